What follows belongs to an exercise in optimizing a design on an open flow for a short achievable clock period and few clock cycles; a production flow would make more cautious choices.
Only simulation tests tie the RTL to the original design; equivalence was not proved.
Order is by start time. A run may have started before the one above it ended, and the first run may already hold edits.
The series may have gaps, and a smaller design here may also do less where the tests do not look.
Power and IR drop assume default switching activity.

## flow/config.mk

```make
export PLATFORM = sky130hd
export DESIGN_NAME = mipsPipeline
export DESIGN_NICKNAME = mipsPipeline
export VERILOG_FILES = /design/flow/design.v
export SDC_FILE = /design/flow/constraint.sdc
export NUM_CORES = 4
export LEC_CHECK = 0
export ABC_CLOCK_PERIOD_IN_PS = 10
export CAP_MARGIN = 20
export CORE_MARGIN = 2
export CORE_UTILIZATION = 40
export SETUP_SLACK_MARGIN = 5.0
export SLEW_MARGIN = 20
export SYNTH_HIERARCHICAL = 1
export SYNTH_MINIMUM_KEEP_SIZE = 0
```

## flow/standard.sh

```bash
#!/bin/bash
# synth_recipe.tcl (not shown) runs the flow's synth.tcl, then flattens the netlist and writes it again
# the make line also repeats each setting of config.mk as NAME=value (left out here)
make -C /OpenROAD-flow-scripts/flow DESIGN_CONFIG=/design/flow/config.mk WORK_HOME=/design/flow/orfs CLKGATE_MAP_FILE= SYNTH_SCRIPT=/design/flow/synth_recipe.tcl "${@:-finish}"
```

## flow/design.v

```verilog
`timescale 1ns/1ns
module regFile (
	input  logic                   clk,
	input  logic                   rstN,
	input  logic                   writeEn,
	input  logic [5-1:0] writeAddr,
	input  logic [32-1:0]       writeData,
	input  logic [32-1:0]  readSelA,
	input  logic [32-1:0]  readSelB,
	output logic [32-1:0]       readDataA,
	output logic [32-1:0]       readDataB
);
	logic [32-1:0] regs [1:32-1];
	always_ff @(posedge clk or negedge rstN) begin
		if (!rstN) begin
			for (int i = 1; i < 32; i++) begin
				regs[i] <= '0;
			end
		end else if (writeEn && writeAddr != '0) begin
			regs[writeAddr] <= writeData;
		end
	end
	always_comb begin
		readDataA = '0;
		readDataB = '0;
		for (int i = 1; i < 32; i++) begin
			readDataA = readDataA | ({32{readSelA[i]}} & regs[i]);
			readDataB = readDataB | ({32{readSelB[i]}} & regs[i]);
		end
	end
endmodule
`timescale 1ns/1ns
module executeStage (
	input  logic [32-1:0] eA,
	input  logic [32-1:0] eB,
	input  logic             eOpAdd,
	input  logic             eOpSub,
	input  logic             eOpAnd,
	input  logic             eOpOr,
	input  logic             eOpSlt,
	input  logic [6:0]       selA,
	input  logic [6:0]       selB,    
	input  logic [6:0]       selRt,
	input  logic             useImm,
	input  logic [32-1:0] imm,
	input  logic [32-1:0] mwVal,
	input  logic [32-1:0] rfA,
	input  logic [32-1:0] rfB,
	output logic [32-1:0] alu,
	output logic [32-1:0] nextA,     
	output logic [32-1:0] nextB,     
	output logic [32-1:0] nextRt     
);
	function automatic logic [32:0] ksAdd(
		input logic [32-1:0] a,
		input logic [32-1:0] b,
		input logic             cin
	);
		logic [32-1:0] p0, g, p, gn, pn;
		p0 = a ^ b;
		g  = a & b;
		g[0] = (a[0] & b[0]) | (p0[0] & cin);
		p  = p0;
		for (int l = 0; l < 5; l++) begin
			for (int i = 0; i < 32; i++) begin
				if (i >= (1 << l)) begin
					gn[i] = g[i] | (p[i] & g[i - (1 << l)]);
					pn[i] = p[i] & p[i - (1 << l)];
				end else begin
					gn[i] = g[i];
					pn[i] = p[i];
				end
			end
			g = gn;
			p = pn;
		end
		ksAdd = {g[32-1], p0 ^ {g[32-2:0], cin}};
	endfunction
	logic [32:0]   sumC, diffC, ltC;
	logic [32-1:0] sum, diff, andR, orR;
	logic             lt;
	assign sumC  = ksAdd(eA, eB, 1'b0);
	assign diffC = ksAdd(eA, ~eB, 1'b1);
	assign ltC   = ksAdd({~eA[32-1], eA[32-2:0]}, {eB[32-1], ~eB[32-2:0]}, 1'b1);
	assign sum   = sumC[32-1:0];
	assign diff  = diffC[32-1:0];
	assign lt    = !ltC[32];
	assign andR  = eA & eB;
	assign orR   = eA | eB;
	assign alu = ({32{eOpAdd}} & sum) |
	             ({32{eOpSub}} & diff) |
	             ({32{eOpAnd}} & andR) |
	             ({32{eOpOr}}  & orR) |
	             {{(32-1){1'b0}}, eOpSlt & lt};
	function automatic logic [32-1:0] pickOp(
		input logic [6:0]       sel,
		input logic [32-1:0] rf
	);
		pickOp = ({32{sel[6]}} & sum) |
		         ({32{sel[5]}} & diff) |
		         ({32{sel[4]}} & andR) |
		         ({32{sel[3]}} & orR) |
		         {{(32-1){1'b0}}, sel[2] & lt} |
		         ({32{sel[1]}} & mwVal) |
		         ({32{sel[0]}} & rf);
	endfunction
	assign nextA  = pickOp(selA, rfA);
	assign nextRt = pickOp(selRt, rfB);
	assign nextB  = pickOp(selB, rfB) | ({32{useImm}} & imm);
endmodule
module branchUnit (
	input  logic [32-1:0] eA,
	input  logic [32-1:0] eB,
	input  logic             eBranch,
	input  logic             eOff1,
	input  logic             dJumped,   
	output logic             taken,
	output logic             exRedirect
);
	assign taken      = eBranch && eA == eB;
	assign exRedirect = taken && (!eOff1 || dJumped);
endmodule
`timescale 1ns/1ns
module fetchUnit (
	input  logic [32-1:0] pc,
	input  logic [32-1:0] dPc4,
	input  logic [15:0]      dImm,
	output logic [32-1:0] pc4,
	output logic [32-1:0] dTarget
);
	function automatic logic [32:0] ksAdd(
		input logic [32-1:0] a,
		input logic [32-1:0] b
	);
		logic [32-1:0] p0, g, p, gn, pn;
		p0 = a ^ b;
		g  = a & b;
		p  = p0;
		for (int l = 0; l < 5; l++) begin
			for (int i = 0; i < 32; i++) begin
				if (i >= (1 << l)) begin
					gn[i] = g[i] | (p[i] & g[i - (1 << l)]);
					pn[i] = p[i] & p[i - (1 << l)];
				end else begin
					gn[i] = g[i];
					pn[i] = p[i];
				end
			end
			g = gn;
			p = pn;
		end
		ksAdd = {g[32-1], p0 ^ {g[32-2:0], 1'b0}};
	endfunction
	function automatic logic [32-1:0] incr(input logic [32-1:0] a);
		for (int i = 0; i < 32; i++)
			incr[i] = a[i] ^ ((i == 0) ? 1'b1 : &(a | ~((32'(1) << i) - 32'(1))));
	endfunction
	logic [32-1:0] pcInc;
	logic [32:0]   dC;
	assign pcInc = incr({2'b00, pc[32-1:2]});
	assign pc4   = {pcInc[32-3:0], pc[1:0]};
	assign dC      = ksAdd({2'b00, dPc4[32-1:2]}, {{(32-16){dImm[15]}}, dImm});
	assign dTarget = {dC[32-3:0], dPc4[1:0]};
endmodule
module jumpDecode (
	input  logic [32-1:0] imemData,
	input  logic [7:0]       pcLo,      
	output logic             ifJump,    
	output logic             isSame,    
	output logic [7:0]       fLo
);
	logic [15:0] fImm;
	logic [5:0]  a, b, p0, g, p, gn, pn;
	logic        fShort;
	assign fImm   = imemData[15:0];
	assign a      = pcLo[5:0];
	assign b      = fImm[5:0];
	assign fShort = fImm[15:5] == 11'h000 || fImm[15:5] == 11'h7ff;
	always_comb begin
		p0 = a ^ b;
		g  = a & b;
		g[0] = a[0] | b[0];
		p  = p0;
		for (int l = 0; l < 3; l++) begin
			for (int i = 0; i < 6; i++) begin
				if (i >= (1 << l)) begin
					gn[i] = g[i] | (p[i] & g[i - (1 << l)]);
					pn[i] = p[i] & p[i - (1 << l)];
				end else begin
					gn[i] = g[i];
					pn[i] = p[i];
				end
			end
			g = gn;
			p = pn;
		end
	end
	assign fLo = {pcLo[7:6], p0 ^ {g[4:0], 1'b1}};
	assign isSame = imemData[31:26] == 6'h04 && imemData[25:21] == imemData[20:16] &&
	                fImm != 16'h0000;
	assign ifJump = isSame && fShort && g[5] == fImm[15] && pcLo[5:0] != 6'h3f;
endmodule
module pcMux (
	input  logic [32-1:0] pc,
	input  logic [32-1:0] pc4,
	input  logic             idJump,
	input  logic [32-1:0] dTarget,
	input  logic             stall,
	output logic [32-1:0] pcSeq
);
	assign pcSeq = idJump ? dTarget :
	               stall  ? pc : pc4;
endmodule
module hazardUnit (
	input  logic [32-1:0]       imemData,
	input  logic [32-1:0]       dInstr,
	input  logic                   dStall,     
	input  logic [5-1:0] dest,       
	input  logic                   we,
	input  logic                   isLw,
	input  logic [4:0]             ops,        
	input  logic                   eWe,        
	input  logic [5-1:0] eDest,
	output logic [6:0]             selA_i,
	output logic [6:0]             selA_n,
	output logic [6:0]             selB_i,
	output logic [6:0]             selB_n,
	output logic [6:0]             selRt_i,
	output logic [6:0]             selRt_n,
	output logic                   stall_i,    
	output logic [4:0]             nOps,
	output logic                   nIsLw,
	output logic                   nIsSw,
	output logic                   nCondBeq,
	output logic [5-1:0] nDest,
	output logic                   nWe,        
	output logic                   useImm,
	output logic [32-1:0]       immB
);
	logic [32-1:0]       nInstr;
	logic [5:0]             op, fn;
	logic [15:0]            imm16;
	logic [5-1:0] rs, rt;
	logic                   isR, isAddiu, isLui, isOri, condBeq, useRs, useRtAlu;
	logic                   iss;
	logic                   hitEA, hitMA, hitEB, hitMB;
	assign nInstr = dStall ? dInstr : imemData;
	assign op     = nInstr[31:26];
	assign fn     = nInstr[5:0];
	assign imm16  = nInstr[15:0];
	assign rs     = nInstr[25:21];
	assign rt     = nInstr[20:16];
	assign isR      = op == 6'h00 &&
		(fn == 6'h21 || fn == 6'h23 || fn == 6'h24 || fn == 6'h25 || fn == 6'h2a);
	assign isAddiu  = op == 6'h09;
	assign isLui    = op == 6'h0f;
	assign isOri    = op == 6'h0d;
	assign nIsLw    = op == 6'h23;
	assign nIsSw    = op == 6'h2b;
	assign condBeq  = op == 6'h04 && imm16 != 16'h0000 && rs != rt;
	assign nCondBeq = condBeq;
	assign useRs    = isR || isAddiu || isOri || nIsLw || nIsSw || condBeq;
	assign useRtAlu = isR || condBeq;
	assign useImm   = isAddiu || isOri || isLui || nIsLw || nIsSw;
	assign immB     = isLui ? {imm16, 16'h0000} :
	                  isOri ? {16'h0000, imm16} :
	                  {{(32-16){imm16[15]}}, imm16};
	assign nOps  = {(isR && fn == 6'h21) || isAddiu || nIsLw || nIsSw,
	                isR && fn == 6'h23,
	                isR && fn == 6'h24,
	                (isR && fn == 6'h25) || isOri || isLui,
	                isR && fn == 6'h2a};
	assign nDest = isR ? nInstr[15:11] : rt;
	assign nWe   = (isR || isAddiu || isOri || isLui || nIsLw) && nDest != '0;
	assign iss   = !dStall;
	assign hitEA = iss && we && dest == rs;
	assign hitEB = iss && we && dest == rt;
	assign hitMA = eWe && eDest == rs;
	assign hitMB = eWe && eDest == rt;
	assign selA_i  = isLui ? 7'b0 :
	                 {hitEA ? ops : 5'b0, !hitEA && hitMA, !hitEA && !hitMA};
	assign selA_n  = isLui ? 7'b0 : {5'b0, hitMA, !hitMA};
	assign selRt_i = {hitEB ? ops : 5'b0, !hitEB && hitMB, !hitEB && !hitMB};
	assign selRt_n = {5'b0, hitMB, !hitMB};
	assign selB_i  = useImm ? 7'b0 : selRt_i;
	assign selB_n  = useImm ? 7'b0 : selRt_n;
	assign stall_i = iss && isLw && we &&
		((useRs && dest == rs) || (useRtAlu && dest == rt));
endmodule
`timescale 1ns/1ns
module mipsPipeline (
	input  logic             clk,
	input  logic             rstN,
	output logic [32-1:0] imemAddr,
	input  logic [32-1:0] imemData,
	output logic [32-1:0] dataAddr,
	output logic [32-1:0] dataWdata,
	output logic             dataWrite,
	input  logic [32-1:0] dataRdata
);
	logic [32-1:0]       pc;
	logic                   dValid;
	logic                   dJumped;   
	logic                   dSame;     
	logic [32-1:0]       dInstr;
	logic [32-1:0]       dPc4;
	logic [32-1:0]  dRsSel;    
	logic [32-1:0]  dRtSel;
	logic                   dStall;    
	logic [6:0]             dSelA;     
	logic [6:0]             dSelB;
	logic [6:0]             dSelRt;
	logic                   dUseImm;
	logic [32-1:0]       dImmB;
	logic [4:0]             dOps;      
	logic                   dIsLw, dIsSw, dCondBeq, dWe;
	logic [5-1:0] dDest;
	logic                   eWe;       
	logic                   eLoad;     
	logic                   eStore;
	logic                   eBranch;   
	logic                   eOff1;     
	logic                   eStLd;     
	logic                   eOpAdd, eOpSub, eOpAnd, eOpOr, eOpSlt;
	logic [5-1:0] eDest;
	logic [32-1:0]       eA;
	logic [32-1:0]       eB;
	logic [32-1:0]       eRt;
	logic [32-1:0]       eTarget;
	logic                   mWe;
	logic                   mLoad;
	logic                   mWrite;
	logic [5-1:0] mDest;
	logic [32-1:0]       mRes;
	logic [32-1:0]       mSt;
	logic [32-1:0] mwVal;
	assign dataAddr  = mRes;
	assign dataWdata = mSt;
	assign dataWrite = mWrite;
	assign mwVal     = mLoad ? dataRdata : mRes;
	logic [5-1:0] rs, rt;
	logic [15:0]            imm16;
	logic                   opAdd, opSub, opAnd, opOr, opSlt;
	logic                   isLw, isSw, condBeq, we;
	logic [5-1:0] dest;
	logic [32-1:0]       rfA, rfB;
	assign rs    = dInstr[25:21];
	assign rt    = dInstr[20:16];
	assign imm16 = dInstr[15:0];
	assign opAdd   = dOps[4];
	assign opSub   = dOps[3];
	assign opAnd   = dOps[2];
	assign opOr    = dOps[1];
	assign opSlt   = dOps[0];
	assign isLw    = dValid && dIsLw;
	assign isSw    = dValid && dIsSw;
	assign condBeq = dValid && dCondBeq;
	assign dest    = dDest;
	assign we      = dValid && dWe;
	regFile regs (
		.clk       (clk),
		.rstN      (rstN),
		.writeEn   (mWe),
		.writeAddr (mDest),
		.writeData (mwVal),
		.readSelA  (dRsSel),
		.readSelB  (dRtSel),
		.readDataA (rfA),
		.readDataB (rfB)
	);
	logic [32-1:0] alu, nextA, nextB, nextRt;
	logic             taken, exRedirect;
	executeStage ex (
		.eA     (eA),
		.eB     (eB),
		.eOpAdd (eOpAdd),
		.eOpSub (eOpSub),
		.eOpAnd (eOpAnd),
		.eOpOr  (eOpOr),
		.eOpSlt (eOpSlt),
		.selA   (dSelA),
		.selB   (dSelB),
		.selRt  (dSelRt),
		.useImm (dUseImm),
		.imm    (dImmB),
		.mwVal  (mwVal),
		.rfA    (rfA),
		.rfB    (rfB),
		.alu    (alu),
		.nextA  (nextA),
		.nextB  (nextB),
		.nextRt (nextRt)
	);
	branchUnit br (
		.eA         (eA),
		.eB         (eB),
		.eBranch    (eBranch),
		.eOff1      (eOff1),
		.dJumped    (dSame),
		.taken      (taken),
		.exRedirect (exRedirect)
	);
	logic [32-1:0] pc4, dTarget, pcNext;
	logic [7:0]       fLo;
	logic             ifJump, idJump;
	logic ifSame, ifJumpRaw;
	assign idJump = dValid && dSame && !dJumped;
	assign ifJump = ifJumpRaw && !idJump && !dStall;
	fetchUnit fetch (
		.pc      (pc),
		.dPc4    (dPc4),
		.dImm    (imm16),
		.pc4     (pc4),
		.dTarget (dTarget)
	);
	logic [32-1:0] pcSeq;
	jumpDecode jdec (
		.imemData (imemData),
		.pcLo     (pc[9:2]),
		.ifJump   (ifJumpRaw),
		.isSame   (ifSame),
		.fLo      (fLo)
	);
	pcMux pmux (
		.pc      (pc),
		.pc4     (pc4),
		.idJump  (idJump),
		.dTarget (dTarget),
		.stall   (dStall),
		.pcSeq   (pcSeq)
	);
	assign pcNext = exRedirect ? eTarget :
	                ifJump     ? {pcSeq[32-1:10], fLo, pcSeq[1:0]} : pcSeq;
	assign imemAddr = pc;
	logic                   issue;      
	logic                   nValid;
	logic [6:0]             selA_i, selA_n, selB_i, selB_n, selRt_i, selRt_n;
	logic                   stall_i, nUseImm;
	logic [32-1:0]       nImmB;
	logic [4:0]             nOps;
	logic                   nIsLw, nIsSw, nCondBeq, nWe;
	logic [5-1:0] nDest;
	assign issue  = !taken && !dStall;
	assign nValid = exRedirect || idJump ? 1'b0 : dStall ? dValid : 1'b1;
	hazardUnit hz (
		.imemData (imemData),
		.dInstr   (dInstr),
		.dStall   (dStall),
		.dest     (dest),
		.we       (we),
		.isLw     (isLw),
		.ops      ({opAdd, opSub, opAnd, opOr, opSlt}),
		.eWe      (eWe),
		.eDest    (eDest),
		.selA_i   (selA_i),
		.selA_n   (selA_n),
		.selB_i   (selB_i),
		.selB_n   (selB_n),
		.selRt_i  (selRt_i),
		.selRt_n  (selRt_n),
		.stall_i  (stall_i),
		.nOps     (nOps),
		.nIsLw    (nIsLw),
		.nIsSw    (nIsSw),
		.nCondBeq (nCondBeq),
		.nDest    (nDest),
		.nWe      (nWe),
		.useImm   (nUseImm),
		.immB     (nImmB)
	);
	always_ff @(posedge clk or negedge rstN) begin
		if (!rstN) begin
			pc     <= 32'h0000_0000;
			dValid <= 1'b0;
			dStall <= 1'b0;
		end else begin
			pc     <= pcNext;
			dValid <= nValid;
			dStall <= stall_i && !taken;
		end
	end
	always_ff @(posedge clk) begin
		if (!dStall) begin
			dInstr  <= imemData;
			dPc4    <= pc4;
			dJumped <= ifJump;
			dSame   <= ifSame;
			dRsSel  <= 32'(1) << imemData[25:21];
			dRtSel  <= 32'(1) << imemData[20:16];
		end
		dSelA   <= taken ? selA_n : selA_i;
		dSelB   <= taken ? selB_n : selB_i;
		dSelRt  <= taken ? selRt_n : selRt_i;
		dUseImm <= nUseImm;
		dImmB   <= nImmB;
		dOps    <= nOps;
		dIsLw   <= nIsLw;
		dIsSw   <= nIsSw;
		dCondBeq <= nCondBeq;
		dDest   <= nDest;
		dWe     <= nWe;
	end
	always_ff @(posedge clk or negedge rstN) begin
		if (!rstN) begin
			eWe     <= 1'b0;
			eLoad   <= 1'b0;
			eStore  <= 1'b0;
			eBranch <= 1'b0;
			eDest   <= '0;
		end else begin
			eWe     <= issue && we;
			eLoad   <= issue && isLw && we;
			eStore  <= issue && isSw;
			eBranch <= issue && condBeq;
			eDest   <= dest;
		end
	end
	always_ff @(posedge clk) begin
		eOff1   <= imm16 == 16'h0001;
		eStLd   <= isSw && eLoad && eDest == rt;
		eOpAdd  <= opAdd;
		eOpSub  <= opSub;
		eOpAnd  <= opAnd;
		eOpOr   <= opOr;
		eOpSlt  <= opSlt;
		eA      <= nextA;
		eB      <= nextB;
		eRt     <= nextRt;
		eTarget <= dTarget;
	end
	always_ff @(posedge clk or negedge rstN) begin
		if (!rstN) begin
			mWe    <= 1'b0;
			mLoad  <= 1'b0;
			mWrite <= 1'b0;
			mDest  <= '0;
		end else begin
			mWe    <= eWe;
			mLoad  <= eLoad;
			mWrite <= eStore;
			mDest  <= eDest;
		end
	end
	always_ff @(posedge clk) begin
		mRes <= alu;
		mSt  <= eStLd ? dataRdata : eRt;
	end
endmodule
```

## flow/flow/run.sh

```bash
#!/bin/bash
# Layout flow: the standard ORFS flow (standard.sh: the standard
# synthesis script and steps), with these settings changed:
#  - port buffers are buf_6 instead of the default delay-buffer cell,
#  - timing repair may change a cell's footprint, and
#  - the cells in flow/dont_use.txt (4-input OR/NOR, 5-input AOI/OAI,
#    majority and adder cells; slow or hard to optimise around) are added
#    to the platform's don't-use list, so synthesis maps to other gates.
# make's full output goes to flow_make.log in this folder; ORFS keeps each
# step's log under orfs/logs/.
set -euo pipefail
here=$(pwd)
{
	echo "include $here/config.mk"
	echo "export BUFFER_PORTS_ARGS = -buffer_cell sky130_fd_sc_hd__buf_6"
	echo "export DONT_USE_CELLS = $(tr '\n' ' ' < "$here/flow/dont_use.txt")"
} > "$here/flow_config.mk"
bash standard.sh \
	"DESIGN_CONFIG=$here/flow_config.mk" \
	"MATCH_CELL_FOOTPRINT=0" \
	finish > flow_make.log 2>&1
```

## flow/constraint.sdc

```tcl
create_clock -name core_clock -period 7.5 [get_ports {clk}]
set_input_delay 1.5000 -clock core_clock [delete_from_list [all_inputs] [get_ports {clk}]]
set_output_delay 1.5000 -clock core_clock [all_outputs]
set_load 0.01 [all_outputs]
```

## flow/flow/dont_use.txt

```
sky130_fd_sc_hd__or4_0
sky130_fd_sc_hd__or4_1
sky130_fd_sc_hd__or4_2
sky130_fd_sc_hd__or4_4
sky130_fd_sc_hd__or4b_0
sky130_fd_sc_hd__or4b_1
sky130_fd_sc_hd__or4b_2
sky130_fd_sc_hd__or4b_4
sky130_fd_sc_hd__or4bb_0
sky130_fd_sc_hd__or4bb_1
sky130_fd_sc_hd__or4bb_2
sky130_fd_sc_hd__or4bb_4
sky130_fd_sc_hd__nor4_0
sky130_fd_sc_hd__nor4_1
sky130_fd_sc_hd__nor4_2
sky130_fd_sc_hd__nor4_4
sky130_fd_sc_hd__nor4b_0
sky130_fd_sc_hd__nor4b_1
sky130_fd_sc_hd__nor4b_2
sky130_fd_sc_hd__nor4b_4
sky130_fd_sc_hd__nor4bb_0
sky130_fd_sc_hd__nor4bb_1
sky130_fd_sc_hd__nor4bb_2
sky130_fd_sc_hd__nor4bb_4
sky130_fd_sc_hd__a2111o_0
sky130_fd_sc_hd__a2111o_1
sky130_fd_sc_hd__a2111o_2
sky130_fd_sc_hd__a2111o_4
sky130_fd_sc_hd__a2111oi_0
sky130_fd_sc_hd__a2111oi_1
sky130_fd_sc_hd__a2111oi_2
sky130_fd_sc_hd__a2111oi_4
sky130_fd_sc_hd__o2111a_0
sky130_fd_sc_hd__o2111a_1
sky130_fd_sc_hd__o2111a_2
sky130_fd_sc_hd__o2111a_4
sky130_fd_sc_hd__o2111ai_0
sky130_fd_sc_hd__o2111ai_1
sky130_fd_sc_hd__o2111ai_2
sky130_fd_sc_hd__o2111ai_4
sky130_fd_sc_hd__fa_0
sky130_fd_sc_hd__fa_1
sky130_fd_sc_hd__fa_2
sky130_fd_sc_hd__fa_4
sky130_fd_sc_hd__ha_0
sky130_fd_sc_hd__ha_1
sky130_fd_sc_hd__ha_2
sky130_fd_sc_hd__ha_4
sky130_fd_sc_hd__maj3_0
sky130_fd_sc_hd__maj3_1
sky130_fd_sc_hd__maj3_2
sky130_fd_sc_hd__maj3_4
sky130_fd_sc_hd__fah_0
sky130_fd_sc_hd__fah_1
sky130_fd_sc_hd__fah_2
sky130_fd_sc_hd__fah_4
sky130_fd_sc_hd__fahcin_0
sky130_fd_sc_hd__fahcin_1
sky130_fd_sc_hd__fahcin_2
sky130_fd_sc_hd__fahcin_4
sky130_fd_sc_hd__fahcon_0
sky130_fd_sc_hd__fahcon_1
sky130_fd_sc_hd__fahcon_2
sky130_fd_sc_hd__fahcon_4
```

==> impl_metrics.yaml, run 1 <==
setup_path:
  crit_family: "compound AO/OA/AOI/OAI gates"
  r2r_start: "dRsSel[29]"
  reg2reg_slack_ns: 4.49
  required_ns: 8.20
  r2r_cells: 9
  worst_ep_arrival_time_ns: 3.71
  crit_fanout: 15
  crit_buf_inv: 3
  slowest_stage: "nand4_1"
  cp-end-kind: "flip-flop"
  cp_slowest_stage_delay_ns: 0.56
  crit_chain: "buf_12, buf_16, buf_4, a22oi_1, and4_1, nand4_1, a222oi_1, o21ai_1, a221o_1"
  r2r_end: "eA[11]"
  path_depth: 9
  crit_type: "flip-flop to flip-flop"
  startpoint_type: "flip-flop"
die:
  die_w_um: 436.1
  die_area_um2: 190200
  coreArea_um2: 185400
  die_h_um: 436.1
  pin_count: 163
  initial_core_util: 0.4028
  row_count: 158
power:
  peakVddDrop_uv: 204.3
  power_density_nw_per_um2: 204.2
  leakagePower_nw: 37.83
  power_mw: 18.94
sta:
  period_share: 0.4008
  rsz0062_at_grt: "true"
  slew_headroom: 0.1954
  slew_violations: 0
  hold_violations: 0
  period_minus_slack_ns: 3.006
  fmax_mhz: 332.6
  skew_ns: 0.03898
  setup_tns_ns: 0
  worstMarginPinSlew_ns: 1.207
  setup_viol: 0
cells_and_area:
  drive_gt1_frac: 0.3785
  nets: 7116
  fillCellCount: 16294
  final_common_cell: "mux2_2"
  synthToLayoutAreaGrowth_pct: 24.17
  final_cell_mix: "mux2_2 (1039), dfrtp_1 (1016), a22oi_1 (925), buf_4 (429), buf_6 (259)"
cts:
  path_clk_slew_ns: 0.06
  cts_hold_buf: 0
  clock-root-buffer: "clkbuf_16"
  cts_tree: "built"
  clk_latency_ns: 0.83
  cts.sinks: 1438
  cts.htree.levels: 4
  cts_inserted_buffers: 152
  clockBufferDepth: 3
detailed_routing:
  firstDrtPassIters: 11
  ant_nets: 0
  drcViolationCount: 0
  dr.first_iter.drc_count: 14236
  wl_per_cell_um: 37.44
  routed_via_density: 7.142
  vias: 69067
  drt-total-wl_um: 362100
synth:
  netlist_area_um2: 74690
  yosysWarnings: 12
  syn_area_per_cell_um2: 11.16
  synthesis.instances: 6694
global_routing:
  grt_pass1_vias: 65447
  gr-total-overflow: 0
  grt_max_degree: 181
  track_usage: 0.3610
  antenna_found_initial: 10
  grt_first_pass_wirelength_um: 495000
hold_path:
  min_to: "mWrite"
  hp-start: "eStore"
  hold_class: "flip-flop to flip-flop"
  worstHoldPathCells: 0
placement:
  gp_congestion: 0.9621
  dp_hpwl_um: 191200
  portBuffers: 162
flow_run:
  max_cap_viol_count: 0
status:
  status: "finished clean"
[worst max path at each step]
stage / startpoint / to / slack, ns
2_1_floorplan: imemData[26] / dStall / 4.56
3_3_place_gp: imemData[17] / pc[8] / 3.78
3_5_place_dp: eA[7] / mRes[25] / 3.77
4_1_cts: pc[18] / imemAddr[18] / 4.56
5_1_grt: dInstr[11] / pc[31] / 4.49
6_report: dRsSel[29] / eA[11] / 4.49
[through the flow]
stage | std cells | worst slack (ns) | cell area [µm²] | hold WS (ns) | utilization
4_1_cts | 9481 | 4.561 | 89720 | 0.3593 | 0.4838
3_5_place_dp | 8868 | 3.771 | 78960 | 0.3484 | 0.4258
6_report | 9671 | 4.494 | 92740 | 0.3572 | 0.5001
3_3_place_gp | 8868 | 3.780 | 78960 | 0.3378 | 0.4258
5_1_grt | 9655 | 4.492 | 92700 | 0.3643 | 0.4999
2_1_floorplan | 6708 | 4.555 | 75440 | 0.3312 | -
[routing by layer]
layer  routed length (µm)  up-vias  part of all wire  track usage
met4                30490        8             0.084       0.2317
met1               129900    34260              0.36       0.4580
met2               140600     6441              0.39       0.4882
met3                61010     1800              0.17       0.1693
met5                   42        -           0.00012     0.001008
li1                     -    26558                 -            -
[timing repair]
item                       4_1_cts  5_1_grt
hold endpoints to repair         0        0
setup endpoints to repair      996      880
cloned                          16       11
resized for setup              713      292
setup buffers                  318      163
pin swaps                      217      182
[state kept, by name, indices dropped and copies added (netlist names), 5 cells and up]
| register | count |
|---|---|
| dPc4 | 32 |
| regs.regs | 992 |
| dOps | 5 |
| eRt | 32 |
| eDest | 5 |
| mDest | 5 |
| dInstr | 32 |
| dSelRt | 7 |
| mRes | 32 |
| dRsSel | 31 |
| dSelA | 7 |
| pc | 32 |
| eTarget | 32 |
| eA | 32 |
| dDest | 5 |
| dImmB | 32 |
| mSt | 32 |
| eB | 32 |
| dRtSel | 31 |
| dSelB | 7 |
[report_power, final]
group / total (mW) / switching [mW] / internal (mW)
registers: 8.30 / 0.251 / 8.05
logic: 2.62 / 1.46 / 1.17
clock network: 8.02 / 3.40 / 4.61
[cell type report]
| cell class | count | area [µm²] | share of cell area |
|---|---|---|---|
| antenna | 16 | 40.04 | 0.0004317 |
| timing repair buffer | 837 | 9149 | 0.09865 |
| clock inverter | 57 | 718.2 | 0.007744 |
| sequential | 1438 | 35630 | 0.3842 |
| multi-input combinational | 4556 | 39380 | 0.4246 |
| inverter | 65 | 265.3 | 0.002860 |
| tap | 2480 | 3103 | 0.03346 |
| clock buffer | 222 | 4456 | 0.04804 |
[worst register-to-register path: stages (launching register included)]
cell and delay, ns:
edfxtp_1 0.42, buf_12 0.20, buf_16 0.17, buf_4 0.22
a22oi_1 0.22, and4_1 0.22, nand4_1 0.56, a222oi_1 0.52
o21ai_1 0.12, a221o_1 0.27
Testbench counts, summed over its fixed seeds: cycles 57,175.
==> run 2: changes to the inputs <==
--- a/flow/design.v
+++ b/flow/design.v
@@ -203,18 +203,16 @@
 module pcMux (
 	input  logic [32-1:0] pc,
 	input  logic [32-1:0] pc4,
-	input  logic             idJump,
-	input  logic [32-1:0] dTarget,
 	input  logic             stall,
 	output logic [32-1:0] pcSeq
 );
-	assign pcSeq = idJump ? dTarget :
-	               stall  ? pc : pc4;
+	assign pcSeq = stall ? pc : pc4;
 endmodule
 module hazardUnit (
 	input  logic [32-1:0]       imemData,
 	input  logic [32-1:0]       dInstr,
 	input  logic                   dStall,     
+	input  logic                   jumped,     
 	input  logic [5-1:0] dest,       
 	input  logic                   we,
 	input  logic                   isLw,
@@ -258,7 +256,7 @@
 	assign nIsLw    = op == 6'h23;
 	assign nIsSw    = op == 6'h2b;
 	assign condBeq  = op == 6'h04 && imm16 != 16'h0000 && rs != rt;
-	assign nCondBeq = condBeq;
+	assign nCondBeq = op == 6'h04 && imm16 != 16'h0000 && !jumped;
 	assign useRs    = isR || isAddiu || isOri || nIsLw || nIsSw || condBeq;
 	assign useRtAlu = isR || condBeq;
 	assign useImm   = isAddiu || isOri || isLui || nIsLw || nIsSw;
@@ -402,10 +400,9 @@
 	);
 	logic [32-1:0] pc4, dTarget, pcNext;
 	logic [7:0]       fLo;
-	logic             ifJump, idJump;
+	logic             ifJump;
 	logic ifSame, ifJumpRaw;
-	assign idJump = dValid && dSame && !dJumped;
-	assign ifJump = ifJumpRaw && !idJump && !dStall;
+	assign ifJump = ifJumpRaw && !dStall;
 	fetchUnit fetch (
 		.pc      (pc),
 		.dPc4    (dPc4),
@@ -424,8 +421,6 @@
 	pcMux pmux (
 		.pc      (pc),
 		.pc4     (pc4),
-		.idJump  (idJump),
-		.dTarget (dTarget),
 		.stall   (dStall),
 		.pcSeq   (pcSeq)
 	);
@@ -441,11 +436,12 @@
 	logic                   nIsLw, nIsSw, nCondBeq, nWe;
 	logic [5-1:0] nDest;
 	assign issue  = !taken && !dStall;
-	assign nValid = exRedirect || idJump ? 1'b0 : dStall ? dValid : 1'b1;
+	assign nValid = exRedirect ? 1'b0 : dStall ? dValid : 1'b1;
 	hazardUnit hz (
 		.imemData (imemData),
 		.dInstr   (dInstr),
 		.dStall   (dStall),
+		.jumped   (dStall ? dJumped : ifJump),
 		.dest     (dest),
 		.we       (we),
 		.isLw     (isLw),
==> flow/flow/run.sh (replaced) <==
#!/bin/bash
# Layout flow: the standard ORFS flow (standard.sh: the standard
# synthesis script and steps), with these settings changed:
#  - port buffers are buf_6 instead of the default delay-buffer cell, and
#  - the cells in flow/dont_use.txt (4-input OR/NOR, 5-input AOI/OAI,
#    majority and adder cells; slow or hard to optimise around) are added
#    to the platform's don't-use list, so synthesis maps to other gates.
# make's full output goes to flow_make.log in this folder; ORFS keeps each
# step's log under orfs/logs/.
set -euo pipefail
here=$(pwd)
{
	echo "include $here/config.mk"
	echo "export BUFFER_PORTS_ARGS = -buffer_cell sky130_fd_sc_hd__buf_6"
	echo "export DONT_USE_CELLS = $(tr '\n' ' ' < "$here/flow/dont_use.txt")"
} > "$here/flow_config.mk"
bash standard.sh "DESIGN_CONFIG=$here/flow_config.mk" finish > flow_make.log 2>&1
--- a/flow/config.mk
+++ b/flow/config.mk
@@ -7,6 +7,8 @@
 export LEC_CHECK = 0
 export ABC_CLOCK_PERIOD_IN_PS = 10
 export CAP_MARGIN = 20
+export CELL_PAD_IN_SITES_DETAIL_PLACEMENT = 1
+export CELL_PAD_IN_SITES_GLOBAL_PLACEMENT = 2
 export CORE_MARGIN = 2
 export CORE_UTILIZATION = 40
 export SETUP_SLACK_MARGIN = 5.0
==> run 2 against run 1 <==
Clock skew up 0.0016 ns. Register-to-register slack worse by 0.14 ns. Sequential power about the same. Final cell count up 0.55%. Flip-flop and latch count unchanged. Combinational power down 15%. Largest power group is now the clock network. Global-route usage up 5.0 points.
==> impl_metrics.yaml, run 2 <==
cells_and_area:
  largest_reg_flops: 992
  top_register: "regs.regs"
  synthToLayoutAreaGrowth_pct: 27.12
  final_cell_mix: "mux2_2 (1049), dfrtp_1 (1014), a22oi_1 (913), buf_4 (484), buf_6 (271)"
  fin_util: 0.5110
  nets: 7162
  drive_gt1_frac: 0.4032
  final_common_cell: "mux2_2"
sta:
  rsz0062_at_grt: "true"
  worstMarginPinSlew_ns: 1.052
  slew_violations: 0
  setup_viol: 0
  slew_headroom: 0.2987
  fmax_mhz: 317.8
  setup_tns_ns: 0
  hold_violations: 0
  skew_ns: 0.04061
  period_minus_slack_ns: 3.146
  period_share: 0.4195
die:
  die_w_um: 435.5
  pin_count: 163
  initial_core_util: 0.4020
  coreArea_um2: 185200
  die_h_um: 435.5
  row_count: 158
  die_area_um2: 189600
power:
  power_density_nw_per_um2: 201.2
  peakVddDrop_uv: 212.8
  leakagePower_nw: 39.03
cts:
  cts_inserted_buffers: 166
  clockBufferDepth: 3
  clock-root-buffer: "clkbuf_16"
  cts_tree: "built"
  cts.sinks: 1438
  clk_latency_ns: 0.86
  path_clk_slew_ns: 0.06
  cts_hold_buf: 0
  cts.htree.levels: 4
global_routing:
  track_usage: 0.4113
  gr-total-overflow: 0
  antenna_found_initial: 23
  grt_first_pass_wirelength_um: 552200
  grt_pass1_vias: 67248
  grt_max_degree: 143
detailed_routing:
  routed_via_density: 7.033
  dr.first_iter.drc_count: 10219
  drcViolationCount: 0
  firstDrtPassIters: 9
  wl_per_cell_um: 42.28
  drt-total-wl_um: 411200
  ant_nets: 0
  vias: 68385
flow_run:
  max_cap_viol_count: 0
setup_path:
  r2r_cells: 7
  crit_type: "flip-flop to flip-flop"
  crit_fanout: 27
  cp-end-kind: "flip-flop"
  required_ns: 8.22
  worst_ep_arrival_time_ns: 3.87
  reg2reg_slack_ns: 4.35
  startpoint_type: "flip-flop"
placement:
  gp_congestion: 0.8754
  portBuffers: 162
  dp_hpwl_um: 225600
status:
  status: "finished clean"
synth:
  netlist_area_um2: 74470
  syn_area_per_cell_um2: 11.26
  synthesis.instances: 6615
  yosysWarnings: 12
hold_path:
  worstHoldPathCells: 0
  hold_class: "flip-flop to flip-flop"
==> run 2: per-stage QoR <==
step | instances | worst slack (ns) | power, mW | instance area [µm²] | hold slack (ns)
after detailed placement | 8799 | 3.646 | 10.02 | 78770 | 0.3357
after global routing | 9713 | 4.477 | 19.54 | 94630 | 0.3730
after CTS | 9505 | 4.495 | 18.81 | 91220 | 0.3571
final | 9724 | 4.354 | 19.04 | 94660 | 0.3566
after global placement | 8798 | 3.662 | 10.01 | 78750 | 0.3484
after floorplan | 6629 | 4.468 | 9.271 | 75190 | 0.3312
==> run 2: worst max-delay path: stages (launching register included) <==
cell      delay [ns]
edfxtp_1        0.44
buf_8           0.25
a22oi_1         0.29
and4_1          0.22
nand4_1         0.73
a222oi_1        0.59
o21ai_1         0.12
a221o_1         0.26
==> run 2: layout make-up <==
cell class              instances  area [µm²]
flip-flops and latches       1438       35620
multi-input cells            4484       39340
clock buffers                 246        4931
fillers                     18906       90570
well taps                    2480        3103
inverters                      63       266.5
repair inverters                2       12.51
diodes                         15       37.54
clock inverters                55       684.4
repair buffers                941       10670
==> run 2: per-layer routing <==
layer  part of all wire  vias up  global-route usage
met1               0.40    35931              0.5566
met3               0.12     1191              0.1167
met5            0.00057        -                   0
met4              0.065       12              0.2170
met2               0.42     4704              0.5944
li1                   -    26547                   -
==> run 2: report_power, final <==
part,internal [mW],total (mW),switching (mW),leakage [nW]
Clock,4.91,8.56,3.64,2.77
Combinational,0.960,2.22,1.26,18.0
Sequential,8.03,8.27,0.231,18.2
==> run 2: final timing paths <==
path                                endpoint       start
max in group asynchronous   regs.regs[31][1]        rstN
max                                   eA[30]  dRsSel[15]
min reg2reg                       eTarget[1]     dPc4[1]
min                               eTarget[1]     dPc4[1]
min in group asynchronous  regs.regs[28][19]        rstN
max reg2reg                           eA[30]  dRsSel[15]
==> run 2: what timing repair did <==
action	CTS	global route
setup endpoints to repair	1273	811
pin swaps	302	191
setup buffers	386	185
resized for setup	798	309
gates cloned	19	19
Testbench counts for the RTL of run 2, summed over its fixed seeds: cycles 57,508.
==> run 3: changes to the inputs <==
--- a/flow/design.v
+++ b/flow/design.v
@@ -5,8 +5,8 @@
 	input  logic                   writeEn,
 	input  logic [5-1:0] writeAddr,
 	input  logic [32-1:0]       writeData,
-	input  logic [32-1:0]  readSelA,
-	input  logic [32-1:0]  readSelB,
+	input  logic [5-1:0] readAddrA,
+	input  logic [5-1:0] readAddrB,
 	output logic [32-1:0]       readDataA,
 	output logic [32-1:0]       readDataB
 );
@@ -24,8 +24,8 @@
 		readDataA = '0;
 		readDataB = '0;
 		for (int i = 1; i < 32; i++) begin
-			readDataA = readDataA | ({32{readSelA[i]}} & regs[i]);
-			readDataB = readDataB | ({32{readSelB[i]}} & regs[i]);
+			readDataA = readDataA | ({32{readAddrA == i}} & regs[i]);
+			readDataB = readDataB | ({32{readAddrB == i}} & regs[i]);
 		end
 	end
 endmodule
@@ -38,12 +38,13 @@
 	input  logic             eOpAnd,
 	input  logic             eOpOr,
 	input  logic             eOpSlt,
-	input  logic [6:0]       selA,
-	input  logic [6:0]       selB,    
-	input  logic [6:0]       selRt,
+	input  logic [7:0]       selA,
+	input  logic [7:0]       selB,    
+	input  logic [7:0]       selRt,
 	input  logic             useImm,
 	input  logic [32-1:0] imm,
 	input  logic [32-1:0] mwVal,
+	input  logic [32-1:0] wbVal,
 	input  logic [32-1:0] rfA,
 	input  logic [32-1:0] rfB,
 	output logic [32-1:0] alu,
@@ -93,15 +94,16 @@
 	             ({32{eOpOr}}  & orR) |
 	             {{(32-1){1'b0}}, eOpSlt & lt};
 	function automatic logic [32-1:0] pickOp(
-		input logic [6:0]       sel,
+		input logic [7:0]       sel,
 		input logic [32-1:0] rf
 	);
-		pickOp = ({32{sel[6]}} & sum) |
-		         ({32{sel[5]}} & diff) |
-		         ({32{sel[4]}} & andR) |
-		         ({32{sel[3]}} & orR) |
-		         {{(32-1){1'b0}}, sel[2] & lt} |
-		         ({32{sel[1]}} & mwVal) |
+		pickOp = ({32{sel[7]}} & sum) |
+		         ({32{sel[6]}} & diff) |
+		         ({32{sel[5]}} & andR) |
+		         ({32{sel[4]}} & orR) |
+		         {{(32-1){1'b0}}, sel[3] & lt} |
+		         ({32{sel[2]}} & mwVal) |
+		         ({32{sel[1]}} & wbVal) |
 		         ({32{sel[0]}} & rf);
 	endfunction
 	assign nextA  = pickOp(selA, rfA);
@@ -219,12 +221,16 @@
 	input  logic [4:0]             ops,        
 	input  logic                   eWe,        
 	input  logic [5-1:0] eDest,
-	output logic [6:0]             selA_i,
-	output logic [6:0]             selA_n,
-	output logic [6:0]             selB_i,
-	output logic [6:0]             selB_n,
-	output logic [6:0]             selRt_i,
-	output logic [6:0]             selRt_n,
+	input  logic                   mWe,        
+	input  logic [5-1:0] mDest,
+	output logic [5-1:0] nRs,        
+	output logic [5-1:0] nRt,
+	output logic [7:0]             selA_i,
+	output logic [7:0]             selA_n,
+	output logic [7:0]             selB_i,
+	output logic [7:0]             selB_n,
+	output logic [7:0]             selRt_i,
+	output logic [7:0]             selRt_n,
 	output logic                   stall_i,    
 	output logic [4:0]             nOps,
 	output logic                   nIsLw,
@@ -241,13 +247,15 @@
 	logic [5-1:0] rs, rt;
 	logic                   isR, isAddiu, isLui, isOri, condBeq, useRs, useRtAlu;
 	logic                   iss;
-	logic                   hitEA, hitMA, hitEB, hitMB;
+	logic                   hitEA, hitMA, hitEB, hitMB, hitWA, hitWB;
 	assign nInstr = dStall ? dInstr : imemData;
 	assign op     = nInstr[31:26];
 	assign fn     = nInstr[5:0];
 	assign imm16  = nInstr[15:0];
 	assign rs     = nInstr[25:21];
 	assign rt     = nInstr[20:16];
+	assign nRs    = rs;
+	assign nRt    = rt;
 	assign isR      = op == 6'h00 &&
 		(fn == 6'h21 || fn == 6'h23 || fn == 6'h24 || fn == 6'h25 || fn == 6'h2a);
 	assign isAddiu  = op == 6'h09;
@@ -275,13 +283,22 @@
 	assign hitEB = iss && we && dest == rt;
 	assign hitMA = eWe && eDest == rs;
 	assign hitMB = eWe && eDest == rt;
-	assign selA_i  = isLui ? 7'b0 :
-	                 {hitEA ? ops : 5'b0, !hitEA && hitMA, !hitEA && !hitMA};
-	assign selA_n  = isLui ? 7'b0 : {5'b0, hitMA, !hitMA};
-	assign selRt_i = {hitEB ? ops : 5'b0, !hitEB && hitMB, !hitEB && !hitMB};
-	assign selRt_n = {5'b0, hitMB, !hitMB};
-	assign selB_i  = useImm ? 7'b0 : selRt_i;
-	assign selB_n  = useImm ? 7'b0 : selRt_n;
+	assign hitWA = mWe && mDest == rs;
+	assign hitWB = mWe && mDest == rt;
+	function automatic logic [7:0] pick(
+		input logic       e,
+		input logic [4:0] eOps,
+		input logic       m,
+		input logic       w
+	);
+		pick = {e ? eOps : 5'b0, !e && m, !e && !m && w, !e && !m && !w};
+	endfunction
+	assign selA_i  = isLui ? 8'b0 : pick(hitEA, ops, hitMA, hitWA);
+	assign selA_n  = isLui ? 8'b0 : pick(1'b0, ops, hitMA, hitWA);
+	assign selRt_i = pick(hitEB, ops, hitMB, hitWB);
+	assign selRt_n = pick(1'b0, ops, hitMB, hitWB);
+	assign selB_i  = useImm ? 8'b0 : selRt_i;
+	assign selB_n  = useImm ? 8'b0 : selRt_n;
 	assign stall_i = iss && isLw && we &&
 		((useRs && dest == rs) || (useRtAlu && dest == rt));
 endmodule
@@ -302,12 +319,13 @@
 	logic                   dSame;     
 	logic [32-1:0]       dInstr;
 	logic [32-1:0]       dPc4;
-	logic [32-1:0]  dRsSel;    
-	logic [32-1:0]  dRtSel;
+	logic [32-1:0]       dRfA;      
+	logic [32-1:0]       dRfB;
+	logic [32-1:0]       dWbVal;    
 	logic                   dStall;    
-	logic [6:0]             dSelA;     
-	logic [6:0]             dSelB;
-	logic [6:0]             dSelRt;
+	logic [7:0]             dSelA;     
+	logic [7:0]             dSelB;
+	logic [7:0]             dSelRt;
 	logic                   dUseImm;
 	logic [32-1:0]       dImmB;
 	logic [4:0]             dOps;      
@@ -361,8 +379,8 @@
 		.writeEn   (mWe),
 		.writeAddr (mDest),
 		.writeData (mwVal),
-		.readSelA  (dRsSel),
-		.readSelB  (dRtSel),
+		.readAddrA (nRs),
+		.readAddrB (nRt),
 		.readDataA (rfA),
 		.readDataB (rfB)
 	);
@@ -382,8 +400,9 @@
 		.useImm (dUseImm),
 		.imm    (dImmB),
 		.mwVal  (mwVal),
-		.rfA    (rfA),
-		.rfB    (rfB),
+		.wbVal  (dWbVal),
+		.rfA    (dRfA),
+		.rfB    (dRfB),
 		.alu    (alu),
 		.nextA  (nextA),
 		.nextB  (nextB),
@@ -429,7 +448,8 @@
 	assign imemAddr = pc;
 	logic                   issue;      
 	logic                   nValid;
-	logic [6:0]             selA_i, selA_n, selB_i, selB_n, selRt_i, selRt_n;
+	logic [7:0]             selA_i, selA_n, selB_i, selB_n, selRt_i, selRt_n;
+	logic [5-1:0] nRs, nRt;
 	logic                   stall_i, nUseImm;
 	logic [32-1:0]       nImmB;
 	logic [4:0]             nOps;
@@ -448,6 +468,10 @@
 		.ops      ({opAdd, opSub, opAnd, opOr, opSlt}),
 		.eWe      (eWe),
 		.eDest    (eDest),
+		.mWe      (mWe),
+		.mDest    (mDest),
+		.nRs      (nRs),
+		.nRt      (nRt),
 		.selA_i   (selA_i),
 		.selA_n   (selA_n),
 		.selB_i   (selB_i),
@@ -481,12 +505,13 @@
 			dPc4    <= pc4;
 			dJumped <= ifJump;
 			dSame   <= ifSame;
-			dRsSel  <= 32'(1) << imemData[25:21];
-			dRtSel  <= 32'(1) << imemData[20:16];
 		end
 		dSelA   <= taken ? selA_n : selA_i;
 		dSelB   <= taken ? selB_n : selB_i;
 		dSelRt  <= taken ? selRt_n : selRt_i;
+		dRfA    <= rfA;
+		dRfB    <= rfB;
+		dWbVal  <= mwVal;
 		dUseImm <= nUseImm;
 		dImmB   <= nImmB;
 		dOps    <= nOps;
==> run 3 against run 2 <==
Still clean. Design area is 4.2% higher. Sequential power is 1% higher. Sequential share of layout area is 1.4 points lower. Register-to-register slack better by 0.03 ns. First-iteration DRC count is 4.3% higher. Non-clock buffer count is 23 higher. Flip-flop and latch count is 37 higher. Die area is 1.2% higher. Critical path type unchanged. Largest power group unchanged.
==> impl_metrics.yaml, run 3 <==
status:
  status: "finished clean"
setup_path:
  cp-end-kind: "flip-flop"
  cp_slowest_stage_delay_ns: 0.50
  startpoint_type: "flip-flop"
  path_depth: 15
  r2r_cells: 15
  cpMostUsedCell: "buf_6"
  crit_family: "buffers and inverters"
  endpoint: "dRfB[0]"
  required_ns: 8.26
  r2r_end: "dRfB[0]"
  crit_fanout: 15
  r2r_start: "dStall"
  crit_type: "flip-flop to flip-flop"
  crit_buf_inv: 9
  crit_start: "dStall"
  slowest_stage: "dfrtp_4"
  reg2reg_slack_ns: 4.39
  worst_ep_arrival_time_ns: 3.87
  crit_chain: "buf_6, buf_6, buf_12, mux2i_4, buf_12, clkinv_8, buf_6, buf_6, nand3_4, buf_6, nor2_4, buf_8, a22oi_1, and4_1, nand4_1"
synth:
  synth_xor_area_frac: 0.02899
  yosysWarnings: 13
  synthesis.instances: 6668
  synthTopCellsByCount: "mux2_2 (1056), dfrtp_1 (1043), a22oi_1 (1007)"
  synth_comb_area_leader: "compound AO/OA/AOI/OAI gates"
  yosys.area.top_type: "dfrtp_1"
  synthArstFlopShare: 0.7071
  synth-simple-area-share: 0.08940
  synth.most_common_cell: "mux2_2"
  syn_area_per_cell_um2: 11.30
  ys_seq_elements: 1475
  synth_mux_area_frac: 0.1809
  netlist_area_um2: 75350
  synth_edf_count: 65
  yosys_most_used_dff: "dfrtp_1"
  yosys.area_share.adder: 0
  ys_types: 111
  synth-seq-area-share: 0.4698
  synth_area_leaders: "dfrtp_1 (35%), mux2_2 (16%), a22oi_1 (10%)"
  synth_compound_area_frac: 0.1860
  netlist.area_leader.share: 0.3464
global_routing:
  gr-total-overflow: 0
  grt.busiest_layer: "met2"
  grt_first_pass_wirelength_um: 581600
  grt.met2_usage: 0.5946
  met1_usage: 0.5708
  grt_util_met3: 0.1713
  grt_pass1_vias: 68493
  track_usage: 0.4349
  antenna_found_initial: 37
  grt_max_degree: 160
sta:
  setup_viol: 0
  rsz0062_at_grt: "true"
  period_minus_slack_ns: 3.111
  slew_violations: 0
  skew_ns: 0.03603
  worstMarginPinSlew_ns: 1.125
  period_share: 0.4149
  setup_tns_ns: 0
  slew_headroom: 0.2502
  fmax_mhz: 321.4
  hold_violations: 0
cells_and_area:
  final_cell_mix: "mux2_2 (1025), dfrtp_1 (1013), a22oi_1 (797), buf_4 (360), buf_6 (298)"
  fillCellCount: 18804
  final_common_cell: "mux2_2"
  top_register: "regs.regs"
  synthToLayoutAreaGrowth_pct: 30.87
  stdcell_area_um2: 98610
  nets: 7242
  drive_gt1_frac: 0.4345
  largest_reg_flops: 992
detailed_routing:
  drcViolationCount: 0
  drt-total-wl_um: 445500
  firstDrtPassIters: 10
  dr.first_iter.drc_count: 10655
  routed_via_density: 7.184
  vias: 70760
  ant_nets: 0
  wl_per_cell_um: 45.24
die:
  die_h_um: 438.0
  row_count: 159
  initial_core_util: 0.4021
  coreArea_um2: 187400
  pin_count: 163
  die_w_um: 438.0
  die_area_um2: 191900
placement:
  gp_congestion: 0.8997
  portBuffers: 162
  placed_area_um2: 79740
  dp_hpwl_um: 226200
cts:
  cts_tree: "built"
  cts.sinks: 1475
  clock-root-buffer: "clkbuf_16"
  path_clk_slew_ns: 0.06
  cts_inserted_buffers: 169
  clockBufferDepth: 3
  cts.htree.levels: 4
  clk_latency_ns: 0.86
power:
  peakVddDrop_uv: 212.6
  leakagePower_nw: 40.17
  power_density_nw_per_um2: 198.0
flow_run:
  max_cap_viol_count: 0
hold_path:
  hold_class: "flip-flop to flip-flop"
  hp-start: "dOps[1]"
## run 3: final cells by class
type	instances	area [µm²]	area share
sequential	1475	35710	0.3621
clock inverter	62	777.0	0.007879
inverter	78	371.6	0.003768
timing repair buffer	964	12710	0.1288
antenna	31	77.57	0.0007866
tap	2495	3122	0.03166
clock buffer	256	5072	0.05144
timing repair inverter	6	47.55	0.0004821
multi-input combinational	4482	40740	0.4131
## run 3: logic make-up (layout without fill, tap and decap cells)
kind of cell | Yosys count | in the layout
other | 1 | 46
buffers and inverters | 729 | 1366
AOI/OAI and AO/OA | 1877 | 1877
DFF | 1475 | 1475
muxes | 1187 | 1188
xor gates and xnor gates | 240 | 240
and+or+nand+nor | 1159 | 1162
## run 3: how the worst min path moves through the flow
| stage | cells past startpoint | endpoint | slack (ns) |
|---|---|---|---|
| detailed placement | 0 | eTarget[1] | 0.33 |
| global route | 0 | eOpOr | 0.36 |
| global placement | 0 | eTarget[0] | 0.33 |
| CTS | 0 | eOpOr | 0.35 |
| floorplan | 0 | eOpAdd | 0.33 |
| finish | 0 | eOpOr | 0.35 |
## run 3: where the power goes
part | internal, mW | switching, mW
Combinational | 0.949 | 1.30
Sequential | 8.18 | 0.213
Clock | 5.14 | 3.74
## run 3: metal layers
metal  part of all wire  wire length [µm]
met1               0.38            170900
met2               0.39            174800
met3               0.14             62580
met4              0.081             36090
met5             0.0026              1143
## run 3: worst register-to-register path: cells and delay by family (launching register included)
kind | cells | cell delay, ns
compound gates | 1 | 0.20
simple gates | 4 | 0.78
flops | 1 | 0.50
mux | 1 | 0.19
buf+inv | 9 | 1.37
## run 3: per-module statistics from Yosys (local to each module, per instance)
module,times used,area (µm²),cells,flip-flops and latches
jumpDecode,1,420.4,62,0
fetchUnit,1,2322,364,0
mipsPipeline,1,12350,669,483
executeStage,1,8427,1303,0
hazardUnit,1,1994,283,0
regFile,1,48840,3886,992
branchUnit,1,459.2,65,0
pcMux,1,544.3,36,0
## run 3: timing repair
action                                  in CTS  in global routing
resized for setup                          947                347
gates cloned                                65                 30
hold buffers                                 0                  0
setup buffers                              416                150
endpoints found under the setup margin    1294                829
pin swaps                                  402                301
## run 3: through the flow
step | util | instances | power [mW] | hold WS [ns] | worst slack (ns)
after CTS | 0.5070 | 9638 | 19.33 | 0.3506 | 4.392
after detailed placement | 0.4255 | 8839 | 10.13 | 0.3323 | 2.505
final | 0.5262 | 9849 | 19.52 | 0.3488 | 4.389
after global routing | 0.5258 | 9820 | 20.00 | 0.3640 | 4.404
after global placement | 0.4247 | 8833 | 10.11 | 0.3294 | 2.516
after floorplan | - | 6682 | 9.429 | 0.3308 | 4.379
Testbench counts for the RTL of run 3, summed over its fixed seeds: cycles 57,508.
==> run 4: changes to the inputs <==
--- a/flow/design.v
+++ b/flow/design.v
@@ -77,15 +77,14 @@
 		end
 		ksAdd = {g[32-1], p0 ^ {g[32-2:0], cin}};
 	endfunction
-	logic [32:0]   sumC, diffC, ltC;
+	logic [32:0]   sumC, diffC;
 	logic [32-1:0] sum, diff, andR, orR;
 	logic             lt;
 	assign sumC  = ksAdd(eA, eB, 1'b0);
 	assign diffC = ksAdd(eA, ~eB, 1'b1);
-	assign ltC   = ksAdd({~eA[32-1], eA[32-2:0]}, {eB[32-1], ~eB[32-2:0]}, 1'b1);
 	assign sum   = sumC[32-1:0];
 	assign diff  = diffC[32-1:0];
-	assign lt    = !ltC[32];
+	assign lt    = (eA[32-1] ^ eB[32-1]) ? eA[32-1] : diff[32-1];
 	assign andR  = eA & eB;
 	assign orR   = eA | eB;
 	assign alu = ({32{eOpAdd}} & sum) |
==> run 4 against run 3 <==
Worst hold slack improved by 0.0056 ns. Final cell count increased by 1.8%. Synthesized cell count increased by 1.1%. Sequential power about the same. Power decreased by 0.93%. Fmax decreased by 4.8%. Sequential share of layout area decreased by 0.39 points. Worst setup slack got worse by 0.16 ns. Critical path depth decreased by 2.
==> impl_metrics.yaml, run 4 <==
sta:
  period_minus_slack_ns: 3.270
  whs_ns: 0.3544
  skew_ns: 0.03549
  rsz0062_at_grt: "true"
  worstMarginPinSlew_ns: 1.224
  hold_violations: 0
  setup_tns_ns: 0
  fmax_mhz: 305.8
  setup_viol: 0
  slew_violations: 0
  slew_headroom: 0.1838
  period_share: 0.4360
synth:
  netlist.area_leader.share: 0.3454
  ys_types: 107
  synthArstFlopShare: 0.7071
  synth_edf_count: 65
  ys_seq_elements: 1475
  synth-seq-area-share: 0.4684
  yosys_most_used_dff: "dfrtp_1"
  synthTopCellsByCount: "mux2_2 (1055), dfrtp_1 (1043), a22oi_1 (1001)"
  synthesis.instances: 6739
  yosysWarnings: 13
  yosys.area.top_type: "dfrtp_1"
  netlist_area_um2: 75570
  synth_area_leaders: "dfrtp_1 (35%), mux2_2 (16%), a22oi_1 (9.9%)"
  syn_area_per_cell_um2: 11.21
  synth.most_common_cell: "mux2_2"
setup_path:
  crit_fanout: 21
  startpoint_type: "flip-flop"
  cp-end-kind: "flip-flop"
  worst_ep_arrival_time_ns: 4.03
  required_ns: 8.26
  crit_type: "flip-flop to flip-flop"
cts:
  clock-root-buffer: "clkbuf_16"
  cts_hold_buf: 0
  cts_inserted_buffers: 168
  cts.sinks: 1475
  cts_tree: "built"
  clk_latency_ns: 0.86
  clockBufferDepth: 3
  cts.htree.levels: 4
  path_clk_slew_ns: 0.06
cells_and_area:
  top_register: "regs.regs"
  stdcell_area_um2: 99770
  drive_gt1_frac: 0.4369
  final_cell_mix: "mux2_2 (1024), dfrtp_1 (1013), a22oi_1 (879), buf_4 (439), buf_6 (293)"
  largest_reg_flops: 992
  final_common_cell: "mux2_2"
  synthToLayoutAreaGrowth_pct: 32.02
  instances_no_fill: 10025
  nets: 7393
detailed_routing:
  ant_nets: 0
  drcViolationCount: 0
  dr.first_iter.drc_count: 11762
  firstDrtPassIters: 31
  drt-total-wl_um: 451600
  wl_per_cell_um: 45.05
  vias: 72853
  routed_via_density: 7.267
power:
  leakagePower_nw: 40.82
  power_mw: 19.34
  p_sw_frac: 0.2730
  peakVddDrop_uv: 206.2
  p_clk_frac: 0.441
  netSwitchingPower_mw: 5.281
  power_density_nw_per_um2: 193.9
  p_comb_frac: 0.124
  p_seq_frac: 0.434
  p_int_mw: 14.06
global_routing:
  grt_first_pass_wirelength_um: 601400
  grt_pass1_vias: 69849
  grt_max_degree: 149
  track_usage: 0.4512
  antenna_found_initial: 39
  gr-total-overflow: 0
status:
  status: "finished clean"
flow_run:
  max_cap_viol_count: 0
die:
  die_w_um: 438.7
  initial_core_util: 0.4024
  die_h_um: 438.7
  pin_count: 163
  die_area_um2: 192400
  coreArea_um2: 187800
  row_count: 159
placement:
  placed_area_um2: 79850
  dp_hpwl_um: 231900
  place_inst: 8903
  portBuffers: 162
  gp_congestion: 0.9141
hold_path:
  hold_class: "flip-flop to flip-flop"
-- run 4: changes by cell type after synthesis, moves of 8 or more --
cell,previous run,this run
clkbuf_1,356,374
a21o_1,29,38
a221oi_1,32,40
o21ai_0,116,138
inv_1,77,86
nand2_1,203,213
xnor2_2,9,1
-- run 4: cell families (layout without fill, tap and decap cells) --
group	after synthesis	in the layout	synth area share
AOI/OAI and AO/OA	1905	1906	0.1876
other	1	78	0.00004962
muxes	1188	1188	0.1805
and+or+nand+nor	1188	1192	0.09047
buffers and inverters	743	1452	0.04495
DFF	1475	1475	0.4684
xor gates and xnor gates	239	239	0.02800
-- run 4: repair_timing --
action	in CTS	in global routing
setup buffers	502	164
cloned	75	8
gates resized for setup	1015	376
pin swaps	317	233
endpoints found under the setup margin	1344	660
-- run 4: modules after synthesis (local to each module, per instance) --
module | copies in the design | cells inside | area [µm²] | flops+latches
branchUnit | 1 | 65 | 459.2 | 0
executeStage | 1 | 1374 | 8655 | 0
fetchUnit | 1 | 364 | 2322 | 0
hazardUnit | 1 | 283 | 1994 | 0
jumpDecode | 1 | 62 | 420.4 | 0
mipsPipeline | 1 | 669 | 12350 | 483
pcMux | 1 | 36 | 544.3 | 0
regFile | 1 | 3886 | 48820 | 992
-- run 4: worst max-delay path: stages, from the launching register on --
cell	delay, ns
dfrtp_4	0.49
buf_6	0.12
buf_6	0.11
buf_12	0.14
buf_6	0.12
mux2i_4	0.26
clkinv_4	0.15
buf_4	0.16
nor2b_2	0.25
and2_4	0.32
buf_8	0.39
a22oi_1	0.22
and4b_1	0.27
nand4_1	0.15
-- run 4: power by group through the flow --
stage	clock network, mW	logic (mW)	registers, mW
floorplan	0	0.941	8.48
global placement	0	1.52	8.61
detailed placement	0	1.54	8.61
CTS	8.55	2.12	8.39
global route	8.87	2.51	8.42
finish	8.53	2.41	8.40
-- run 4: path summary, 6_finish.rpt --
check | slack (ns) | startpoint | cells past startpoint | end
setup / recovery | 4.23 | dStall | 13 | dRfB[30]
hold / removal | 0.35 | dPc4[0] | 0 | eTarget[0]
setup reg to reg | 4.23 | dStall | 13 | dRfB[30]
hold reg to reg | 0.35 | dPc4[0] | 0 | eTarget[0]
max in group asynchronous | 5.25 | rstN | 3 | pc[10]
min in group asynchronous | 0.68 | rstN | 1 | regs.regs[25][9]
-- run 4: routing by layer --
layer,GRT usage,up-vias,share of wire
li1,-,27171,-
met1,0.5793,37937,0.39
met2,0.6132,5899,0.40
met3,0.2078,1800,0.14
met4,0.2633,46,0.073
met5,0.03648,-,0.0034
-- run 4: layout make-up --
type / instances / area, µm²
Sequential cell: 1475 / 35730
Inverter: 87 / 394.1
Fill cell: 18850 / 88030
Clock buffer: 250 / 4917
Timing Repair inverter: 4 / 25.02
Multi-Input combinational cell: 4540 / 41280
Timing Repair Buffer: 1051 / 13510
Clock inverter: 60 / 628.1
Antenna cell: 63 / 157.7
Tap cell: 2495 / 3122
-- run 4: stage by stage --
stage                     setup slack, ns    util
after floorplan                     4.379       -
after global placement              2.540  0.4251
after detailed placement            2.440  0.4252
after CTS                           4.465  0.5129
after global routing                4.328  0.5305
final                               4.230  0.5313
Testbench counts for the RTL of run 4, summed over its fixed seeds: cycles 57,508.
==> run 5: changes to the inputs <==
--- a/flow/design.v
+++ b/flow/design.v
@@ -5,8 +5,8 @@
 	input  logic                   writeEn,
 	input  logic [5-1:0] writeAddr,
 	input  logic [32-1:0]       writeData,
-	input  logic [5-1:0] readAddrA,
-	input  logic [5-1:0] readAddrB,
+	input  logic [32-1:0]  readSelA,
+	input  logic [32-1:0]  readSelB,
 	output logic [32-1:0]       readDataA,
 	output logic [32-1:0]       readDataB
 );
@@ -24,8 +24,8 @@
 		readDataA = '0;
 		readDataB = '0;
 		for (int i = 1; i < 32; i++) begin
-			readDataA = readDataA | ({32{readAddrA == i}} & regs[i]);
-			readDataB = readDataB | ({32{readAddrB == i}} & regs[i]);
+			readDataA = readDataA | ({32{readSelA[i]}} & regs[i]);
+			readDataB = readDataB | ({32{readSelB[i]}} & regs[i]);
 		end
 	end
 endmodule
@@ -38,13 +38,12 @@
 	input  logic             eOpAnd,
 	input  logic             eOpOr,
 	input  logic             eOpSlt,
-	input  logic [7:0]       selA,
-	input  logic [7:0]       selB,    
-	input  logic [7:0]       selRt,
+	input  logic [6:0]       selA,
+	input  logic [6:0]       selB,    
+	input  logic [6:0]       selRt,
 	input  logic             useImm,
 	input  logic [32-1:0] imm,
 	input  logic [32-1:0] mwVal,
-	input  logic [32-1:0] wbVal,
 	input  logic [32-1:0] rfA,
 	input  logic [32-1:0] rfB,
 	output logic [32-1:0] alu,
@@ -93,16 +92,15 @@
 	             ({32{eOpOr}}  & orR) |
 	             {{(32-1){1'b0}}, eOpSlt & lt};
 	function automatic logic [32-1:0] pickOp(
-		input logic [7:0]       sel,
+		input logic [6:0]       sel,
 		input logic [32-1:0] rf
 	);
-		pickOp = ({32{sel[7]}} & sum) |
-		         ({32{sel[6]}} & diff) |
-		         ({32{sel[5]}} & andR) |
-		         ({32{sel[4]}} & orR) |
-		         {{(32-1){1'b0}}, sel[3] & lt} |
-		         ({32{sel[2]}} & mwVal) |
-		         ({32{sel[1]}} & wbVal) |
+		pickOp = ({32{sel[6]}} & sum) |
+		         ({32{sel[5]}} & diff) |
+		         ({32{sel[4]}} & andR) |
+		         ({32{sel[3]}} & orR) |
+		         {{(32-1){1'b0}}, sel[2] & lt} |
+		         ({32{sel[1]}} & mwVal) |
 		         ({32{sel[0]}} & rf);
 	endfunction
 	assign nextA  = pickOp(selA, rfA);
@@ -121,6 +119,24 @@
 	assign taken      = eBranch && eA == eB;
 	assign exRedirect = taken && (!eOff1 || dJumped);
 endmodule
+module earlyBranch (
+	input  logic [32-1:0] eA,
+	input  logic [32-1:0] eB,
+	input  logic [6:0]       selA,      
+	input  logic             active,    
+	output logic             resolved,
+	output logic             taken
+);
+	logic [32-1:0] orR;
+	logic             zero;
+	assign orR  = eA | eB;
+	assign zero = (selA[6] && (eA ^ eB) == {orR[32-2:0], 1'b0}) ||
+	              (selA[5] && eA == eB) ||
+	              (selA[4] && (eA & eB) == '0) ||
+	              (selA[3] && orR == '0);
+	assign resolved = active && |selA[6:3];
+	assign taken    = resolved && zero;
+endmodule
 `timescale 1ns/1ns
 module fetchUnit (
 	input  logic [32-1:0] pc,
@@ -220,21 +236,18 @@
 	input  logic [4:0]             ops,        
 	input  logic                   eWe,        
 	input  logic [5-1:0] eDest,
-	input  logic                   mWe,        
-	input  logic [5-1:0] mDest,
-	output logic [5-1:0] nRs,        
-	output logic [5-1:0] nRt,
-	output logic [7:0]             selA_i,
-	output logic [7:0]             selA_n,
-	output logic [7:0]             selB_i,
-	output logic [7:0]             selB_n,
-	output logic [7:0]             selRt_i,
-	output logic [7:0]             selRt_n,
+	output logic [6:0]             selA_i,
+	output logic [6:0]             selA_n,
+	output logic [6:0]             selB_i,
+	output logic [6:0]             selB_n,
+	output logic [6:0]             selRt_i,
+	output logic [6:0]             selRt_n,
 	output logic                   stall_i,    
 	output logic [4:0]             nOps,
 	output logic                   nIsLw,
 	output logic                   nIsSw,
 	output logic                   nCondBeq,
+	output logic                   nOff1Z,     
 	output logic [5-1:0] nDest,
 	output logic                   nWe,        
 	output logic                   useImm,
@@ -246,15 +259,13 @@
 	logic [5-1:0] rs, rt;
 	logic                   isR, isAddiu, isLui, isOri, condBeq, useRs, useRtAlu;
 	logic                   iss;
-	logic                   hitEA, hitMA, hitEB, hitMB, hitWA, hitWB;
+	logic                   hitEA, hitMA, hitEB, hitMB;
 	assign nInstr = dStall ? dInstr : imemData;
 	assign op     = nInstr[31:26];
 	assign fn     = nInstr[5:0];
 	assign imm16  = nInstr[15:0];
 	assign rs     = nInstr[25:21];
 	assign rt     = nInstr[20:16];
-	assign nRs    = rs;
-	assign nRt    = rt;
 	assign isR      = op == 6'h00 &&
 		(fn == 6'h21 || fn == 6'h23 || fn == 6'h24 || fn == 6'h25 || fn == 6'h2a);
 	assign isAddiu  = op == 6'h09;
@@ -264,6 +275,7 @@
 	assign nIsSw    = op == 6'h2b;
 	assign condBeq  = op == 6'h04 && imm16 != 16'h0000 && rs != rt;
 	assign nCondBeq = op == 6'h04 && imm16 != 16'h0000 && !jumped;
+	assign nOff1Z   = imm16 == 16'h0001 && rt == '0;
 	assign useRs    = isR || isAddiu || isOri || nIsLw || nIsSw || condBeq;
 	assign useRtAlu = isR || condBeq;
 	assign useImm   = isAddiu || isOri || isLui || nIsLw || nIsSw;
@@ -282,22 +294,13 @@
 	assign hitEB = iss && we && dest == rt;
 	assign hitMA = eWe && eDest == rs;
 	assign hitMB = eWe && eDest == rt;
-	assign hitWA = mWe && mDest == rs;
-	assign hitWB = mWe && mDest == rt;
-	function automatic logic [7:0] pick(
-		input logic       e,
-		input logic [4:0] eOps,
-		input logic       m,
-		input logic       w
-	);
-		pick = {e ? eOps : 5'b0, !e && m, !e && !m && w, !e && !m && !w};
-	endfunction
-	assign selA_i  = isLui ? 8'b0 : pick(hitEA, ops, hitMA, hitWA);
-	assign selA_n  = isLui ? 8'b0 : pick(1'b0, ops, hitMA, hitWA);
-	assign selRt_i = pick(hitEB, ops, hitMB, hitWB);
-	assign selRt_n = pick(1'b0, ops, hitMB, hitWB);
-	assign selB_i  = useImm ? 8'b0 : selRt_i;
-	assign selB_n  = useImm ? 8'b0 : selRt_n;
+	assign selA_i  = isLui ? 7'b0 :
+	                 {hitEA ? ops : 5'b0, !hitEA && hitMA, !hitEA && !hitMA};
+	assign selA_n  = isLui ? 7'b0 : {5'b0, hitMA, !hitMA};
+	assign selRt_i = {hitEB ? ops : 5'b0, !hitEB && hitMB, !hitEB && !hitMB};
+	assign selRt_n = {5'b0, hitMB, !hitMB};
+	assign selB_i  = useImm ? 7'b0 : selRt_i;
+	assign selB_n  = useImm ? 7'b0 : selRt_n;
 	assign stall_i = iss && isLw && we &&
 		((useRs && dest == rs) || (useRtAlu && dest == rt));
 endmodule
@@ -318,17 +321,16 @@
 	logic                   dSame;     
 	logic [32-1:0]       dInstr;
 	logic [32-1:0]       dPc4;
-	logic [32-1:0]       dRfA;      
-	logic [32-1:0]       dRfB;
-	logic [32-1:0]       dWbVal;    
+	logic [32-1:0]  dRsSel;    
+	logic [32-1:0]  dRtSel;
 	logic                   dStall;    
-	logic [7:0]             dSelA;     
-	logic [7:0]             dSelB;
-	logic [7:0]             dSelRt;
+	logic [6:0]             dSelA;     
+	logic [6:0]             dSelB;
+	logic [6:0]             dSelRt;
 	logic                   dUseImm;
 	logic [32-1:0]       dImmB;
 	logic [4:0]             dOps;      
-	logic                   dIsLw, dIsSw, dCondBeq, dWe;
+	logic                   dIsLw, dIsSw, dCondBeq, dOff1Z, dWe;
 	logic [5-1:0] dDest;
 	logic                   eWe;       
 	logic                   eLoad;     
@@ -378,8 +380,8 @@
 		.writeEn   (mWe),
 		.writeAddr (mDest),
 		.writeData (mwVal),
-		.readAddrA (nRs),
-		.readAddrB (nRt),
+		.readSelA  (dRsSel),
+		.readSelB  (dRtSel),
 		.readDataA (rfA),
 		.readDataB (rfB)
 	);
@@ -399,14 +401,23 @@
 		.useImm (dUseImm),
 		.imm    (dImmB),
 		.mwVal  (mwVal),
-		.wbVal  (dWbVal),
-		.rfA    (dRfA),
-		.rfB    (dRfB),
+		.rfA    (rfA),
+		.rfB    (rfB),
 		.alu    (alu),
 		.nextA  (nextA),
 		.nextB  (nextB),
 		.nextRt (nextRt)
 	);
+	logic idResolved, idTakenRaw, idTaken;
+	earlyBranch eb (
+		.eA       (eA),
+		.eB       (eB),
+		.selA     (dSelA),
+		.active   (condBeq && dOff1Z && !dStall),
+		.resolved (idResolved),
+		.taken    (idTakenRaw)
+	);
+	assign idTaken = idTakenRaw && !taken;
 	branchUnit br (
 		.eA         (eA),
 		.eB         (eB),
@@ -442,20 +453,19 @@
 		.stall   (dStall),
 		.pcSeq   (pcSeq)
 	);
-	assign pcNext = exRedirect ? eTarget :
-	                ifJump     ? {pcSeq[32-1:10], fLo, pcSeq[1:0]} : pcSeq;
+	assign pcNext = exRedirect          ? eTarget :
+	                ifJump && !idTaken  ? {pcSeq[32-1:10], fLo, pcSeq[1:0]} : pcSeq;
 	assign imemAddr = pc;
 	logic                   issue;      
 	logic                   nValid;
-	logic [7:0]             selA_i, selA_n, selB_i, selB_n, selRt_i, selRt_n;
-	logic [5-1:0] nRs, nRt;
+	logic [6:0]             selA_i, selA_n, selB_i, selB_n, selRt_i, selRt_n;
 	logic                   stall_i, nUseImm;
 	logic [32-1:0]       nImmB;
 	logic [4:0]             nOps;
-	logic                   nIsLw, nIsSw, nCondBeq, nWe;
+	logic                   nIsLw, nIsSw, nCondBeq, nOff1Z, nWe;
 	logic [5-1:0] nDest;
 	assign issue  = !taken && !dStall;
-	assign nValid = exRedirect ? 1'b0 : dStall ? dValid : 1'b1;
+	assign nValid = exRedirect || idTaken ? 1'b0 : dStall ? dValid : 1'b1;
 	hazardUnit hz (
 		.imemData (imemData),
 		.dInstr   (dInstr),
@@ -467,10 +477,6 @@
 		.ops      ({opAdd, opSub, opAnd, opOr, opSlt}),
 		.eWe      (eWe),
 		.eDest    (eDest),
-		.mWe      (mWe),
-		.mDest    (mDest),
-		.nRs      (nRs),
-		.nRt      (nRt),
 		.selA_i   (selA_i),
 		.selA_n   (selA_n),
 		.selB_i   (selB_i),
@@ -482,6 +488,7 @@
 		.nIsLw    (nIsLw),
 		.nIsSw    (nIsSw),
 		.nCondBeq (nCondBeq),
+		.nOff1Z   (nOff1Z),
 		.nDest    (nDest),
 		.nWe      (nWe),
 		.useImm   (nUseImm),
@@ -495,7 +502,7 @@
 		end else begin
 			pc     <= pcNext;
 			dValid <= nValid;
-			dStall <= stall_i && !taken;
+			dStall <= stall_i && !taken && !idTaken;
 		end
 	end
 	always_ff @(posedge clk) begin
@@ -504,19 +511,19 @@
 			dPc4    <= pc4;
 			dJumped <= ifJump;
 			dSame   <= ifSame;
+			dRsSel  <= 32'(1) << imemData[25:21];
+			dRtSel  <= 32'(1) << imemData[20:16];
 		end
 		dSelA   <= taken ? selA_n : selA_i;
 		dSelB   <= taken ? selB_n : selB_i;
 		dSelRt  <= taken ? selRt_n : selRt_i;
-		dRfA    <= rfA;
-		dRfB    <= rfB;
-		dWbVal  <= mwVal;
 		dUseImm <= nUseImm;
 		dImmB   <= nImmB;
 		dOps    <= nOps;
 		dIsLw   <= nIsLw;
 		dIsSw   <= nIsSw;
 		dCondBeq <= nCondBeq;
+		dOff1Z  <= nOff1Z;
 		dDest   <= nDest;
 		dWe     <= nWe;
 	end
@@ -531,7 +538,7 @@
 			eWe     <= issue && we;
 			eLoad   <= issue && isLw && we;
 			eStore  <= issue && isSw;
-			eBranch <= issue && condBeq;
+			eBranch <= issue && condBeq && !idResolved;
 			eDest   <= dest;
 		end
 	end
==> run 5 against run 4 <==
Final cell count is 2.6% lower. Clock-buffer cell count is 8 higher. Sequential share of layout area is 2.1 points higher. Design area is 5.7% lower. Worst setup slack better by 0.21 ns. Global-route usage is 3.0 points lower. Sequential power is 1% lower. Power is 0.60% lower. Worst hold slack worse by 0.0053 ns. Area after synthesis is 0.31% lower. Largest cell class unchanged. Highest routed layer unchanged.
==> impl_metrics.yaml, run 5 <==
power:
  leakagePower_nw: 38.45
  peakVddDrop_uv: 212.9
  power_density_nw_per_um2: 204.4
  power_mw: 19.22
cells_and_area:
  synthToLayoutAreaGrowth_pct: 24.83
  fin_util: 0.5018
  drive_gt1_frac: 0.3788
  stdcell_area_um2: 94040
  final_common_cell: "mux2_2"
  top_register: "regs.regs"
  final_cell_mix: "mux2_2 (1053), dfrtp_1 (1019), a22oi_1 (928), buf_4 (406), buf_6 (270)"
  fillCellCount: 19272
  nets: 7184
  largest_reg_flops: 992
global_routing:
  gr-total-overflow: 0
  antenna_found_initial: 20
  grt_pass1_vias: 67731
  grt_max_degree: 173
  track_usage: 0.4210
  grt_first_pass_wirelength_um: 566000
die:
  pin_count: 163
  die_w_um: 438.0
  row_count: 159
  die_h_um: 438.0
  die_area_um2: 191800
  initial_core_util: 0.4020
  coreArea_um2: 187400
hold_path:
  hold_class: "flip-flop to flip-flop"
cts:
  cts.sinks: 1439
  cts.htree.levels: 4
  cts_tree: "built"
  clock-root-buffer: "clkbuf_16"
  clk_latency_ns: 0.86
  cts_inserted_buffers: 167
  path_clk_slew_ns: 0.07
  clockBufferDepth: 3
detailed_routing:
  routed_via_density: 7.041
  dr.first_iter.drc_count: 10511
  drt-total-wl_um: 417200
  drcViolationCount: 0
  wl_per_cell_um: 42.74
  firstDrtPassIters: 9
  ant_nets: 0
  vias: 68735
setup_path:
  required_ns: 8.25
  slowest_stage: "nand4_1"
  worst_ep_arrival_time_ns: 3.82
  crit_fanout: 25
  startpoint_type: "flip-flop"
  cp-end-kind: "flip-flop"
  cp_slowest_stage_delay_ns: 0.61
  crit_chain: "buf_4, buf_6, a22oi_1, and4_1, nand4_1, a222oi_1, o21ai_0, a221o_1"
  crit_type: "flip-flop to flip-flop"
sta:
  skew_ns: 0.03929
  period_minus_slack_ns: 3.065
  slew_violations: 0
  hold_violations: 0
  period_share: 0.4086
  worstMarginPinSlew_ns: 1.171
  slew_headroom: 0.2194
  setup_tns_ns: 0
  rsz0062_at_grt: "true"
  setup_viol: 0
  fmax_mhz: 326.3
flow_run:
  max_cap_viol_count: 0
status:
  status: "finished clean"
synth:
  synthesis.instances: 6731
  syn_area_per_cell_um2: 11.19
  netlist_area_um2: 75330
  yosysWarnings: 12
placement:
  dp_hpwl_um: 225100
  gp_congestion: 0.9320
  placed_area_um2: 79740
  portBuffers: 162
==> run 5: worst max-delay path: cells and delay by family, from the launching register on <==
family	cells	cell delay, ns
and+or+nand+nor	2	0.83
DFF	1	0.39
buffers and inverters	2	0.46
AOI/OAI and AO/OA	4	1.23
==> run 5: report_power, final <==
part	internal, mW	leakage [nW]	switching (mW)	total [mW]
sequential	8.05	18.3	0.244	8.29
clock	5.06	2.82	3.66	8.72
combinational	0.930	17.4	1.29	2.22
total	14.0	38.5	5.19	19.2
==> run 5: routing by layer <==
metal	routed length (µm)	vias to the layer above	GRT usage	share of wire
met5	189	-	0.002481	0.00045
met4	28720	24	0.2459	0.069
met3	50720	1227	0.1293	0.12
met2	173700	4683	0.6007	0.42
met1	163900	36021	0.5607	0.39
li1	-	26780	-	-
==> run 5: cell type report <==
| type | instances | area, µm² | share of cell area |
|---|---|---|---|
| Clock buffer | 258 | 5039 | 0.05358 |
| Tap cell | 2495 | 3122 | 0.03320 |
| Multi-Input combinational cell | 4615 | 39630 | 0.4214 |
| Inverter | 56 | 229.0 | 0.002435 |
| Timing Repair Buffer | 839 | 9637 | 0.1025 |
| Antenna cell | 7 | 17.52 | 0.0001863 |
| Sequential cell | 1439 | 35640 | 0.3790 |
| Clock inverter | 53 | 730.7 | 0.007770 |
==> run 5: worst paths after layout <==
path | start | slack [ns] | endpoint | depth (start not counted)
worst max-delay path | dRsSel[1] | 4.44 | eA[25] | 8
worst min-delay path | dPc4[0] | 0.35 | eTarget[0] | 0
worst max register to register | dRsSel[1] | 4.44 | eA[25] | 8
worst min register to register | dPc4[0] | 0.35 | eTarget[0] | 0
max in group asynchronous | rstN | 5.24 | pc[18] | 3
min in group asynchronous | rstN | 0.62 | regs.regs[7][24] | 1
==> run 5: stage by stage <==
stage / setup slack (ns) / hold slack [ns] / cells
2_1_floorplan: 4.325 / 0.3312 / 6745
3_3_place_gp: 3.631 / 0.3347 / 8937
3_5_place_dp: 3.545 / 0.3348 / 8938
4_1_cts: 4.420 / 0.3513 / 9616
5_1_grt: 4.319 / 0.3639 / 9755
6_report: 4.435 / 0.3492 / 9762
==> run 5: repair_timing <==
action,CTS,global route
cloned,32,8
hold buffers,0,0
endpoints found under the setup margin,1308,569
gates resized for setup,648,247
pin swaps,239,151
setup buffers,335,131
Testbench counts for the RTL of run 5, summed over its fixed seeds: cycles 56,418.
==> run 6: changes to the inputs <==
--- a/flow/design.v
+++ b/flow/design.v
@@ -76,14 +76,15 @@
 		end
 		ksAdd = {g[32-1], p0 ^ {g[32-2:0], cin}};
 	endfunction
-	logic [32:0]   sumC, diffC;
+	logic [32:0]   sumC, diffC, ltC;
 	logic [32-1:0] sum, diff, andR, orR;
 	logic             lt;
 	assign sumC  = ksAdd(eA, eB, 1'b0);
 	assign diffC = ksAdd(eA, ~eB, 1'b1);
+	assign ltC   = ksAdd({~eA[32-1], eA[32-2:0]}, {eB[32-1], ~eB[32-2:0]}, 1'b1);
 	assign sum   = sumC[32-1:0];
 	assign diff  = diffC[32-1:0];
-	assign lt    = (eA[32-1] ^ eB[32-1]) ? eA[32-1] : diff[32-1];
+	assign lt    = !ltC[32];
 	assign andR  = eA & eB;
 	assign orR   = eA | eB;
 	assign alu = ({32{eOpAdd}} & sum) |
@@ -220,16 +221,18 @@
 module pcMux (
 	input  logic [32-1:0] pc,
 	input  logic [32-1:0] pc4,
+	input  logic             idJump,
+	input  logic [32-1:0] dTarget,
 	input  logic             stall,
 	output logic [32-1:0] pcSeq
 );
-	assign pcSeq = stall ? pc : pc4;
+	assign pcSeq = idJump ? dTarget :
+	               stall  ? pc : pc4;
 endmodule
 module hazardUnit (
 	input  logic [32-1:0]       imemData,
 	input  logic [32-1:0]       dInstr,
 	input  logic                   dStall,     
-	input  logic                   jumped,     
 	input  logic [5-1:0] dest,       
 	input  logic                   we,
 	input  logic                   isLw,
@@ -274,7 +277,7 @@
 	assign nIsLw    = op == 6'h23;
 	assign nIsSw    = op == 6'h2b;
 	assign condBeq  = op == 6'h04 && imm16 != 16'h0000 && rs != rt;
-	assign nCondBeq = op == 6'h04 && imm16 != 16'h0000 && !jumped;
+	assign nCondBeq = condBeq;
 	assign nOff1Z   = imm16 == 16'h0001 && rt == '0;
 	assign useRs    = isR || isAddiu || isOri || nIsLw || nIsSw || condBeq;
 	assign useRtAlu = isR || condBeq;
@@ -429,9 +432,10 @@
 	);
 	logic [32-1:0] pc4, dTarget, pcNext;
 	logic [7:0]       fLo;
-	logic             ifJump;
+	logic             ifJump, idJump;
 	logic ifSame, ifJumpRaw;
-	assign ifJump = ifJumpRaw && !dStall;
+	assign idJump = dValid && dSame && !dJumped;
+	assign ifJump = ifJumpRaw && !idJump && !dStall;
 	fetchUnit fetch (
 		.pc      (pc),
 		.dPc4    (dPc4),
@@ -450,6 +454,8 @@
 	pcMux pmux (
 		.pc      (pc),
 		.pc4     (pc4),
+		.idJump  (idJump),
+		.dTarget (dTarget),
 		.stall   (dStall),
 		.pcSeq   (pcSeq)
 	);
@@ -465,12 +471,11 @@
 	logic                   nIsLw, nIsSw, nCondBeq, nOff1Z, nWe;
 	logic [5-1:0] nDest;
 	assign issue  = !taken && !dStall;
-	assign nValid = exRedirect || idTaken ? 1'b0 : dStall ? dValid : 1'b1;
+	assign nValid = exRedirect || idJump || idTaken ? 1'b0 : dStall ? dValid : 1'b1;
 	hazardUnit hz (
 		.imemData (imemData),
 		.dInstr   (dInstr),
 		.dStall   (dStall),
-		.jumped   (dStall ? dJumped : ifJump),
 		.dest     (dest),
 		.we       (we),
 		.isLw     (isLw),
--- a/flow/config.mk
+++ b/flow/config.mk
@@ -11,7 +11,7 @@
 export CELL_PAD_IN_SITES_GLOBAL_PLACEMENT = 2
 export CORE_MARGIN = 2
 export CORE_UTILIZATION = 40
-export SETUP_SLACK_MARGIN = 5.0
+export SETUP_SLACK_MARGIN = 4.6
 export SLEW_MARGIN = 20
 export SYNTH_HIERARCHICAL = 1
 export SYNTH_MINIMUM_KEEP_SIZE = 0
==> run 6 against run 5 <==
Via count increased by 1.1%. Area after synthesis grew 0.87%. Combinational power about the same. Sequential share of layout area rose by 0.35 points. Still clean. Clock-buffer cell count rose by 1. Flip-flop and latch count unchanged. Worst hold slack better by 0.017 ns. Critical endpoint is now eA[28]. Final cell count is 0.81% higher.
==> impl_metrics.yaml, run 6 <==
status:
  status: "finished clean"
cts:
  clk_latency_ns: 0.85
  cts_tree: "built"
  clock-root-buffer: "clkbuf_16"
  path_clk_slew_ns: 0.06
  cts_inserted_buffers: 170
  cts.htree.levels: 4
  clockBufferDepth: 3
  cts.sinks: 1439
detailed_routing:
  dr.first_iter.drc_count: 10475
  routed_via_density: 7.060
  firstDrtPassIters: 10
  ant_nets: 0
  drt-total-wl_um: 414100
  drcViolationCount: 0
  wl_per_cell_um: 42.08
  vias: 69473
setup_path:
  startpoint_type: "flip-flop"
  cp-end-kind: "flip-flop"
  cp_slowest_stage_delay_ns: 0.56
  r2r_end: "eA[28]"
  crit_fanout: 7
  path_depth: 9
  crit_buf_inv: 3
  required_ns: 8.22
  worst_ep_arrival_time_ns: 3.92
  r2r_cells: 9
  r2r_start: "dRsSel[20]"
  endpoint: "eA[28]"
  crit_family: "compound AO/OA/AOI/OAI gates"
  crit_start: "dRsSel[20]"
  slowest_stage: "nand4_1"
  crit_chain: "buf_12, buf_16, buf_16, a222oi_1, and3_1, nand4_1, a222oi_1, o21ai_1, a221o_1"
  reg2reg_slack_ns: 4.31
  crit_type: "flip-flop to flip-flop"
die:
  initial_core_util: 0.4038
  die_area_um2: 193500
  die_h_um: 439.8
  die_w_um: 439.8
  pin_count: 163
  row_count: 159
  coreArea_um2: 188200
hold_path:
  hold_class: "flip-flop to flip-flop"
power:
  power_density_nw_per_um2: 204.9
  leakagePower_nw: 37.90
  peakVddDrop_uv: 242.1
  power_mw: 19.04
global_routing:
  grt_first_pass_wirelength_um: 562500
  grt_max_degree: 160
  grt_pass1_vias: 67960
  track_usage: 0.4145
  gr-total-overflow: 0
  antenna_found_initial: 17
cells_and_area:
  final_cell_mix: "mux2_2 (1070), dfrtp_1 (1016), a22oi_1 (954), buf_4 (430), nor2_1 (282)"
  instances_no_fill: 9841
  fillCellCount: 19403
  nets: 7271
  largest_reg_flops: 992
  top_register: "regs.regs"
  final_common_cell: "mux2_2"
  synthToLayoutAreaGrowth_pct: 22.25
  drive_gt1_frac: 0.3470
placement:
  place_inst: 9107
  gp_congestion: 0.8934
  place_ws_ns: 3.320
  portBuffers: 162
  dp_hpwl_um: 238400
synth:
  netlist_area_um2: 75990
  synthesis.instances: 6895
  yosysWarnings: 12
  syn_area_per_cell_um2: 11.02
sta:
  setup_slack_ns: 4.305
  slew_violations: 0
  slew_headroom: 0.1940
  skew_ns: 0.04115
  rsz0062_at_grt: "true"
  period_minus_slack_ns: 3.195
  setup_viol: 0
  period_share: 0.4260
  hold_violations: 0
  fmax_mhz: 313.0
  worstMarginPinSlew_ns: 1.209
  setup_tns_ns: 0
flow_run:
  max_cap_viol_count: 0
-- run 6: worst min path at each step --
stage                   from    endpoint  slack [ns]  depth (start not counted)
floorplan             eStore      mWrite        0.33                          0
global placement     dPc4[0]  eTarget[0]        0.35                          0
detailed placement   dPc4[1]  eTarget[1]        0.37                          0
CTS                    eLoad       mLoad        0.37                          0
global route        dDest[1]    eDest[1]        0.38                          0
finish              dDest[1]    eDest[1]        0.37                          0
-- run 6: worst register-to-register path: cells and delay by family, from the launching register on --
kind / cells / cell delay, ns
DFF: 1 / 0.45
buffers and inverters: 3 / 0.49
AOI/OAI and AO/OA: 4 / 1.34
and+or+nand+nor: 2 / 0.79
-- run 6: area by class of cell --
class / count / area (µm²) / area share
diodes: 8 / 20.02 / 0.0002155
clock buffers: 259 / 5107 / 0.05498
well taps: 2495 / 3122 / 0.03361
multi-input cells: 4745 / 39760 / 0.4280
repair buffers: 781 / 8596 / 0.09253
clock inverters: 46 / 484.2 / 0.005213
inverters: 68 / 277.8 / 0.002990
flip-flops and latches: 1439 / 35530 / 0.3824
-- run 6: routing by layer --
layer  global-route usage  up-vias  wire length (µm)
met2               0.5855     4562            169500
met1               0.5699    36572            170500
li1                     -    27204                 -
met5                    0        -               135
met4               0.2243       14             27020
met3               0.1185     1121             46960
-- run 6: report_power, final --
| part | switching, mW | leakage, nW | total, mW | internal (mW) |
|---|---|---|---|---|
| Clock | 3.60 | 2.75 | 8.46 | 4.87 |
| Combinational | 1.34 | 16.9 | 2.25 | 0.917 |
| Sequential | 0.255 | 18.2 | 8.32 | 8.06 |
| Total | 5.19 | 37.9 | 19.0 | 13.8 |
-- run 6: what timing repair did --
item,in CTS,in global routing
gates resized for setup,527,266
pin swaps,122,159
setup buffers,283,124
endpoints found under the setup margin,805,238
hold buffers,0,0
cloned,11,3
-- run 6: through the flow --
stage	utilization	hold slack (ns)	instance area, µm²
5_1_grt	0.4935	0.3836	92870
3_3_place_gp	0.4245	0.3540	79900
3_5_place_dp	0.4245	0.3657	79900
2_1_floorplan	-	0.3312	76100
6_report	0.4936	0.3660	92890
4_1_cts	0.4810	0.3744	90520
Testbench counts for the RTL of run 6, summed over its fixed seeds: cycles 56,085.
==> run 7: changes to the inputs <==
==> flow/design.v: back to that of run 1 <==
==> flow/flow/run.sh (replaced) <==
#!/bin/bash
# Layout flow: the standard ORFS flow (standard.sh: the standard
# synthesis script and steps), with these settings changed:
#  - port buffers are buf_6 instead of the default delay-buffer cell,
#  - timing repair may change a cell's footprint, and
#  - the cells in flow/dont_use.txt (4-input OR/NOR, 5-input AOI/OAI,
#    majority and adder cells; slow or hard to optimise around) are added
#    to the platform's don't-use list, so synthesis maps to other gates.
# make's full output goes to flow_make.log in this folder; ORFS keeps each
# step's log under orfs/logs/.
set -euo pipefail
here=$(pwd)
{
	echo "include $here/config.mk"
	echo "export BUFFER_PORTS_ARGS = -buffer_cell sky130_fd_sc_hd__buf_6"
	echo "export DONT_USE_CELLS = $(tr '\n' ' ' < "$here/flow/dont_use.txt")"
} > "$here/flow_config.mk"
bash standard.sh \
	"DESIGN_CONFIG=$here/flow_config.mk" \
	"MATCH_CELL_FOOTPRINT=0" \
	finish > flow_make.log 2>&1
--- a/flow/config.mk
+++ b/flow/config.mk
@@ -7,11 +7,10 @@
 export LEC_CHECK = 0
 export ABC_CLOCK_PERIOD_IN_PS = 10
 export CAP_MARGIN = 20
-export CELL_PAD_IN_SITES_DETAIL_PLACEMENT = 1
-export CELL_PAD_IN_SITES_GLOBAL_PLACEMENT = 2
 export CORE_MARGIN = 2
 export CORE_UTILIZATION = 40
-export SETUP_SLACK_MARGIN = 4.6
+export PLACE_DENSITY = 0.7
+export SETUP_SLACK_MARGIN = 5.0
 export SLEW_MARGIN = 20
 export SYNTH_HIERARCHICAL = 1
 export SYNTH_MINIMUM_KEEP_SIZE = 0
==> run 7 against run 6 <==
Now fails the layout checks on antenna violations. Via count grew 1.1%. Power shrank 0.63%. Global-route usage shrank 6.9 points. Area after synthesis shrank 1.7%. Flip-flop and latch count shrank 1. Worst setup slack lost 0.064 ns. Highest routed layer unchanged.
==> impl_metrics.yaml, run 7 <==
status:
  status: "failed layout checks"
  so_faults: "antenna violations"
power:
  power_density_nw_per_um2: 205.4
  power_mw: 18.92
  peakVddDrop_uv: 255.3
  leakagePower_nw: 37.48
die:
  die_w_um: 436.1
  row_count: 158
  die_h_um: 436.1
  coreArea_um2: 185400
  initial_core_util: 0.4028
  die_area_um2: 190200
  pin_count: 163
global_routing:
  gr-total-overflow: 0
  grt_max_degree: 170
  grt_pass1_vias: 66324
  track_usage: 0.3451
  antenna_found_initial: 10
  grt_first_pass_wirelength_um: 478500
cts:
  clock-root-buffer: "clkbuf_16"
  cts_tree: "built"
  path_clk_slew_ns: 0.07
  cts_inserted_buffers: 152
  clockBufferDepth: 3
  cts.sinks: 1438
  cts.htree.levels: 4
  cts_hold_buf: 0
  clk_latency_ns: 0.82
setup_path:
  crit_fanout: 32
  startpoint_type: "flip-flop"
  crit_chain: "buf_12, a22oi_1, and4_1, nand4_1, a222oi_1, o21ai_1, a221o_1"
  r2r_start: "dRsSel[30]"
  r2r_end: "eA[30]"
  cp_slowest_stage_delay_ns: 0.86
  r2r_cells: 7
  required_ns: 8.21
  crit_type: "flip-flop to flip-flop"
  cp-end-kind: "flip-flop"
  slowest_stage: "nand4_1"
  reg2reg_slack_ns: 4.24
  worst_ep_arrival_time_ns: 3.97
cells_and_area:
  final_common_cell: "mux2_2"
  fillCellCount: 16043
  nets: 7079
  top_register: "regs.regs"
  largest_reg_flops: 992
  instances_no_fill: 9642
  final_cell_mix: "mux2_2 (1039), dfrtp_1 (1013), a22oi_1 (945), buf_4 (419), buf_6 (258)"
  synthToLayoutAreaGrowth_pct: 23.29
  drive_gt1_frac: 0.3793
sta:
  skew_ns: 0.03813
  slew_violations: 0
  period_minus_slack_ns: 3.259
  fmax_mhz: 306.9
  setup_tns_ns: 0
  setup_slack_ns: 4.241
  whs_ns: 0.3505
  slew_headroom: 0.1879
  period_share: 0.4345
  rsz0062_at_grt: "true"
  setup_viol: 0
  worstMarginPinSlew_ns: 1.218
  hold_violations: 0
synth:
  synthesis.instances: 6694
  yosysWarnings: 12
  syn_area_per_cell_um2: 11.16
  netlist_area_um2: 74690
detailed_routing:
  ant_nets: 1
  routed_via_density: 7.281
  wl_per_cell_um: 36.66
  vias: 70207
  firstDrtPassIters: 13
  dr.first_iter.drc_count: 15522
  drcViolationCount: 0
  drt-total-wl_um: 353400
hold_path:
  min_to: "mWrite"
  worstHoldPathCells: 0
  hold_class: "flip-flop to flip-flop"
  hp-start: "eStore"
placement:
  dp_hpwl_um: 176300
  gp_congestion: 0.9790
  portBuffers: 162
  place_ws_ns: 3.708
  place_inst: 8833
flow_run:
  max_cap_viol_count: 0
==> run 7: cell count changes in the layout (fill, tap and decap cells not counted), moves of 21 or more <==
cell | previous run | this run
buf_12 | 84 | 50
buf_16 | 25 | 4
buf_6 | 216 | 258
dfxtp_1 | 211 | 133
dfxtp_2 | 13 | 75
mux2_2 | 1070 | 1039
mux2_4 | 5 | 33
nand4_1 | 133 | 102
nor2_1 | 282 | 220
o21ai_0 | 142 | 99
o21ai_1 | 67 | 97
xnor2_1 | 175 | 103
==> run 7: metal layers <==
layer  up-vias  GRT usage  share of wire
met5         -   0.009073         0.0013
met1     34354     0.4169           0.34
li1      26500          -              -
met4        26     0.2346          0.093
met2      7167     0.4631           0.39
met3      2160     0.1899           0.18
==> run 7: how the worst max path moves through the flow <==
stage / startpoint / end / slack (ns) / cells past startpoint
2_1_floorplan: imemData[26] / dStall / 4.56 / 7
3_3_place_gp: imemData[17] / pc[9] / 3.69 / 9
3_5_place_dp: imemData[17] / pc[3] / 3.71 / 9
4_1_cts: pc[30] / imemAddr[30] / 4.55 / 1
5_1_grt: dRsSel[28] / eA[30] / 4.21 / 7
6_report: dRsSel[30] / eA[30] / 4.24 / 7
==> run 7: area by class of cell <==
class	count	area, µm²	area share
multi-input combinational	4564	39550	0.4295
sequential	1438	35650	0.3871
timing repair buffer	792	8184	0.08888
clock buffer	213	4349	0.04723
tap	2480	3103	0.03370
clock inverter	68	919.6	0.009987
inverter	65	274.0	0.002976
antenna	22	55.05	0.0005979
==> run 7: worst max-delay path, delay by kind of cell, from the launching register on <==
kind,cells,cell delay [ns]
and+or+nand+nor,2,1.10
DFF,1,0.43
AOI/OAI and AO/OA,4,1.28
buffers and inverters,1,0.22
==> run 7: power by group <==
group | switching [mW] | leakage (nW) | total (mW) | internal (mW)
Clock | 3.46 | 2.56 | 8.08 | 4.62
Sequential | 0.244 | 18.2 | 8.29 | 8.05
Combinational | 1.46 | 16.7 | 2.55 | 1.09
Total | 5.16 | 37.5 | 18.9 | 13.8
==> run 7: repair_timing <==
item / in CTS / in global routing
gates resized for setup: 580 / 377
hold endpoints to repair: 0 / 0
pin swaps: 235 / 192
gates cloned: 13 / 19
setup buffers: 310 / 164
endpoints found under the setup margin: 1057 / 798
==> run 7: metrics by stage <==
stage / area (µm²) / util
2_1_floorplan: 75440 / -
3_3_place_gp: 78690 / 0.4244
3_5_place_dp: 78690 / 0.4244
4_1_cts: 88820 / 0.4790
5_1_grt: 92020 / 0.4963
6_report: 92080 / 0.4966
Testbench counts for the RTL of run 7, summed over its fixed seeds: cycles 57,175.
==> run 8: changes to the inputs <==
==> flow/flow/run.sh (replaced) <==
#!/bin/bash
# Layout flow: the standard ORFS flow (standard.sh: the standard
# synthesis script and steps), with these settings changed:
#  - port buffers are buf_6 instead of the default delay-buffer cell, and
#  - the cells in flow/dont_use.txt (4-input OR/NOR, 5-input AOI/OAI,
#    majority and adder cells; slow or hard to optimise around) are added
#    to the platform's don't-use list, so synthesis maps to other gates.
# make's full output goes to flow_make.log in this folder; ORFS keeps each
# step's log under orfs/logs/.
set -euo pipefail
here=$(pwd)
{
	echo "include $here/config.mk"
	echo "export BUFFER_PORTS_ARGS = -buffer_cell sky130_fd_sc_hd__buf_6"
	echo "export DONT_USE_CELLS = $(tr '\n' ' ' < "$here/flow/dont_use.txt")"
} > "$here/flow_config.mk"
bash standard.sh "DESIGN_CONFIG=$here/flow_config.mk" finish > flow_make.log 2>&1
--- a/flow/config.mk
+++ b/flow/config.mk
@@ -7,10 +7,11 @@
 export LEC_CHECK = 0
 export ABC_CLOCK_PERIOD_IN_PS = 10
 export CAP_MARGIN = 20
+export CELL_PAD_IN_SITES_DETAIL_PLACEMENT = 1
+export CELL_PAD_IN_SITES_GLOBAL_PLACEMENT = 2
 export CORE_MARGIN = 2
 export CORE_UTILIZATION = 40
-export PLACE_DENSITY = 0.7
-export SETUP_SLACK_MARGIN = 5.0
+export SETUP_SLACK_MARGIN = 4.6
 export SLEW_MARGIN = 20
 export SYNTH_HIERARCHICAL = 1
 export SYNTH_MINIMUM_KEEP_SIZE = 0
==> run 8 against run 7 <==
Now clean on timing, DRC and antenna. Area after synthesis did not move. Largest cell class unchanged. Final cell count fell by 0.20%. Power rose by 0.59%.
==> impl_metrics.yaml, run 8 <==
detailed_routing:
  wl_per_cell_um: 41.96
  dr.first_iter.drc_count: 10560
  drcViolationCount: 0
  vias: 67424
  routed_via_density: 7.007
  ant_nets: 0
  drt-total-wl_um: 403800
  firstDrtPassIters: 10
cells_and_area:
  final_common_cell: "mux2_2"
  drive_gt1_frac: 0.3491
  largest_reg_flops: 992
  nets: 7056
  top_register: "regs.regs"
  final_cell_mix: "mux2_2 (1067), dfrtp_1 (1017), a22oi_1 (947), buf_4 (443), nor2_1 (232)"
  synthToLayoutAreaGrowth_pct: 21.20
setup_path:
  required_ns: 8.23
  cp-end-kind: "flip-flop"
  crit_type: "flip-flop to flip-flop"
  r2r_cells: 8
  path_depth: 8
  cp_slowest_stage_delay_ns: 0.65
  crit_fanout: 25
  crit_buf_inv: 2
  slowest_stage: "nand4_1"
  worst_ep_arrival_time_ns: 3.83
  crit_chain: "buf_4, buf_8, a22oi_1, and4_1, nand4_1, a222oi_1, o221ai_1, a21o_1"
  startpoint_type: "flip-flop"
  crit_family: "compound AO/OA/AOI/OAI gates"
cts:
  clockBufferDepth: 3
  cts_inserted_buffers: 169
  clock-root-buffer: "clkbuf_16"
  clk_latency_ns: 0.85
  cts.htree.levels: 4
  cts_tree: "built"
  path_clk_slew_ns: 0.06
  cts.sinks: 1438
global_routing:
  track_usage: 0.4063
  grt_first_pass_wirelength_um: 545300
  antenna_found_initial: 16
  grt_pass1_vias: 66202
  grt.busiest_layer: "met2"
  met1_usage: 0.5514
  grt_util_met3: 0.1158
  grt.met2_usage: 0.5803
  grt_max_degree: 166
  gr-total-overflow: 0
sta:
  hold_violations: 0
  whs_ns: 0.3669
  setup_viol: 0
  rsz0062_at_grt: "true"
  period_minus_slack_ns: 3.097
  fmax_mhz: 322.9
  skew_ns: 0.04037
  slew_violations: 0
  setup_tns_ns: 0
  setup_slack_ns: 4.403
  worstMarginPinSlew_ns: 1.242
  slew_headroom: 0.1719
  period_share: 0.4129
placement:
  place_ws_ns: 3.470
  dp_hpwl_um: 229000
  portBuffers: 162
  gp_congestion: 0.9002
die:
  die_h_um: 436.1
  coreArea_um2: 185400
  die_area_um2: 190200
  row_count: 158
  die_w_um: 436.1
  initial_core_util: 0.4028
  pin_count: 163
synth:
  netlist_area_um2: 74690
  yosysWarnings: 12
  synthesis.instances: 6694
  syn_area_per_cell_um2: 11.16
status:
  status: "finished clean"
flow_run:
  max_cap_viol_count: 0
hold_path:
  worstHoldPathCells: 0
  hold_class: "flip-flop to flip-flop"
power:
  leakagePower_nw: 37.15
  peakVddDrop_uv: 251.7
  power_density_nw_per_um2: 210.2
-- run 8: area by class of cell --
class / instances / area, µm²
flip-flops and latches: 1438 / 35540
well taps: 2480 / 3103
clock inverters: 64 / 651.9
repair buffers: 762 / 7848
inverters: 65 / 267.8
clock buffers: 247 / 4926
diodes: 13 / 32.53
fillers: 19268 / 94910
multi-input cells: 4554 / 38150
-- run 8: worst reg2reg max path: cells and delay by family (launching register included) --
kind                   cells  cell delay (ns)
AOI/OAI and AO/OA          4             1.27
DFF                        1             0.41
buffers and inverters      2             0.42
and+or+nand+nor            2             0.87
-- run 8: power breakdown --
group | total, mW | internal (mW) | switching (mW)
Sequential | 8.28 | 8.05 | 0.228
Clock | 8.50 | 4.90 | 3.60
Combinational | 2.25 | 0.920 | 1.33
-- run 8: per-stage QoR --
stage                     std cells    util  area, µm²  power, mW
after floorplan                6708       -      74770      9.359
after global placement         8886  0.4235      78520      10.14
after detailed placement       8886  0.4235      78520      10.16
after CTS                      9410  0.4740      87890      18.87
after global routing           9610  0.4880      90490      19.59
final                          9623  0.4882      90520      19.03
-- run 8: path summary, 6_finish.rpt --
path,from,end,slack (ns)
setup / recovery,dRsSel[7],eA[31],4.40
hold / removal,eLoad,mLoad,0.37
setup reg to reg,dRsSel[7],eA[31],4.40
hold reg to reg,eLoad,mLoad,0.37
max in group asynchronous,rstN,regs.regs[12][6],4.98
min in group asynchronous,rstN,regs.regs[2][28],0.69
-- run 8: what timing repair did --
action,CTS,global route
setup endpoints to repair,577,368
hold endpoints to repair,0,0
pin swaps,108,150
gates cloned,7,7
resized for setup,462,217
hold buffers,0,0
setup buffers,206,193
-- run 8: layer usage --
layer  share of wire  up-vias
met2            0.42     4422
li1                -    26452
met3            0.11     1129
met1            0.40    35413
met5         0.00013        -
met4           0.067        8
==> run 9: changes to the inputs <==
--- a/flow/design.v
+++ b/flow/design.v
@@ -38,6 +38,8 @@
 	input  logic             eOpAnd,
 	input  logic             eOpOr,
 	input  logic             eOpSlt,
+	input  logic             eInv,    
+	input  logic             nInv,    
 	input  logic [6:0]       selA,
 	input  logic [6:0]       selB,    
 	input  logic [6:0]       selRt,
@@ -76,19 +78,15 @@
 		end
 		ksAdd = {g[32-1], p0 ^ {g[32-2:0], cin}};
 	endfunction
-	logic [32:0]   sumC, diffC, ltC;
-	logic [32-1:0] sum, diff, andR, orR;
+	logic [32:0]   sumC;
+	logic [32-1:0] sum, andR, orR;
 	logic             lt;
-	assign sumC  = ksAdd(eA, eB, 1'b0);
-	assign diffC = ksAdd(eA, ~eB, 1'b1);
-	assign ltC   = ksAdd({~eA[32-1], eA[32-2:0]}, {eB[32-1], ~eB[32-2:0]}, 1'b1);
+	assign sumC  = ksAdd(eA, eB, eInv);
 	assign sum   = sumC[32-1:0];
-	assign diff  = diffC[32-1:0];
-	assign lt    = !ltC[32];
+	assign lt    = (eA[32-1] ^ ~eB[32-1]) ? eA[32-1] : sum[32-1];
 	assign andR  = eA & eB;
 	assign orR   = eA | eB;
-	assign alu = ({32{eOpAdd}} & sum) |
-	             ({32{eOpSub}} & diff) |
+	assign alu = ({32{eOpAdd || eOpSub}} & sum) |
 	             ({32{eOpAnd}} & andR) |
 	             ({32{eOpOr}}  & orR) |
 	             {{(32-1){1'b0}}, eOpSlt & lt};
@@ -96,8 +94,7 @@
 		input logic [6:0]       sel,
 		input logic [32-1:0] rf
 	);
-		pickOp = ({32{sel[6]}} & sum) |
-		         ({32{sel[5]}} & diff) |
+		pickOp = ({32{sel[6] || sel[5]}} & sum) |
 		         ({32{sel[4]}} & andR) |
 		         ({32{sel[3]}} & orR) |
 		         {{(32-1){1'b0}}, sel[2] & lt} |
@@ -106,7 +103,7 @@
 	endfunction
 	assign nextA  = pickOp(selA, rfA);
 	assign nextRt = pickOp(selRt, rfB);
-	assign nextB  = pickOp(selB, rfB) | ({32{useImm}} & imm);
+	assign nextB  = (pickOp(selB, rfB) | ({32{useImm}} & imm)) ^ {32{nInv}};
 endmodule
 module branchUnit (
 	input  logic [32-1:0] eA,
@@ -322,6 +319,7 @@
 	logic                   eOff1;     
 	logic                   eStLd;     
 	logic                   eOpAdd, eOpSub, eOpAnd, eOpOr, eOpSlt;
+	logic                   eInv;      
 	logic [5-1:0] eDest;
 	logic [32-1:0]       eA;
 	logic [32-1:0]       eB;
@@ -378,6 +376,8 @@
 		.eOpAnd (eOpAnd),
 		.eOpOr  (eOpOr),
 		.eOpSlt (eOpSlt),
+		.eInv   (eInv),
+		.nInv   (opSub || opSlt),
 		.selA   (dSelA),
 		.selB   (dSelB),
 		.selRt  (dSelRt),
@@ -523,6 +523,7 @@
 		eOpAnd  <= opAnd;
 		eOpOr   <= opOr;
 		eOpSlt  <= opSlt;
+		eInv    <= opSub || opSlt;
 		eA      <= nextA;
 		eB      <= nextB;
 		eRt     <= nextRt;
==> flow/flow/run.sh (replaced) <==
#!/bin/bash
# Layout flow: the standard ORFS flow (standard.sh: the standard
# synthesis script and steps), with these settings changed:
#  - port buffers are buf_6 instead of the default delay-buffer cell,
#  - timing repair may change a cell's footprint, and
#  - the cells in flow/dont_use.txt (4-input OR/NOR, 5-input AOI/OAI,
#    majority and adder cells; slow or hard to optimise around) are added
#    to the platform's don't-use list, so synthesis maps to other gates.
# make's full output goes to flow_make.log in this folder; ORFS keeps each
# step's log under orfs/logs/.
set -euo pipefail
here=$(pwd)
{
	echo "include $here/config.mk"
	echo "export BUFFER_PORTS_ARGS = -buffer_cell sky130_fd_sc_hd__buf_6"
	echo "export DONT_USE_CELLS = $(tr '\n' ' ' < "$here/flow/dont_use.txt")"
} > "$here/flow_config.mk"
bash standard.sh \
	"DESIGN_CONFIG=$here/flow_config.mk" \
	"MATCH_CELL_FOOTPRINT=0" \
	finish > flow_make.log 2>&1
--- a/flow/config.mk
+++ b/flow/config.mk
@@ -7,11 +7,9 @@
 export LEC_CHECK = 0
 export ABC_CLOCK_PERIOD_IN_PS = 10
 export CAP_MARGIN = 20
-export CELL_PAD_IN_SITES_DETAIL_PLACEMENT = 1
-export CELL_PAD_IN_SITES_GLOBAL_PLACEMENT = 2
 export CORE_MARGIN = 2
 export CORE_UTILIZATION = 40
-export SETUP_SLACK_MARGIN = 4.6
+export SETUP_SLACK_MARGIN = 5.0
 export SLEW_MARGIN = 20
 export SYNTH_HIERARCHICAL = 1
 export SYNTH_MINIMUM_KEEP_SIZE = 0
==> run 9 against run 8 <==
Register-to-register slack improved by 0.11 ns. Utilization rose by 0.70 points. Die area fell by 2.6%. Combinational power fell by 8%. Final cell count fell by 5.0%. Critical path depth rose by 4. Power fell by 4.0%. First-iteration DRC count rose by 20%. Largest power group is now registers.
==> impl_metrics.yaml, run 9 <==
global_routing:
  gr-total-overflow: 0
  track_usage: 0.3543
  antenna_found_initial: 9
  grt_pass1_vias: 61832
  grt_max_degree: 176
  grt_first_pass_wirelength_um: 469800
die:
  die_h_um: 430.4
  die_area_um2: 185200
  row_count: 156
  initial_core_util: 0.4024
  die_w_um: 430.4
  coreArea_um2: 180700
  pin_count: 163
status:
  status: "finished clean"
cells_and_area:
  synthToLayoutAreaGrowth_pct: 23.06
  final_cell_mix: "mux2_2 (1038), dfrtp_1 (1018), a22oi_1 (897), buf_4 (349), buf_6 (282)"
  top_register: "regs.regs"
  fillCellCount: 15883
  final_common_cell: "mux2_2"
  fin_util: 0.4952
  largest_reg_flops: 992
  drive_gt1_frac: 0.3909
  nets: 6708
flow_run:
  max_cap_viol_count: 0
detailed_routing:
  wl_per_cell_um: 37.97
  firstDrtPassIters: 11
  drt-total-wl_um: 347200
  vias: 65339
  dr.first_iter.drc_count: 12677
  routed_via_density: 7.147
  ant_nets: 0
  drcViolationCount: 0
power:
  leakagePower_nw: 36.50
  power_mw: 18.28
  power_density_nw_per_um2: 204.2
  peakVddDrop_uv: 202.9
sta:
  period_minus_slack_ns: 2.991
  hold_violations: 0
  rsz0062_at_grt: "true"
  slew_violations: 0
  setup_tns_ns: 0
  skew_ns: 0.05083
  whs_ns: 0.3890
  slew_headroom: 0.2197
  fmax_mhz: 334.4
  period_share: 0.3988
  setup_viol: 0
  worstMarginPinSlew_ns: 1.171
  setup_slack_ns: 4.509
placement:
  portBuffers: 162
  place_ws_ns: 3.774
  dp_hpwl_um: 179500
  gp_congestion: 0.9466
synth:
  netlist_area_um2: 72730
  synthesis.instances: 6344
  syn_area_per_cell_um2: 11.46
  yosysWarnings: 12
setup_path:
  crit_type: "flip-flop to flip-flop"
  crit_fanout: 6
  required_ns: 8.21
  crit_chain: "o211ai_4, nand3_2, a211o_4, o21bai_4, a31oi_4, buf_6, buf_6, a31o_4, a21oi_4, xor2_4, o221ai_2, xnor2_1"
  slowest_stage: "a211o_4"
  cpMostUsedCell: "buf_6"
  startpoint_type: "flip-flop"
  worst_ep_arrival_time_ns: 3.70
  cp_slowest_stage_delay_ns: 0.39
  cp-end-kind: "flip-flop"
hold_path:
  hold_class: "flip-flop to flip-flop"
cts:
  cts_inserted_buffers: 154
  clockBufferDepth: 3
  cts_tree: "built"
  clock-root-buffer: "clkbuf_16"
  cts.sinks: 1439
  clk_latency_ns: 0.85
  path_clk_slew_ns: 0.06
  cts.htree.levels: 4
  cts_hold_buf: 0
## run 9: worst max-delay path, delay by kind of cell (launching register included)
| kind | cells | cell delay (ns) |
|---|---|---|
| AO/OA/AOI/OAI | 7 | 1.65 |
| flip-flops | 1 | 0.38 |
| buffers and inverters | 2 | 0.26 |
| XOR/XNOR | 2 | 0.43 |
| AND/OR/NAND/NOR | 1 | 0.14 |
## run 9: final timing paths
path	to	cells past startpoint	slack, ns	startpoint
max	eB[28]	12	4.51	eB[1]
min	eTarget[0]	0	0.39	dPc4[0]
max reg2reg	eB[28]	12	4.51	eB[1]
min reg2reg	eTarget[0]	0	0.39	dPc4[0]
max in group asynchronous	regs.regs[30][15]	3	5.18	rstN
min in group asynchronous	regs.regs[21][5]	1	0.53	rstN
## run 9: power by group
| group | leakage, nW | internal (mW) | switching (mW) |
|---|---|---|---|
| logic | 15.7 | 0.868 | 1.20 |
| clock network | 2.52 | 4.47 | 3.46 |
| registers | 18.2 | 8.06 | 0.229 |
| total | 36.5 | 13.4 | 4.88 |
## run 9: repair_timing
item                                    in CTS  in global routing
setup buffers                              240                162
pin swaps                                  145                161
cloned                                       9                 18
endpoints found under the setup margin    1097                854
resized for setup                          544                387
## run 9: stage by stage
stage,cells,cell area [µm²]
2_1_floorplan,6358,73320
3_3_place_gp,8424,76770
3_5_place_dp,8426,76800
4_1_cts,8950,85970
5_1_grt,9132,89470
6_report,9142,89500
## run 9: final cells by class
type	instances	area, µm²	area share
multi-input cells	4234	37290	0.4167
flip-flops and latches	1439	35610	0.3978
repair buffers	750	8223	0.09188
clock buffers	214	4467	0.04991
well taps	2370	2965	0.03313
clock inverters	61	673.1	0.007522
inverters	63	244.0	0.002726
diodes	11	27.53	0.0003076
## run 9: per-layer routing
| metal | routed length [µm] | track usage | part of all wire |
|---|---|---|---|
| met4 | 26890 | 0.2127 | 0.077 |
| met1 | 126600 | 0.4608 | 0.36 |
| met2 | 137000 | 0.4819 | 0.39 |
| met3 | 56370 | 0.1537 | 0.16 |
| met5 | 255 | 0.007286 | 0.00073 |
Testbench counts for the RTL of run 9, summed over its fixed seeds: cycles 57,175.
==> run 10: changes to the inputs <==
--- a/flow/design.v
+++ b/flow/design.v
@@ -38,8 +38,6 @@
 	input  logic             eOpAnd,
 	input  logic             eOpOr,
 	input  logic             eOpSlt,
-	input  logic             eInv,    
-	input  logic             nInv,    
 	input  logic [6:0]       selA,
 	input  logic [6:0]       selB,    
 	input  logic [6:0]       selRt,
@@ -78,15 +76,19 @@
 		end
 		ksAdd = {g[32-1], p0 ^ {g[32-2:0], cin}};
 	endfunction
-	logic [32:0]   sumC;
-	logic [32-1:0] sum, andR, orR;
+	logic [32:0]   sumC, diffC, ltC;
+	logic [32-1:0] sum, diff, andR, orR;
 	logic             lt;
-	assign sumC  = ksAdd(eA, eB, eInv);
+	assign sumC  = ksAdd(eA, eB, 1'b0);
+	assign diffC = ksAdd(eA, ~eB, 1'b1);
+	assign ltC   = ksAdd({~eA[32-1], eA[32-2:0]}, {eB[32-1], ~eB[32-2:0]}, 1'b1);
 	assign sum   = sumC[32-1:0];
-	assign lt    = (eA[32-1] ^ ~eB[32-1]) ? eA[32-1] : sum[32-1];
+	assign diff  = diffC[32-1:0];
+	assign lt    = !ltC[32];
 	assign andR  = eA & eB;
 	assign orR   = eA | eB;
-	assign alu = ({32{eOpAdd || eOpSub}} & sum) |
+	assign alu = ({32{eOpAdd}} & sum) |
+	             ({32{eOpSub}} & diff) |
 	             ({32{eOpAnd}} & andR) |
 	             ({32{eOpOr}}  & orR) |
 	             {{(32-1){1'b0}}, eOpSlt & lt};
@@ -94,7 +96,8 @@
 		input logic [6:0]       sel,
 		input logic [32-1:0] rf
 	);
-		pickOp = ({32{sel[6] || sel[5]}} & sum) |
+		pickOp = ({32{sel[6]}} & sum) |
+		         ({32{sel[5]}} & diff) |
 		         ({32{sel[4]}} & andR) |
 		         ({32{sel[3]}} & orR) |
 		         {{(32-1){1'b0}}, sel[2] & lt} |
@@ -103,7 +106,7 @@
 	endfunction
 	assign nextA  = pickOp(selA, rfA);
 	assign nextRt = pickOp(selRt, rfB);
-	assign nextB  = (pickOp(selB, rfB) | ({32{useImm}} & imm)) ^ {32{nInv}};
+	assign nextB  = pickOp(selB, rfB) | ({32{useImm}} & imm);
 endmodule
 module branchUnit (
 	input  logic [32-1:0] eA,
@@ -167,19 +170,19 @@
 	output logic [7:0]       fLo
 );
 	logic [15:0] fImm;
-	logic [5:0]  a, b, p0, g, p, gn, pn;
+	logic [7:0]  a, b, p0, g, p, gn, pn;
 	logic        fShort;
 	assign fImm   = imemData[15:0];
-	assign a      = pcLo[5:0];
-	assign b      = fImm[5:0];
-	assign fShort = fImm[15:5] == 11'h000 || fImm[15:5] == 11'h7ff;
+	assign a      = pcLo;
+	assign b      = fImm[7:0];
+	assign fShort = fImm[15:7] == 9'h000 || fImm[15:7] == 9'h1ff;
 	always_comb begin
 		p0 = a ^ b;
 		g  = a & b;
 		g[0] = a[0] | b[0];
 		p  = p0;
 		for (int l = 0; l < 3; l++) begin
-			for (int i = 0; i < 6; i++) begin
+			for (int i = 0; i < 8; i++) begin
 				if (i >= (1 << l)) begin
 					gn[i] = g[i] | (p[i] & g[i - (1 << l)]);
 					pn[i] = p[i] & p[i - (1 << l)];
@@ -192,10 +195,10 @@
 			p = pn;
 		end
 	end
-	assign fLo = {pcLo[7:6], p0 ^ {g[4:0], 1'b1}};
+	assign fLo = p0 ^ {g[6:0], 1'b1};
 	assign isSame = imemData[31:26] == 6'h04 && imemData[25:21] == imemData[20:16] &&
 	                fImm != 16'h0000;
-	assign ifJump = isSame && fShort && g[5] == fImm[15] && pcLo[5:0] != 6'h3f;
+	assign ifJump = isSame && fShort && g[7] == fImm[15] && pcLo != 8'hff;
 endmodule
 module pcMux (
 	input  logic [32-1:0] pc,
@@ -319,7 +322,6 @@
 	logic                   eOff1;     
 	logic                   eStLd;     
 	logic                   eOpAdd, eOpSub, eOpAnd, eOpOr, eOpSlt;
-	logic                   eInv;      
 	logic [5-1:0] eDest;
 	logic [32-1:0]       eA;
 	logic [32-1:0]       eB;
@@ -376,8 +378,6 @@
 		.eOpAnd (eOpAnd),
 		.eOpOr  (eOpOr),
 		.eOpSlt (eOpSlt),
-		.eInv   (eInv),
-		.nInv   (opSub || opSlt),
 		.selA   (dSelA),
 		.selB   (dSelB),
 		.selRt  (dSelRt),
@@ -523,7 +523,6 @@
 		eOpAnd  <= opAnd;
 		eOpOr   <= opOr;
 		eOpSlt  <= opSlt;
-		eInv    <= opSub || opSlt;
 		eA      <= nextA;
 		eB      <= nextB;
 		eRt     <= nextRt;
==> run 10 against run 9 <==
Highest routed layer unchanged. Flip-flop and latch count decreased by 1. Largest cell class unchanged. Design area is 4.8% higher. Area after synthesis is 2.8% higher. Sequential share of layout area shrank 1.8 points. Via count is 6.5% higher. Sequential power about the same. Fmax is 0.57% higher.
==> impl_metrics.yaml, run 10 <==
status:
  status: "finished clean"
detailed_routing:
  vias: 69604
  wl_per_cell_um: 37.75
  wl_met2_um: 144800
  drcViolationCount: 0
  routed_via_density: 7.156
  drt-total-wl_um: 367100
  met1_length_um: 131600
  firstDrtPassIters: 11
  met3_length_um: 60770
  top_layer_used: "met5"
  ant_nets: 0
  dr.first_iter.drc_count: 13668
cts:
  cts_hold_buf: 0
  path_clk_slew_ns: 0.07
  cts.sinks: 1438
  cts_inserted_buffers: 154
  clockBufferDepth: 3
  cts.htree.levels: 4
  clock-root-buffer: "clkbuf_16"
  clk_latency_ns: 0.83
  cts_tree: "built"
setup_path:
  startpoint_type: "flip-flop"
  cp-end-kind: "flip-flop"
  r2r_start: "dRsSel[4]"
  worst_ep_arrival_time_ns: 3.67
  crit_fanout: 21
  crit_start: "dRsSel[4]"
  required_ns: 8.20
  crit_type: "flip-flop to flip-flop"
cells_and_area:
  instances_no_fill: 9726
  final_common_cell: "mux2_2"
  largest_reg_flops: 992
  top_register: "regs.regs"
  fillCellCount: 15963
  final_cell_mix: "mux2_2 (1033), dfrtp_1 (1014), a22oi_1 (931), buf_4 (414), buf_6 (291)"
  nets: 7176
  drive_gt1_frac: 0.3860
  synthToLayoutAreaGrowth_pct: 25.50
sta:
  period_minus_slack_ns: 2.974
  fmax_mhz: 336.3
  slew_violations: 0
  setup_slack_ns: 4.526
  setup_tns_ns: 0
  skew_ns: 0.05134
  period_share: 0.3965
  setup_viol: 0
  rsz0062_at_grt: "true"
  hold_violations: 0
  worstMarginPinSlew_ns: 1.165
  slew_headroom: 0.2236
power:
  peakVddDrop_uv: 255.5
  p_sw_frac: 0.2710
  p_clk_frac: 0.423
  p_int_mw: 13.91
  p_seq_frac: 0.434
  leakagePower_nw: 38.20
  p_comb_frac: 0.142
  power_density_nw_per_um2: 203.3
  netSwitchingPower_mw: 5.170
die:
  pin_count: 163
  die_w_um: 436.3
  coreArea_um2: 185600
  die_area_um2: 190400
  initial_core_util: 0.4027
  row_count: 158
  die_h_um: 436.3
global_routing:
  gr-total-overflow: 0
  track_usage: 0.3662
  grt_first_pass_wirelength_um: 501000
  antenna_found_initial: 10
  grt_pass1_vias: 65235
  grt_max_degree: 172
placement:
  gp_congestion: 0.9729
  place_inst: 8896
  dp_hpwl_um: 193600
  portBuffers: 162
  place_ws_ns: 3.753
synth:
  netlist_area_um2: 74750
  syn_area_per_cell_um2: 11.14
  synthesis.instances: 6708
  yosysWarnings: 12
flow_run:
  max_cap_viol_count: 0
hold_path:
  hold_class: "flip-flop to flip-flop"
  hp-start: "dPc4[0]"
==> run 10: worst max-delay path, stage by stage (launching register included) <==
cell and delay, ns:
edfxtp_1 0.40, buf_8 0.27, buf_8 0.26, a22oi_1 0.21, and4_1 0.22, nand4_1 0.37
a222oi_1 0.63, o21ai_1 0.16, a221o_1 0.31
==> run 10: area by class of cell <==
| class | count | area [µm²] | area share |
|---|---|---|---|
| flip-flops and latches | 1438 | 35630 | 0.3798 |
| inverters | 66 | 266.5 | 0.002841 |
| clock buffers | 223 | 4552 | 0.04852 |
| diodes | 13 | 32.53 | 0.0003468 |
| clock inverters | 56 | 681.9 | 0.007269 |
| well taps | 2480 | 3103 | 0.03308 |
| multi-input cells | 4572 | 39670 | 0.4229 |
| repair buffers | 878 | 9871 | 0.1052 |
==> run 10: final timing paths <==
kind | to | slack, ns | cells after the start
hold reg to reg | eTarget[0] | 0.38 | 0
max in group asynchronous | regs.regs[18][22] | 5.41 | 3
hold / removal | eTarget[0] | 0.38 | 0
setup / recovery | eA[29] | 4.53 | 8
min in group asynchronous | regs.regs[14][5] | 0.63 | 1
setup reg to reg | eA[29] | 4.53 | 8
==> run 10: stage by stage <==
stage | hold WS, ns | instance area, µm² | util | power, mW
after floorplan | 0.3312 | 75530 | - | 9.402
after global placement | 0.3561 | 79140 | 0.4263 | 10.13
after detailed placement | 0.3656 | 79140 | 0.4263 | 10.15
after CTS | 0.3668 | 90920 | 0.4898 | 18.67
after global routing | 0.3779 | 93780 | 0.5052 | 19.52
final | 0.3757 | 93820 | 0.5054 | 19.08
==> run 10: repair_timing <==
action | CTS | global route
resized for setup | 842 | 300
setup buffers | 356 | 148
pin swaps | 266 | 199
endpoints found under the setup margin | 1093 | 1048
gates cloned | 22 | 11
==> run 10: metal layers <==
layer / up-vias / GRT usage
met2: 6312 / 0.4944
met5: - / 0.001512
met4: 14 / 0.2304
met3: 1667 / 0.1672
met1: 34899 / 0.4699
li1: 26712 / -
==> run 10: power by group through the flow <==
stage	registers, mW	logic, mW	clock network (mW)
after floorplan	8.37	1.03	0
after global placement	8.51	1.62	0
after detailed placement	8.52	1.63	0
after CTS	8.28	2.32	8.07
after global routing	8.30	2.84	8.37
final	8.29	2.71	8.07
Testbench counts for the RTL of run 10, summed over its fixed seeds: cycles 56,903.
==> run 11: changes to the inputs <==
--- a/flow/design.v
+++ b/flow/design.v
@@ -120,6 +120,24 @@
 	assign taken      = eBranch && eA == eB;
 	assign exRedirect = taken && (!eOff1 || dJumped);
 endmodule
+module earlyBranch (
+	input  logic [32-1:0] eA,
+	input  logic [32-1:0] eB,
+	input  logic [6:0]       selA,      
+	input  logic             active,    
+	output logic             resolved,
+	output logic             taken
+);
+	logic [32-1:0] orR;
+	logic             zero;
+	assign orR  = eA | eB;
+	assign zero = (selA[6] && (eA ^ eB) == {orR[32-2:0], 1'b0}) ||
+	              (selA[5] && eA == eB) ||
+	              (selA[4] && (eA & eB) == '0) ||
+	              (selA[3] && orR == '0);
+	assign resolved = active && |selA[6:3];
+	assign taken    = resolved && zero;
+endmodule
 `timescale 1ns/1ns
 module fetchUnit (
 	input  logic [32-1:0] pc,
@@ -232,6 +250,7 @@
 	output logic                   nIsLw,
 	output logic                   nIsSw,
 	output logic                   nCondBeq,
+	output logic                   nOff1Z,     
 	output logic [5-1:0] nDest,
 	output logic                   nWe,        
 	output logic                   useImm,
@@ -259,6 +278,7 @@
 	assign nIsSw    = op == 6'h2b;
 	assign condBeq  = op == 6'h04 && imm16 != 16'h0000 && rs != rt;
 	assign nCondBeq = condBeq;
+	assign nOff1Z   = imm16 == 16'h0001 && rt == '0;
 	assign useRs    = isR || isAddiu || isOri || nIsLw || nIsSw || condBeq;
 	assign useRtAlu = isR || condBeq;
 	assign useImm   = isAddiu || isOri || isLui || nIsLw || nIsSw;
@@ -313,7 +333,7 @@
 	logic                   dUseImm;
 	logic [32-1:0]       dImmB;
 	logic [4:0]             dOps;      
-	logic                   dIsLw, dIsSw, dCondBeq, dWe;
+	logic                   dIsLw, dIsSw, dCondBeq, dOff1Z, dWe;
 	logic [5-1:0] dDest;
 	logic                   eWe;       
 	logic                   eLoad;     
@@ -391,6 +411,16 @@
 		.nextB  (nextB),
 		.nextRt (nextRt)
 	);
+	logic idResolved, idTakenRaw, idTaken;
+	earlyBranch eb (
+		.eA       (eA),
+		.eB       (eB),
+		.selA     (dSelA),
+		.active   (condBeq && dOff1Z && !dStall),
+		.resolved (idResolved),
+		.taken    (idTakenRaw)
+	);
+	assign idTaken = idTakenRaw && !taken;
 	branchUnit br (
 		.eA         (eA),
 		.eB         (eB),
@@ -429,8 +459,8 @@
 		.stall   (dStall),
 		.pcSeq   (pcSeq)
 	);
-	assign pcNext = exRedirect ? eTarget :
-	                ifJump     ? {pcSeq[32-1:10], fLo, pcSeq[1:0]} : pcSeq;
+	assign pcNext = exRedirect          ? eTarget :
+	                ifJump && !idTaken  ? {pcSeq[32-1:10], fLo, pcSeq[1:0]} : pcSeq;
 	assign imemAddr = pc;
 	logic                   issue;      
 	logic                   nValid;
@@ -438,10 +468,10 @@
 	logic                   stall_i, nUseImm;
 	logic [32-1:0]       nImmB;
 	logic [4:0]             nOps;
-	logic                   nIsLw, nIsSw, nCondBeq, nWe;
+	logic                   nIsLw, nIsSw, nCondBeq, nOff1Z, nWe;
 	logic [5-1:0] nDest;
 	assign issue  = !taken && !dStall;
-	assign nValid = exRedirect || idJump ? 1'b0 : dStall ? dValid : 1'b1;
+	assign nValid = exRedirect || idJump || idTaken ? 1'b0 : dStall ? dValid : 1'b1;
 	hazardUnit hz (
 		.imemData (imemData),
 		.dInstr   (dInstr),
@@ -463,6 +493,7 @@
 		.nIsLw    (nIsLw),
 		.nIsSw    (nIsSw),
 		.nCondBeq (nCondBeq),
+		.nOff1Z   (nOff1Z),
 		.nDest    (nDest),
 		.nWe      (nWe),
 		.useImm   (nUseImm),
@@ -476,7 +507,7 @@
 		end else begin
 			pc     <= pcNext;
 			dValid <= nValid;
-			dStall <= stall_i && !taken;
+			dStall <= stall_i && !taken && !idTaken;
 		end
 	end
 	always_ff @(posedge clk) begin
@@ -497,6 +528,7 @@
 		dIsLw   <= nIsLw;
 		dIsSw   <= nIsSw;
 		dCondBeq <= nCondBeq;
+		dOff1Z  <= nOff1Z;
 		dDest   <= nDest;
 		dWe     <= nWe;
 	end
@@ -511,7 +543,7 @@
 			eWe     <= issue && we;
 			eLoad   <= issue && isLw && we;
 			eStore  <= issue && isSw;
-			eBranch <= issue && condBeq;
+			eBranch <= issue && condBeq && !idResolved;
 			eDest   <= dest;
 		end
 	end
==> run 11 against run 10 <==
Still clean. Design area is 0.70% higher. Global-route usage rose by 0.48 points. Clock skew hardly changed. First-iteration DRC count rose by 1.1%. Via count rose by 2.1%. Clock-buffer cell count up 10. Clock power is 2% higher. Wire length up 2.7%. Area after synthesis is 1.8% higher. Largest power group unchanged.
==> impl_metrics.yaml, run 11 <==
die:
  row_count: 160
  die_w_um: 440.1
  coreArea_um2: 189600
  die_h_um: 440.1
  pin_count: 163
  die_area_um2: 193700
  initial_core_util: 0.4012
setup_path:
  worst_ep_arrival_time_ns: 3.71
  required_ns: 8.20
  crit_buf_inv: 1
  cp-end-kind: "flip-flop"
  crit_type: "flip-flop to flip-flop"
  crit_chain: "buf_6, a22oi_1, and4_1, nand4_1, a222oi_1, o21ai_1, a221o_1"
  crit_family: "compound AO/OA/AOI/OAI gates"
  cp_slowest_stage_delay_ns: 0.62
  startpoint_type: "flip-flop"
  crit_fanout: 32
  slowest_stage: "a222oi_1"
cts:
  cts_tree: "built"
  cts.htree.levels: 4
  cts_inserted_buffers: 156
  cts_hold_buf: 0
  path_clk_slew_ns: 0.06
  cts.sinks: 1439
  clock-root-buffer: "clkbuf_16"
  clk_latency_ns: 0.83
  clockBufferDepth: 3
global_routing:
  track_usage: 0.3710
  grt_pass1_vias: 67584
  grt_util_met3: 0.1639
  grt.busiest_layer: "met2"
  grt_first_pass_wirelength_um: 513300
  grt.met2_usage: 0.5034
  grt_max_degree: 179
  met1_usage: 0.4742
  gr-total-overflow: 0
  antenna_found_initial: 14
sta:
  period_share: 0.4021
  worstMarginPinSlew_ns: 1.273
  slew_headroom: 0.1516
  setup_tns_ns: 0
  whs_ns: 0.3474
  period_minus_slack_ns: 3.016
  hold_violations: 0
  setup_viol: 0
  rsz0062_at_grt: "true"
  skew_ns: 0.05102
  setup_slack_ns: 4.484
  fmax_mhz: 331.6
  slew_violations: 0
cells_and_area:
  instances_no_fill: 9913
  stdcell_area_um2: 94470
  synthToLayoutAreaGrowth_pct: 24.21
  multi_input_area_um2: 40840
  final_cell_mix: "mux2_2 (1044), dfrtp_1 (1019), a22oi_1 (951), buf_4 (410), buf_6 (281)"
  drive_gt1_frac: 0.3743
  final_common_cell: "mux2_2"
  top_register: "regs.regs"
  largest_reg_flops: 992
  fin_util: 0.4983
  seq_area_um2: 35680
  nets: 7326
  fillCellCount: 16523
synth:
  synthesis.instances: 6904
  syn_area_per_cell_um2: 11.02
  yosysWarnings: 12
  netlist_area_um2: 76060
detailed_routing:
  drt-total-wl_um: 377200
  ant_nets: 0
  dr.first_iter.drc_count: 13812
  drcViolationCount: 0
  wl_per_cell_um: 38.05
  firstDrtPassIters: 14
  routed_via_density: 7.170
  vias: 71081
hold_path:
  hold_class: "flip-flop to flip-flop"
power:
  power_density_nw_per_um2: 203.8
  leakagePower_nw: 38.29
  peakVddDrop_uv: 231.9
  power_mw: 19.25
placement:
  place_ws_ns: 3.598
  dp_hpwl_um: 201200
  place_inst: 9100
  gp_congestion: 1.018
  placed_area_um2: 80360
  portBuffers: 162
status:
  status: "finished clean"
flow_run:
  max_cap_viol_count: 0
## run 11: worst reg2reg max path, cell delays in order (launching register included)
cell	delay, ns
edfxtp_1	0.40
buf_6	0.30
a22oi_1	0.47
and4_1	0.24
nand4_1	0.47
a222oi_1	0.63
o21ai_1	0.12
a221o_1	0.27
## run 11: per-layer routing
metal,wire length (µm),up-vias
met2,148900,6499
li1,-,27349
met3,60390,1731
met1,136700,35484
met4,31020,18
met5,253,-
## run 11: power breakdown
part	total (mW)	internal (mW)	leakage, nW	switching [mW]
clock	8.25	4.76	2.63	3.49
combinational	2.70	1.20	17.4	1.50
sequential	8.30	8.05	18.3	0.250
total	19.3	14.0	38.3	5.24
## run 11: what timing repair did
action                                  4_1_cts  5_1_grt
gates cloned                                 13       10
endpoints found under the setup margin     1115      564
setup buffers                               345      145
pin swaps                                   272      139
resized for setup                           749      276
## run 11: cell type report
class | count | area share
inverters | 69 | 0.003059
flip-flops and latches | 1439 | 0.3776
clock inverters | 55 | 0.007894
repair buffers | 836 | 0.09636
diodes | 12 | 0.0003179
clock buffers | 233 | 0.04922
multi-input cells | 4758 | 0.4323
well taps | 2511 | 0.03326
## run 11: path summary, 6_finish.rpt
check	startpoint	end	slack [ns]	cells past startpoint
setup / recovery	dRsSel[27]	eA[30]	4.48	7
hold / removal	eStore	mWrite	0.35	0
setup reg to reg	dRsSel[27]	eA[30]	4.48	7
hold reg to reg	eStore	mWrite	0.35	0
max in group asynchronous	rstN	regs.regs[20][28]	5.35	3
min in group asynchronous	rstN	regs.regs[19][10]	0.66	1
Testbench counts for the RTL of run 11, summed over its fixed seeds: cycles 55,813.

## static timing again, ports no longer ideal
How much do the figures lean on ideal ports? The routed layouts below were timed once more, with nothing changed but the port constraints.
Step 1 (the two cells are an assumption about what drives the block):
set clk [get_ports {clk}]
set_driving_cell -lib_cell sky130_fd_sc_hd__clkbuf_16 $clk
set_driving_cell -lib_cell sky130_fd_sc_hd__buf_2 [delete_from_list [all_inputs] $clk]
Step 2 also shifts input and output timing later by t, the mid clock arrival at the registers, as if the neighbouring blocks saw the same clock.
Three values: no drivers, after step 1, after step 2; two values: the first two.
run | t (ns) | setup slack, ns | worst setup path after step 2 | clock arrival spread, ns
run 1 | 0.899 | 4.494 / 4.494 / 4.071 | input to register | 0.040 / 0.040
run 2 | 0.929 | 4.354 / 4.354 / 4.050 | input to register | 0.043 / 0.043
run 3 | 0.929 | 4.389 / 4.389 / 3.661 | input to register | 0.040 / 0.039
run 4 | 0.929 | 4.230 / 4.230 / 3.458 | input to register | 0.037 / 0.038
run 5 | 0.930 | 4.435 / 4.435 / 4.012 | input to register | 0.041 / 0.040
run 6 | 0.923 | 4.305 / 4.305 / 3.869 | input to register | 0.046 / 0.046
run 7 | 0.905 | 4.241 / 4.241 / 3.864 | input to register | 0.050 / 0.051
run 8 | 0.932 | 4.403 / 4.403 / 3.827 | input to register | 0.042 / 0.042
run 9 | 0.909 | 4.509 / 4.483 / 3.992 | input to register | 0.070 / 0.069
run 10 | 0.897 | 4.526 / 4.497 / 4.026 | input to register | 0.055 / 0.055
run 11 | 0.895 | 4.484 / 4.484 / 3.962 | input to register | 0.059 / 0.058
The setup slack of run 4, which loses most, moves by 0.000 ns with the drivers and by -0.772 ns with both steps.
